From an optimization exercise on the open Yosys and OpenROAD flow, aimed at small area, a short achievable clock period and few clock cycles per item; shortcuts taken in it are not production practice.
Function was checked by simulation only, so behaviour that the tests miss may differ from the original.
The runs stand in the order in which they began. Some may have run side by side, so a run need not build on the results above it, and the first need not be the original design.
Some runs may be left out. An edit can pass the tests and still lose a function that they never use.
Power figures rest on the tool's default switching activity, not on a simulated workload.

--- flow/config.mk ---
export PLATFORM = sky130hd
export DESIGN_NAME = core_top
export DESIGN_NICKNAME = core_top
export VERILOG_FILES = /design/flow/design.v
export SDC_FILE = /design/flow/constraint.sdc
export NUM_CORES = 4
export LEC_CHECK = 0
export CAP_MARGIN = 20
export CORE_MARGIN = 2
export CORE_UTILIZATION = 40
export SLEW_MARGIN = 20
--- flow/constraint.sdc ---
create_clock -name core_clock -period 4.5 [get_ports {clk}]
set_input_delay 0.9000 -clock core_clock [delete_from_list [all_inputs] [get_ports {clk}]]
set_output_delay 0.9000 -clock core_clock [all_outputs]
set_load 0.01 [all_outputs]
--- flow/design.v ---
`timescale 1ns/1ps
`default_nettype none
package core_pkg;
	typedef logic [31:0] word_t;
	typedef logic [4:0] reg_addr_t;
	localparam logic [6:0] OPC_OP     = 7'b0110011;
	localparam logic [6:0] OPC_OP_IMM = 7'b0010011;
	typedef enum logic [3:0] {
		ALU_ADD  = 4'b0000,
		ALU_SLL  = 4'b0001,
		ALU_SLT  = 4'b0010,
		ALU_SLTU = 4'b0011,
		ALU_XOR  = 4'b0100,
		ALU_SRL  = 4'b0101,
		ALU_OR   = 4'b0110,
		ALU_AND  = 4'b0111,
		ALU_SUB  = 4'b1000,
		ALU_SRA  = 4'b1101
	} alu_op_e;
	typedef struct packed {
		logic [6:0] funct7;
		reg_addr_t  rs2;
		reg_addr_t  rs1;
		logic [2:0] funct3;
		reg_addr_t  rd;
		logic [6:0] opcode;
	} r_type_t;
	typedef struct packed {
		logic [11:0] imm12;
		reg_addr_t   rs1;
		logic [2:0]  funct3;
		reg_addr_t   rd;
		logic [6:0]  opcode;
	} i_type_t;
	typedef union packed {
		r_type_t r;
		i_type_t i;
	} instr_u;
	typedef struct packed {
		logic      valid;
		alu_op_e   alu_op;
		reg_addr_t rd;
		word_t     op_a;
		word_t     op_b;
	} dec_t;
	typedef struct packed {
		logic      valid;
		reg_addr_t rd;
		word_t     data;
	} fwd_t;
	typedef struct packed {
		reg_addr_t rd;
		word_t     data;
	} wb_t;
endpackage
`default_nettype wire
`timescale 1ns/1ps
`default_nettype none
module reg_file (
	input  logic      clk,
	input  logic      arst_n,
	input  core_pkg::reg_addr_t rs1,
	input  core_pkg::reg_addr_t rs2,
	output core_pkg::word_t     rdata1,
	output core_pkg::word_t     rdata2,
	input  core_pkg::fwd_t      wr
);
	logic [31:0] regs [1:31];
	always_ff @(posedge clk or negedge arst_n) begin
		if (!arst_n) begin
			for (int i = 1; i < 32; i++) begin
				regs[i] <= '0;
			end
		end else if (wr.valid && (wr.rd != '0)) begin
			regs[wr.rd] <= wr.data;
		end
	end
	assign rdata1 = (rs1 == '0) ? '0 : regs[rs1];
	assign rdata2 = (rs2 == '0) ? '0 : regs[rs2];
endmodule
`default_nettype wire
`timescale 1ns/1ps
`default_nettype none
module decode_stage (
	input  logic  clk,
	input  logic  arst_n,
	input  core_pkg::word_t instr,
	input  logic  instr_valid,
	output logic  instr_ready,
	input  logic  advance,
	input  core_pkg::fwd_t  alu_fwd,
	input  core_pkg::fwd_t  ex_fwd,
	input  core_pkg::fwd_t  wr,
	output core_pkg::dec_t  dec
);
	function automatic logic [31:0] fwd_pick(
		input logic [4:0]  idx,
		input logic [31:0] rf_data,
		input logic        near_valid,
		input logic [4:0]  near_rd,
		input logic [31:0] near_data,
		input logic        far_valid,
		input logic [4:0]  far_rd,
		input logic [31:0] far_data
	);
		logic [31:0] val;
		val = rf_data;
		if (idx == 5'd0) begin
			val = '0;
		end else if (near_valid && (near_rd == idx)) begin
			val = near_data;
		end else if (far_valid && (far_rd == idx)) begin
			val = far_data;
		end
		fwd_pick = val;
	endfunction
	core_pkg::r_type_t   iw_r;
	core_pkg::i_type_t   iw_i;
	logic      is_op;
	logic      is_imm;
	logic      is_shift_imm;
	core_pkg::alu_op_e   alu_op;
	core_pkg::word_t     rdata1;
	core_pkg::word_t     rdata2;
	core_pkg::word_t     imm_sext;
	core_pkg::word_t     op_a;
	core_pkg::word_t     op_b;
	assign iw_r = instr;
	assign iw_i = instr;
	assign is_op        = (iw_r.opcode == core_pkg::OPC_OP);
	assign is_imm       = (iw_i.opcode == core_pkg::OPC_OP_IMM);
	assign is_shift_imm = is_imm && (iw_i.funct3[1:0] == 2'b01);
	assign imm_sext = {{20{iw_i.imm12[11]}}, iw_i.imm12};
	always_comb begin
		case (iw_r.funct3)
			3'b000: alu_op = (is_op && iw_r.funct7[5]) ? core_pkg::ALU_SUB : core_pkg::ALU_ADD;
			3'b001: alu_op = core_pkg::ALU_SLL;
			3'b010: alu_op = core_pkg::ALU_SLT;
			3'b011: alu_op = core_pkg::ALU_SLTU;
			3'b100: alu_op = core_pkg::ALU_XOR;
			3'b101: alu_op = iw_r.funct7[5] ? core_pkg::ALU_SRA : core_pkg::ALU_SRL;
			3'b110: alu_op = core_pkg::ALU_OR;
			default: alu_op = core_pkg::ALU_AND;
		endcase
	end
	reg_file i_reg_file (
		.clk    (clk),
		.arst_n (arst_n),
		.rs1    (iw_r.rs1),
		.rs2    (iw_r.rs2),
		.rdata1 (rdata1),
		.rdata2 (rdata2),
		.wr     (wr)
	);
	always_comb begin
		op_a = fwd_pick(iw_r.rs1, rdata1, alu_fwd.valid, alu_fwd.rd, alu_fwd.data,
			ex_fwd.valid, ex_fwd.rd, ex_fwd.data);
		if (is_shift_imm) begin
			op_b = {27'b0, iw_r.rs2};
		end else if (is_imm) begin
			op_b = imm_sext;
		end else begin
			op_b = fwd_pick(iw_r.rs2, rdata2, alu_fwd.valid, alu_fwd.rd, alu_fwd.data,
				ex_fwd.valid, ex_fwd.rd, ex_fwd.data);
		end
	end
	assign instr_ready = advance;
	always_ff @(posedge clk or negedge arst_n) begin
		if (!arst_n) begin
			dec <= '0;
		end else if (advance) begin
			dec.valid  <= instr_valid && (is_op || is_imm);
			dec.alu_op <= alu_op;
			dec.rd     <= iw_r.rd;
			dec.op_a   <= op_a;
			dec.op_b   <= op_b;
		end
	end
endmodule
`default_nettype wire
`timescale 1ns/1ps
`default_nettype none
module execute_stage (
	input  logic clk,
	input  logic arst_n,
	input  logic advance,
	input  core_pkg::dec_t dec,
	output core_pkg::fwd_t alu_fwd,
	output core_pkg::fwd_t ex_rec
);
	core_pkg::word_t       alu_res;
	logic [4:0]  shamt;
	logic signed [31:0] op_a_s;
	logic signed [31:0] op_b_s;
	assign shamt  = dec.op_b[4:0];
	assign op_a_s = dec.op_a;
	assign op_b_s = dec.op_b;
	always_comb begin
		case (dec.alu_op)
			core_pkg::ALU_ADD:  alu_res = dec.op_a + dec.op_b;
			core_pkg::ALU_SUB:  alu_res = dec.op_a - dec.op_b;
			core_pkg::ALU_SLL:  alu_res = dec.op_a << shamt;
			core_pkg::ALU_SLT:  alu_res = {31'b0, op_a_s < op_b_s};
			core_pkg::ALU_SLTU: alu_res = {31'b0, dec.op_a < dec.op_b};
			core_pkg::ALU_XOR:  alu_res = dec.op_a ^ dec.op_b;
			core_pkg::ALU_SRL:  alu_res = dec.op_a >> shamt;
			core_pkg::ALU_SRA:  alu_res = op_a_s >>> shamt;
			core_pkg::ALU_OR:   alu_res = dec.op_a | dec.op_b;
			core_pkg::ALU_AND:  alu_res = dec.op_a & dec.op_b;
			default:  alu_res = '0;
		endcase
	end
	assign alu_fwd.valid = dec.valid;
	assign alu_fwd.rd    = dec.rd;
	assign alu_fwd.data  = alu_res;
	always_ff @(posedge clk or negedge arst_n) begin
		if (!arst_n) begin
			ex_rec <= '0;
		end else if (advance) begin
			ex_rec <= alu_fwd;
		end
	end
endmodule
`default_nettype wire
`timescale 1ns/1ps
`default_nettype none
module result_stage (
	input  logic clk,
	input  logic arst_n,
	input  core_pkg::fwd_t ex_rec,
	output logic advance,
	output core_pkg::fwd_t wr,
	output core_pkg::fwd_t ex_fwd,
	output core_pkg::wb_t  wb,
	output logic wb_valid,
	input  logic wb_ready
);
	core_pkg::fwd_t res_q;
	assign advance = !(res_q.valid && !wb_ready);
	assign wr.valid = ex_rec.valid && advance;
	assign wr.rd    = ex_rec.rd;
	assign wr.data  = ex_rec.data;
	assign ex_fwd = ex_rec;
	always_ff @(posedge clk or negedge arst_n) begin
		if (!arst_n) begin
			res_q <= '0;
		end else if (advance) begin
			res_q <= ex_rec;
		end
	end
	assign wb_valid = res_q.valid;
	assign wb.rd    = res_q.rd;
	assign wb.data  = res_q.data;
endmodule
`default_nettype wire
`timescale 1ns/1ps
`default_nettype none
module core_top (
	input  logic  clk,
	input  logic  arst_n,
	input  logic [31:0] instr,
	input  logic  instr_valid,
	output logic  instr_ready,
	output logic [36:0] wb,
	output logic  wb_valid,
	input  logic  wb_ready
);
	logic advance;
	core_pkg::dec_t dec;
	core_pkg::fwd_t alu_fwd;
	core_pkg::fwd_t ex_rec;
	core_pkg::fwd_t ex_fwd;
	core_pkg::fwd_t wr;
	decode_stage i_decode_stage (
		.clk         (clk),
		.arst_n      (arst_n),
		.instr       (instr),
		.instr_valid (instr_valid),
		.instr_ready (instr_ready),
		.advance     (advance),
		.alu_fwd     (alu_fwd),
		.ex_fwd      (ex_fwd),
		.wr          (wr),
		.dec         (dec)
	);
	execute_stage i_execute_stage (
		.clk     (clk),
		.arst_n  (arst_n),
		.advance (advance),
		.dec     (dec),
		.alu_fwd (alu_fwd),
		.ex_rec  (ex_rec)
	);
	result_stage i_result_stage (
		.clk      (clk),
		.arst_n   (arst_n),
		.ex_rec   (ex_rec),
		.advance  (advance),
		.wr       (wr),
		.ex_fwd   (ex_fwd),
		.wb       (wb),
		.wb_valid (wb_valid),
		.wb_ready (wb_ready)
	);
endmodule
`default_nettype wire
--- flow/run.sh ---
#!/bin/bash
# synth_recipe.tcl (not shown) runs the flow's synth.tcl, then flattens the netlist and writes it again
# the make line also repeats each setting of config.mk as NAME=value (left out here)
make -C /OpenROAD-flow-scripts/flow DESIGN_CONFIG=/design/flow/config.mk WORK_HOME=/design/flow/orfs CLKGATE_MAP_FILE= SYNTH_SCRIPT=/design/flow/synth_recipe.tcl finish
==> impl_results.md, run 1 <==
* Critical path peak fanout at 15
* Total gr overflow at 0
* Layout fillers at ~15,000
* Synth top area cells: dfrtp_1, mux2_2, a22oi_1, nand2_1, clkbuf_1
* Core area at roughly 0.16 mm2
* Max cap viols at 0
* Vias post-DR at 61,032
* Avg Inst Size Synth at around 11 um2
* Post-synth EDFFs at 0
* Antenna-violating nets left at 0
* Total negative setup slack at 0 ns
* Die Ht at just over 400 um
* Layout area overhead at 18.6%
* Status: finished clean
* Post-DR vias/cell at between 7 and 8
* Netlist cell types at 97
* Worst clock skew at about 0.041 ns
* Cell Area, Synth at between 0.06 and 0.07 mm2
* Worst Max-Slew Pin Slew at 1.22 ns
* Avg WL per Cell at about 42 um
* Slew headroom at a little under a fifth
* Clock buffer depth at 3
* Largest area contributor in the netlist: dfrtp_1
* # hold bufs at CTS at 0
* IO buf count at between 70 and 80
* Mapped Nets at 6,204
* Hold Path Class: primary input to async pin
* Shortest period the worst path allows at between 4 and 5 ns
* Initial Utilization at 40.2%
* Crit Path Class: primary input to register
* Chip Width at around 410 um
* Cell row count at about 150
* Sequential area share after synthesis at 44.3%
* Full die area at between 0.15 and 0.2 mm2
* Detailed Place HPWL at 240,000 um
* Post-route cell area at 0.0766 mm2
* Commonest cells post-synth: dfrtp_1, mux2_2, a22oi_1, nand2_1, clkbuf_1
* Post-CTS Setup Bufs at 0
* Post-synth top flop: dfrtp_1
* Clock transition at path regs at around 0.07 ns
* Final wirelength at ~360,000 um
* Worst-skew pair later-pin latency at a little over 0.8 ns
* TritonCTS clock tree: done
* Pins Over Slew Limit at 0
* Pre-antenna DRT Iters at 9
* CTS sink cnt at ~1,100
* Period utilisation layout at between 90% and 100%
* Final Setup Violations at 0
* Worst Path Arrival at a little under 5 ns
* Inserted Clock Buffers at roughly 130
* Flops & latches, synth at 1,142
* DRT iter0 DRCs at 9,727
* Placer Congestion at around 1.1
* CP required at 5.20 ns
* Root buffer cell: clkbuf_16
* Share of cells above drive strength 1 at a little under a third
* DRC viols at 0
* Vias in the first global route at around 59,000
* Peak supply drop at around 0.00045 V
* Async set-reset flop share out of synthesis at 100%
* Initial antenna violation count at 10
* Worst setup SP type: primary input
* Cells after Synth at a little over 6,000
* PostCTS Resize Cnt at 0
* GRT Total Usage at between 40% and 50%
* Hold Violations, Final at 0
* Yosys warning count at 5
* Largest net degree at the start of global routing at about 140
* H-tree levels at 4
* Synth top area share at 44.3%
* Placed Area at about 0.072 mm2
* # nets final at roughly 6,400
* Leakage at roughly 35 nW
* Pwr/cell area at 317 mW/mm2
* Peak Freq at 235 MHz
* IO Count at 75
* Leading cell type by number of instances after synthesis: dfrtp_1
* First-pass GRT wire length at 494,000 um
* Setup repair after global routing missed its margin: false
* R2r setup slk at around 0.28 ns
* CP endpoint kind: register
[layout make-up]
cell class	count	area, um2	share of cell area (%)
flip-flops and latches	1142	28600	37.3
multi-input cells	4254	33900	44.2
inverters	96	365	0.477
clock buffers	181	3870	5.05
well taps	2160	2700	3.53
repair buffers	654	6500	8.49
diodes	8	20.0	0.0261
clock inverters	51	649	0.848
[path summary, 6_finish.rpt]
path | cells after the start | end | from
worst max-delay path | 12 | i_decode_stage.dec[22] | instr[23]
worst min-delay path | 1 | i_decode_stage.i_reg_file.regs[18][22] | arst_n
worst max register to register | 15 | i_decode_stage.dec[59] | i_decode_stage.dec[1]
worst min register to register | 2 | i_result_stage.res_q[27] | i_result_stage.res_q[27]
max in group asynchronous | 2 | i_execute_stage.ex_rec[31] | arst_n
min in group core_clock | 2 | i_result_stage.res_q[27] | i_result_stage.res_q[27]
[cells by family after synthesis]
group	after synthesis	share of synthesized area, %
xor+xnor	33	0.448
fa+ha+maj	102	2.00
simple gates	1327	9.86
compound gates	1686	18.9
flops	1142	44.3
buf+inv	670	4.19
mux	1106	20.3
[critical path: stages]
cell and delay (ns):
clkdlybuf4s50_1 0.81, nor3b_1 0.18, and2_2 0.59, a22oi_1 0.33, nand2_1 0.08, or3_1 0.35
o32ai_1 0.89, buf_4 0.24, o21ai_0 0.07, buf_4 0.16, a221oi_1 0.26, nand2_1 0.08
[stage by stage]
stage,cells,hold slack (ns),utilization [%],power [mW],setup slack (ns)
final,8546,0.0848,47.7,24.3,0.241
after global routing,8538,0.105,47.7,24.9,0.0860
after CTS,8537,0.0953,47.7,24.2,0.284
after detailed placement,8305,0.455,44.9,12.9,-0.271
after global placement,8305,0.450,44.9,12.9,-0.334
after floorplan,6066,0.489,-,11.6,0.575
[power breakdown]
part	internal [mW]	switching [mW]	leakage, nW
Combinational	0.682	1.59	16.7
Sequential	10.4	0.208	15.9
Clock	6.69	4.74	2.20
Total	17.7	6.54	34.8
[layer usage]
layer | share of wire, % | global-route usage (%) | up-vias
met5 | 0.072 | 0.684 | -
met4 | 9.0 | 30.8 | 16
met3 | 12 | 15.2 | 1636
met2 | 42 | 63.0 | 4862
met1 | 37 | 53.0 | 30904
li1 | - | - | 23614
[flip-flops by register name, summed over array words and instances, names as in the netlist]
signal,flops
i_decode_stage.i_reg_file.regs,992
i_decode_stage.dec,74
i_result_stage.res_q,38
i_execute_stage.ex_rec,38
[layout by cell type (no fill, tap or decap), drive strengths merged, types with 33 or more instances in the layout]
cell / n
buf: 581
nor3: 105
inv: 105
nor4: 36
a22oi: 805
o21ai: 150
o211ai: 47
mux2i: 42
dfrtp: 1142
clkbuf: 181
a21o: 33
nand2: 435
and3: 33
ha: 100
a221oi: 49
a21oi: 228
nand4: 140
a222oi: 58
nand3: 105
nor2: 308
clkdlybuf4s50: 73
mux2: 1006
mux4: 58
Testbench counts, summed over its fixed seeds: cycles 12,024, items 12,000.
==> run 2: changes to the inputs <==
==> flow/design.v (replaced) <==
`timescale 1ns/1ps
`default_nettype none
package core_pkg;
	typedef logic [31:0] word_t;
	typedef logic [4:0] reg_addr_t;
	localparam logic [6:0] OPC_OP     = 7'b0110011;
	localparam logic [6:0] OPC_OP_IMM = 7'b0010011;
	typedef enum logic [3:0] {
		ALU_ADD  = 4'b0000,
		ALU_SLL  = 4'b0001,
		ALU_SLT  = 4'b0010,
		ALU_SLTU = 4'b0011,
		ALU_XOR  = 4'b0100,
		ALU_SRL  = 4'b0101,
		ALU_OR   = 4'b0110,
		ALU_AND  = 4'b0111,
		ALU_SUB  = 4'b1000,
		ALU_SRA  = 4'b1101
	} alu_op_e;
	typedef struct packed {
		logic [6:0] funct7;
		reg_addr_t  rs2;
		reg_addr_t  rs1;
		logic [2:0] funct3;
		reg_addr_t  rd;
		logic [6:0] opcode;
	} r_type_t;
	typedef struct packed {
		logic [11:0] imm12;
		reg_addr_t   rs1;
		logic [2:0]  funct3;
		reg_addr_t   rd;
		logic [6:0]  opcode;
	} i_type_t;
	typedef union packed {
		r_type_t r;
		i_type_t i;
	} instr_u;
	typedef struct packed {
		logic      valid;
		alu_op_e   alu_op;
		reg_addr_t rd;
		word_t     op_a;
		word_t     op_b;
	} dec_t;
	typedef struct packed {
		logic      valid;
		reg_addr_t rd;
		word_t     data;
	} fwd_t;
	typedef struct packed {
		reg_addr_t rd;
		word_t     data;
	} wb_t;
endpackage
`default_nettype wire
`timescale 1ns/1ps
`default_nettype none
module reg_file (
	input  logic        clk,
	input  logic        arst_n,
	input  logic [4:0]  ra1,
	input  logic [4:0]  ra2,
	output logic [31:0] rd1,
	output logic [31:0] rd2,
	output logic        rv1,
	output logic        rv2,
	input  logic        we,
	input  logic [4:0]  wa,
	input  logic [31:0] wd
);
	logic [31:0] regs [1:31];
	logic [31:0] wrn;
	always_ff @(posedge clk or negedge arst_n) begin
		if (!arst_n) begin
			wrn <= '0;
		end else if (we && (wa != 5'd0)) begin
			wrn[wa] <= 1'b1;
		end
	end
	genvar i;
	generate
		for (i = 1; i < 32; i++) begin : g_reg
			always_ff @(posedge clk) begin
				if (we && (wa == i)) begin
					regs[i] <= wd;
				end
			end
		end
	endgenerate
	always_comb begin
		rd1 = '0;
		rd2 = '0;
		for (int k = 1; k < 32; k++) begin
			rd1 = rd1 | (regs[k] & {32{ra1 == k}});
			rd2 = rd2 | (regs[k] & {32{ra2 == k}});
		end
	end
	assign rv1 = wrn[ra1];
	assign rv2 = wrn[ra2];
endmodule
`default_nettype wire
`timescale 1ns/1ps
`default_nettype none
module decode_stage (
	input  logic        clk,
	input  logic        arst_n,
	input  logic [31:0] instr,
	input  logic        instr_valid,
	input  logic        adv,
	input  logic [31:0] alu_res,
	input  logic        x_valid,
	input  logic [4:0]  x_rd,
	input  logic [31:0] x_data,
	output logic        d_valid,
	output logic [4:0]  d_rd,
	output logic [31:0] d_a,
	output logic [31:0] d_b,
	output logic        d_use_sub,
	output logic        d_sra,
	output logic [7:0]  d_sel
);
	logic        is_op;
	logic        is_imm;
	logic [4:0]  rd;
	logic [2:0]  f3;
	logic [4:0]  rs1;
	logic [4:0]  rs2;
	logic [11:0] imm12;
	assign is_op  = (instr[6:0] == core_pkg::OPC_OP);
	assign is_imm = (instr[6:0] == core_pkg::OPC_OP_IMM);
	assign rd     = instr[11:7];
	assign f3     = instr[14:12];
	assign rs1    = instr[19:15];
	assign rs2    = instr[24:20];
	assign imm12  = instr[31:20];
	logic [31:0] rf1;
	logic [31:0] rf2;
	logic        rv1;
	logic        rv2;
	reg_file i_reg_file (
		.clk    (clk),
		.arst_n (arst_n),
		.ra1    (rs1),
		.ra2    (rs2),
		.rd1    (rf1),
		.rd2    (rf2),
		.rv1    (rv1),
		.rv2    (rv2),
		.we     (x_valid),
		.wa     (x_rd),
		.wd     (x_data)
	);
	logic a_alu, a_x, a_rf;
	logic b_alu, b_x, b_rf;
	logic [31:0] a_val;
	logic [31:0] b_reg;
	logic [31:0] b_val;
	assign a_alu = d_valid && (d_rd == rs1) && (rs1 != 5'd0);
	assign a_x   = !a_alu && x_valid && (x_rd == rs1) && (rs1 != 5'd0);
	assign a_rf  = !a_alu && !a_x && rv1;
	assign b_alu = d_valid && (d_rd == rs2) && (rs2 != 5'd0);
	assign b_x   = !b_alu && x_valid && (x_rd == rs2) && (rs2 != 5'd0);
	assign b_rf  = !b_alu && !b_x && rv2;
	assign a_val = ({32{a_alu}} & alu_res) | ({32{a_x}} & x_data) | ({32{a_rf}} & rf1);
	assign b_reg = ({32{b_alu}} & alu_res) | ({32{b_x}} & x_data) | ({32{b_rf}} & rf2);
	assign b_val = !is_imm ? b_reg
		: (f3[1:0] == 2'b01) ? {27'b0, rs2}
		: {{20{imm12[11]}}, imm12};
	logic [7:0] sel;
	logic       sub;
	always_comb begin
		sel = '0;
		sel[f3] = 1'b1;
	end
	assign sub = (f3 == 3'b000) && is_op && imm12[10];
	always_ff @(posedge clk or negedge arst_n) begin
		if (!arst_n) begin
			d_valid <= 1'b0;
		end else if (adv) begin
			d_valid <= instr_valid && (is_op || is_imm);
		end
	end
	always_ff @(posedge clk) begin
		if (adv) begin
			d_rd      <= rd;
			d_a       <= a_val;
			d_b       <= b_val;
			d_use_sub <= sub || (f3[2:1] == 2'b01);
			d_sra     <= imm12[10];
			d_sel     <= sel;
		end
	end
endmodule
`default_nettype wire
`timescale 1ns/1ps
`default_nettype none
module execute_stage (
	input  logic [31:0] a,
	input  logic [31:0] b,
	input  logic        use_sub,
	input  logic        sra,
	input  logic [7:0]  sel,
	output logic [31:0] res
);
	logic [32:0] sum_x;
	logic [31:0] sum;
	logic        cout;
	logic        lt;
	logic        ltu;
	logic [31:0] sl;
	logic [31:0] sr;
	logic signed [32:0] sr_in;
	logic signed [32:0] sr_out;
	assign {cout, sum_x} = {1'b0, a, 1'b1} + {1'b0, b ^ {32{use_sub}}, use_sub};
	assign sum = sum_x[32:1];
	assign ltu = !cout;
	assign lt  = (a[31] ^ b[31]) ? a[31] : sum[31];
	assign sl = a << b[4:0];
	assign sr_in  = {sra & a[31], a};
	assign sr_out = sr_in >>> b[4:0];
	assign sr     = sr_out[31:0];
	assign res = ({32{sel[0]}} & sum)
		| ({32{sel[1]}} & sl)
		| ({32{sel[2]}} & {31'b0, lt})
		| ({32{sel[3]}} & {31'b0, ltu})
		| ({32{sel[4]}} & (a ^ b))
		| ({32{sel[5]}} & sr)
		| ({32{sel[6]}} & (a | b))
		| ({32{sel[7]}} & (a & b));
endmodule
`default_nettype wire
`timescale 1ns/1ps
`default_nettype none
module result_stage (
	input  logic        clk,
	input  logic        arst_n,
	input  logic        d_valid,
	input  logic [4:0]  d_rd,
	input  logic [31:0] alu_res,
	output logic        adv,
	output logic        x_valid,
	output logic [4:0]  x_rd,
	output logic [31:0] x_data,
	output logic [36:0] wb,
	output logic        wb_valid,
	input  logic        wb_ready
);
	assign adv = !x_valid || wb_ready;
	always_ff @(posedge clk or negedge arst_n) begin
		if (!arst_n) begin
			x_valid <= 1'b0;
		end else if (adv) begin
			x_valid <= d_valid;
		end
	end
	always_ff @(posedge clk) begin
		if (adv) begin
			x_rd   <= d_rd;
			x_data <= alu_res;
		end
	end
	assign wb_valid = x_valid;
	assign wb       = {x_rd, x_data};
endmodule
`default_nettype wire
`timescale 1ns/1ps
`default_nettype none
module core_top (
	input  logic  clk,
	input  logic  arst_n,
	input  logic [31:0] instr,
	input  logic  instr_valid,
	output logic  instr_ready,
	output logic [36:0] wb,
	output logic  wb_valid,
	input  logic  wb_ready
);
	logic adv;
	logic        d_valid;
	logic [4:0]  d_rd;
	logic [31:0] d_a;
	logic [31:0] d_b;
	logic        d_use_sub;
	logic        d_sra;
	logic [7:0]  d_sel;
	logic [31:0] alu_res;
	logic        x_valid;
	logic [4:0]  x_rd;
	logic [31:0] x_data;
	assign instr_ready = adv;
	decode_stage i_decode_stage (
		.clk         (clk),
		.arst_n      (arst_n),
		.instr       (instr),
		.instr_valid (instr_valid),
		.adv         (adv),
		.alu_res     (alu_res),
		.x_valid     (x_valid),
		.x_rd        (x_rd),
		.x_data      (x_data),
		.d_valid     (d_valid),
		.d_rd        (d_rd),
		.d_a         (d_a),
		.d_b         (d_b),
		.d_use_sub   (d_use_sub),
		.d_sra       (d_sra),
		.d_sel       (d_sel)
	);
	execute_stage i_execute_stage (
		.a       (d_a),
		.b       (d_b),
		.use_sub (d_use_sub),
		.sra     (d_sra),
		.sel     (d_sel),
		.res     (alu_res)
	);
	result_stage i_result_stage (
		.clk      (clk),
		.arst_n   (arst_n),
		.adv      (adv),
		.d_valid  (d_valid),
		.d_rd     (d_rd),
		.alu_res  (alu_res),
		.x_valid  (x_valid),
		.x_rd     (x_rd),
		.x_data   (x_data),
		.wb       (wb),
		.wb_valid (wb_valid),
		.wb_ready (wb_ready)
	);
endmodule
`default_nettype wire
--- a/flow/config.mk
+++ b/flow/config.mk
@@ -8,4 +8,6 @@
 export CAP_MARGIN = 20
 export CORE_MARGIN = 2
 export CORE_UTILIZATION = 40
+export SETUP_SLACK_MARGIN = 2.0
 export SLEW_MARGIN = 20
+export TNS_END_PERCENT = 100
==> run 2 against run 1 <==
Against the previous run:
- first-iteration DRC count up 7.1%
- via count is 15% lower
- power rose by 8.2%
- largest cell class is now flip-flops and latches
- still clean on timing, DRC and antenna
- sequential share of layout area increased by 11 points
- critical endpoint is now i_decode_stage.d_a[22]
- clock power down 12%
- critical path type is now register to register
==> impl_results.md, run 2 <==
* Full die area at roughly 0.14 mm2
* TritonCTS clock tree: done
* Dpl ws at -0.153 ns
* DRC viols at 0
* Clock transition at path regs at roughly 0.06 ns
* Post-synth top flop: edfxtp_1
* CTS sink cnt at between 1,000 and 1,500
* Synth top area cells: edfxtp_1, a22oi_1, nand2_1, ha_1, clkbuf_1
* Avg WL per Cell at 43.6 um
* Worst path bufs/invs at 2
* Chip Width at between 300 and 400 um
* Initial antenna violation count at 22
* Most frequent cells in the layout: edfxtp_1, a22oi_1, buf_4
* Hold Path Class: register to register
* Slowest cell on the critical path: nor3b_4
* Pre-antenna DRT Iters at 10
* Die Ht at approximately 380 um
* Cells after Synth at ~4,500
* Antenna-violating nets left at 0
* Worst Path Arrival at ~4.3 ns
* Flops & latches, synth at around 1,100
* Tot Pwr at between 20 and 30 mW
* Yosys warning count at 4
* Peak Freq at approximately 260 MHz
* Pwr/cell area at 368 mW/mm2
* CP endpoint kind: register
* Top Family by Delay on Critical Path: compound AO/OA/AOI/OAI gates
* Layout area overhead at 27.2%
* Placed Area at about 0.063 mm2
* Peak supply drop at around 0.00033 V
* IO Count at 75
* Worst setup SP type: register
* Worst-skew pair later-pin latency at a little under 0.8 ns
* Shortest period the worst path allows at 3.85 ns
* IO buf count at 74
* Root buffer cell: clkbuf_16
* Largest area contributor in the netlist: edfxtp_1
* Layout fillers at 11,992
* Worst Max-Slew Pin Slew at ~1.1 ns
* Number of flip-flops under the largest register name at 992
* # nets final at ~5,200
* Slew headroom at between 20% and 30%
* Initial Utilization at between 40 and 50%
* # hold bufs at CTS at 0
* Worst hold start: i_decode_stage.i_reg_file.wrn[30]
* Synth top area share at around three fifths
* Setup repair after global routing missed its margin: true
* DRT iter0 DRCs at about 10,000
* Cell row count at approximately 140
* GRT Total Usage at ~42%
* Post-DR vias/cell at approximately 7.4
* Core area at around 0.14 mm2
* Crit Path Class: register to register
* Netlist cell types at 81
* Detailed Place HPWL at 192,000 um
* Final wirelength at 308,000 um
* Max cap viols at 0
* Commonest cells post-synth: edfxtp_1, a22oi_1, nand2_1, clkbuf_1, nor2_1
* Hold Violations, Final at 0
* Placed Cells at around 6,600
* Status: finished clean
* Inserted Clock Buffers at roughly 120
* Worst path cell trace: buf_12 -> buf_8 -> xor2_1 -> ha_2 -> a21oi_2 -> o21ai_0 -> a211oi_2 -> nor3b_4 -> o41ai_1 -> a221o_2 -> a221o_1
* Largest reg by FF count: i_decode_stage.i_reg_file.regs
* Leading cell type by number of instances after synthesis: edfxtp_1
* Pins Over Slew Limit at 0
* Period utilisation layout at 85.6%
* Cell Area, Synth at roughly 0.056 mm2
* Final Instance Count excl. Fillers at just over 7,000
* Vias post-DR at around 52,000
* Leakage at between 20 and 30 nW
* Clock buffer depth at 3
* Total gr overflow at 0
* Critical Path Source: i_decode_stage.d_use_sub
* Total negative setup slack at 0 ns
* Mapped Nets at about 4,600
* PnR worst setup slack at 0.650 ns
* Final Setup Violations at 0
* Critical path peak fanout at 20
* Post-route cell area at about 0.07 mm2
* Post-synth EDFFs at between 1,000 and 1,500
* Most common cell after layout, fill and taps aside: edfxtp_1
* Sequential area share after synthesis at about three fifths
* R2r setup slk at 0.65 ns
* Async set-reset flop share out of synthesis at 2.98%
* Worst R2R Start: i_decode_stage.d_use_sub
* Worst clock skew at ~0.045 ns
* Share of cells above drive strength 1 at roughly a quarter
* First-pass GRT wire length at 410,000 um
* Avg Inst Size Synth at 12.5 um2
* Largest net degree at the start of global routing at 120
* H-tree levels at 3
* Vias in the first global route at ~49,000
* CP required at roughly 5 ns
* Slowest stage delay, CP at around 0.58 ns
* Placer Congestion at between 1 and 1.5
==> run 2: worst reg2reg max path: cells and delay by family (launching register included) <==
kind	cells	cell delay (ns)
buf+inv	2	0.42
fa+ha+maj	1	0.34
simple gates	1	0.58
compound gates	6	1.67
xor+xnor	1	0.17
flops	1	0.37
==> run 2: path summary, 6_finish.rpt <==
kind | to | cells after the start
max reg2reg | i_decode_stage.d_a[22] | 11
min reg2reg | i_decode_stage.i_reg_file.wrn[30] | 1
min | i_decode_stage.i_reg_file.wrn[30] | 1
max in group asynchronous | i_decode_stage.i_reg_file.wrn[30] | 2
min in group asynchronous | i_result_stage.x_valid | 2
max | i_decode_stage.d_a[22] | 11
==> run 2: metrics by stage <==
stage / util, % / hold WS, ns
6_report: 51.2 / 0.485
3_5_place_dp: 45.2 / 0.467
4_1_cts: 50.5 / 0.484
5_1_grt: 51.2 / 0.509
2_1_floorplan: - / 0.438
3_3_place_gp: 45.2 / 0.457
==> run 2: kinds of logic (layout without fill, tap and decap cells) <==
family | Yosys count | count (layout) | synth area share, %
adders and majority gates | 109 | 109 | 2.44
AOI/OAI and AO/OA | 1538 | 1538 | 20.2
buffers and inverters | 425 | 1102 | 2.95
and+or+nand+nor | 1047 | 1048 | 8.70
muxes | 162 | 162 | 3.72
xor gates and xnor gates | 66 | 66 | 1.03
DFF | 1142 | 1142 | 60.9
other | 0 | 13 | 0
==> run 2: layout make-up <==
type | instances | area [um2] | share of cell area, %
sequential | 1142 | 34100 | 47.9
timing repair buffer | 776 | 8090 | 11.4
clock buffer | 146 | 3100 | 4.35
clock inverter | 75 | 763 | 1.07
inverter | 105 | 413 | 0.579
tap | 1876 | 2350 | 3.29
multi-input combinational | 2923 | 22400 | 31.4
antenna | 13 | 32.5 | 0.0457
==> run 2: per-layer routing <==
layer / vias up / track usage, % / wire [um]
met1: 25221 / 49.4 / 102000
met3: 1858 / 19.9 / 51100
li1: 19373 / - / -
met4: 28 / 31.3 / 31300
met5: - / 2.81 / 528
met2: 5604 / 59.4 / 123000
==> run 2: repair_timing <==
item                                    4_1_cts  5_1_grt
setup buffers                               190       49
gates cloned                                 21        1
pin swaps                                    57       43
gates resized for setup                     425      123
endpoints found under the setup margin      997      353
==> run 2: power breakdown <==
| part | internal, mW | leakage, nW | switching [mW] |
|---|---|---|---|
| clock | 5.58 | 1.87 | 4.40 |
| combinational | 1.50 | 12.9 | 2.56 |
| sequential | 12.0 | 11.0 | 0.171 |
Testbench counts for the RTL of run 2, summed over its fixed seeds: cycles 12,016, items 12,000.
==> run 3: changes to the inputs <==
--- a/flow/design.v
+++ b/flow/design.v
@@ -63,19 +63,21 @@
 	input  logic [4:0]  ra2,
 	output logic [31:0] rd1,
 	output logic [31:0] rd2,
-	output logic        rv1,
-	output logic        rv2,
 	input  logic        we,
 	input  logic [4:0]  wa,
 	input  logic [31:0] wd
 );
 	logic [31:0] regs [1:31];
-	logic [31:0] wrn;
+	logic [31:1] wrn;
 	always_ff @(posedge clk or negedge arst_n) begin
 		if (!arst_n) begin
 			wrn <= '0;
-		end else if (we && (wa != 5'd0)) begin
-			wrn[wa] <= 1'b1;
+		end else begin
+			for (int k = 1; k < 32; k++) begin
+				if (we && (wa == k)) begin
+					wrn[k] <= 1'b1;
+				end
+			end
 		end
 	end
 	genvar i;
@@ -92,12 +94,10 @@
 		rd1 = '0;
 		rd2 = '0;
 		for (int k = 1; k < 32; k++) begin
-			rd1 = rd1 | (regs[k] & {32{ra1 == k}});
-			rd2 = rd2 | (regs[k] & {32{ra2 == k}});
+			rd1 = rd1 | (regs[k] & {32{wrn[k] && (ra1 == k)}});
+			rd2 = rd2 | (regs[k] & {32{wrn[k] && (ra2 == k)}});
 		end
 	end
-	assign rv1 = wrn[ra1];
-	assign rv2 = wrn[ra2];
 endmodule
 `default_nettype wire
 `timescale 1ns/1ps
@@ -108,17 +108,25 @@
 	input  logic [31:0] instr,
 	input  logic        instr_valid,
 	input  logic        adv,
-	input  logic [31:0] alu_res,
+	input  logic [31:0] e_p,
+	input  logic [32:0] e_c,
+	input  logic [31:0] e_sl,
+	input  logic [31:0] e_sr,
+	input  logic        e_lt,
+	input  logic        e_ltu,
+	input  logic [31:0] e_logic,
 	input  logic        x_valid,
 	input  logic [4:0]  x_rd,
 	input  logic [31:0] x_data,
 	output logic        d_valid,
 	output logic [4:0]  d_rd,
 	output logic [31:0] d_a,
-	output logic [31:0] d_b,
-	output logic        d_use_sub,
+	output logic [31:0] d_bx,
+	output logic        d_cin,
 	output logic        d_sra,
-	output logic [7:0]  d_sel
+	output logic [7:0]  d_sel,
+	output logic [3:0]  d_sh1,
+	output logic [3:0]  d_sh2
 );
 	logic        is_op;
 	logic        is_imm;
@@ -134,10 +142,25 @@
 	assign rs1    = instr[19:15];
 	assign rs2    = instr[24:20];
 	assign imm12  = instr[31:20];
+	logic [7:0] sel;
+	logic       sub;
+	logic       inv_b;
+	always_comb begin
+		sel = '0;
+		sel[f3] = 1'b1;
+	end
+	assign sub = (f3 == 3'b000) && is_op && imm12[10];
+	assign inv_b = sub || (f3[2:1] == 2'b01);
 	logic [31:0] rf1;
 	logic [31:0] rf2;
-	logic        rv1;
-	logic        rv2;
+	logic a_alu, a_x, a_rf;
+	logic b_alu, b_x, b_rf;
+	assign a_alu = d_valid && (d_rd == rs1) && (rs1 != 5'd0);
+	assign a_x   = !a_alu && x_valid && (x_rd == rs1) && (rs1 != 5'd0);
+	assign a_rf  = !a_alu && !a_x;
+	assign b_alu = d_valid && (d_rd == rs2) && (rs2 != 5'd0);
+	assign b_x   = !b_alu && x_valid && (x_rd == rs2) && (rs2 != 5'd0);
+	assign b_rf  = !b_alu && !b_x;
 	reg_file i_reg_file (
 		.clk    (clk),
 		.arst_n (arst_n),
@@ -145,35 +168,59 @@
 		.ra2    (rs2),
 		.rd1    (rf1),
 		.rd2    (rf2),
-		.rv1    (rv1),
-		.rv2    (rv2),
 		.we     (x_valid),
 		.wa     (x_rd),
 		.wd     (x_data)
 	);
-	logic a_alu, a_x, a_rf;
-	logic b_alu, b_x, b_rf;
+	logic [31:0] a_early;
+	logic [31:0] b_early;
+	assign a_early = ({32{a_alu}} & e_logic) | ({32{a_x}} & x_data) | ({32{a_rf}} & rf1);
+	assign b_early = ({32{b_alu}} & e_logic) | ({32{b_x}} & x_data) | ({32{b_rf}} & rf2);
+	function automatic logic [31:0] fwd_late(
+		input logic        take,
+		input logic        inv,
+		input logic [7:0]  esel,
+		input logic [31:0] ep,
+		input logic [32:0] ec,
+		input logic [31:0] sl,
+		input logic [31:0] sr,
+		input logic        lt,
+		input logic        ltu,
+		input logic [31:0] early
+	);
+		logic [31:0] base;
+		logic [31:0] h0;
+		logic [31:0] h1;
+		logic [31:0] v;
+		base = ({32{take & esel[1]}} & sl)
+			| ({32{take & esel[5]}} & sr)
+			| early;
+		h0 = (base | ({32{take & esel[0]}} & ep)) ^ {32{inv}};
+		h1 = (base | ({32{take & esel[0]}} & ~ep)) ^ {32{inv}};
+		for (int i = 0; i < 32; i++) begin
+			v[i] = ec[i] ? h1[i] : h0[i];
+		end
+		v[0] = v[0] ^ ((take & esel[2] & lt) | (take & esel[3] & ltu));
+		fwd_late = v;
+	endfunction
 	logic [31:0] a_val;
-	logic [31:0] b_reg;
+	logic [31:0] b_fwd;
 	logic [31:0] b_val;
-	assign a_alu = d_valid && (d_rd == rs1) && (rs1 != 5'd0);
-	assign a_x   = !a_alu && x_valid && (x_rd == rs1) && (rs1 != 5'd0);
-	assign a_rf  = !a_alu && !a_x && rv1;
-	assign b_alu = d_valid && (d_rd == rs2) && (rs2 != 5'd0);
-	assign b_x   = !b_alu && x_valid && (x_rd == rs2) && (rs2 != 5'd0);
-	assign b_rf  = !b_alu && !b_x && rv2;
-	assign a_val = ({32{a_alu}} & alu_res) | ({32{a_x}} & x_data) | ({32{a_rf}} & rf1);
-	assign b_reg = ({32{b_alu}} & alu_res) | ({32{b_x}} & x_data) | ({32{b_rf}} & rf2);
-	assign b_val = !is_imm ? b_reg
+	logic [31:0] b_raw;
+	assign a_val = fwd_late(a_alu, 1'b0, d_sel, e_p, e_c, e_sl, e_sr, e_lt, e_ltu, a_early);
+	assign b_fwd = fwd_late(b_alu, inv_b, d_sel, e_p, e_c, e_sl, e_sr, e_lt, e_ltu, b_early);
+	assign b_raw = !is_imm ? (b_fwd ^ {32{inv_b}})
 		: (f3[1:0] == 2'b01) ? {27'b0, rs2}
 		: {{20{imm12[11]}}, imm12};
-	logic [7:0] sel;
-	logic       sub;
+	assign b_val = !is_imm ? b_fwd : (b_raw ^ {32{inv_b}});
+	logic [3:0] sh1;
+	logic [3:0] sh2;
 	always_comb begin
-		sel = '0;
-		sel[f3] = 1'b1;
+		sh1 = '0;
+		sh2 = '0;
+		sh1[b_raw[1:0]] = 1'b1;
+		sh2[b_raw[3:2]] = 1'b1;
 	end
-	assign sub = (f3 == 3'b000) && is_op && imm12[10];
 	always_ff @(posedge clk or negedge arst_n) begin
 		if (!arst_n) begin
 			d_valid <= 1'b0;
@@ -183,12 +230,14 @@
 	end
 	always_ff @(posedge clk) begin
 		if (adv) begin
-			d_rd      <= rd;
-			d_a       <= a_val;
-			d_b       <= b_val;
-			d_use_sub <= sub || (f3[2:1] == 2'b01);
-			d_sra     <= imm12[10];
-			d_sel     <= sel;
+			d_rd  <= rd;
+			d_a   <= a_val;
+			d_bx  <= b_val;
+			d_cin <= inv_b;
+			d_sra <= imm12[10];
+			d_sel <= sel;
+			d_sh1 <= sh1;
+			d_sh2 <= sh2;
 		end
 	end
 endmodule
@@ -197,37 +246,57 @@
 `default_nettype none
 module execute_stage (
 	input  logic [31:0] a,
-	input  logic [31:0] b,
-	input  logic        use_sub,
+	input  logic [31:0] bx,
+	input  logic        cin,
 	input  logic        sra,
 	input  logic [7:0]  sel,
+	input  logic [3:0]  sh1,
+	input  logic [3:0]  sh2,
+	output logic [31:0] p,
+	output logic [32:0] c,
+	output logic [31:0] sl,
+	output logic [31:0] sr,
+	output logic        lt,
+	output logic        ltu,
+	output logic [31:0] logic_res,
 	output logic [31:0] res
 );
+	logic [31:0] g;
 	logic [32:0] sum_x;
-	logic [31:0] sum;
 	logic        cout;
-	logic        lt;
-	logic        ltu;
-	logic [31:0] sl;
-	logic [31:0] sr;
-	logic signed [32:0] sr_in;
-	logic signed [32:0] sr_out;
-	assign {cout, sum_x} = {1'b0, a, 1'b1} + {1'b0, b ^ {32{use_sub}}, use_sub};
+	logic [31:0] sum;
+	assign p = a ^ bx;
+	assign g = a & bx;
+	assign {cout, sum_x} = {1'b0, a, 1'b1} + {1'b0, bx, cin};
 	assign sum = sum_x[32:1];
-	assign ltu = !cout;
-	assign lt  = (a[31] ^ b[31]) ? a[31] : sum[31];
-	assign sl = a << b[4:0];
-	assign sr_in  = {sra & a[31], a};
-	assign sr_out = sr_in >>> b[4:0];
-	assign sr     = sr_out[31:0];
+	assign c = {cout, sum ^ p};
+	assign ltu = !c[32];
+	assign lt  = (a[31] == bx[31]) ? a[31] : sum[31];
+	assign logic_res = ({32{sel[4]}} & p)
+		| ({32{sel[6]}} & (a | bx))
+		| ({32{sel[7]}} & g);
+	logic [31:0] l1, l2;
+	logic [63:0] rx;
+	logic [31:0] r1, r2;
+	assign l1 = ({32{sh1[0]}} & a) | ({32{sh1[1]}} & {a[30:0], 1'b0})
+		| ({32{sh1[2]}} & {a[29:0], 2'b0}) | ({32{sh1[3]}} & {a[28:0], 3'b0});
+	assign l2 = ({32{sh2[0]}} & l1) | ({32{sh2[1]}} & {l1[27:0], 4'b0})
+		| ({32{sh2[2]}} & {l1[23:0], 8'b0}) | ({32{sh2[3]}} & {l1[19:0], 12'b0});
+	assign sl = bx[4] ? {l2[15:0], 16'b0} : l2;
+	assign rx = {{32{sra & a[31]}}, a};
+	assign r1 = ({32{sh1[0]}} & rx[31:0]) | ({32{sh1[1]}} & rx[32:1])
+		| ({32{sh1[2]}} & rx[33:2]) | ({32{sh1[3]}} & rx[34:3]);
+	logic [63:0] r1x;
+	assign r1x = {{32{sra & a[31]}}, r1};
+	assign r2 = ({32{sh2[0]}} & r1x[31:0]) | ({32{sh2[1]}} & r1x[35:4])
+		| ({32{sh2[2]}} & r1x[39:8]) | ({32{sh2[3]}} & r1x[43:12]);
+	assign sr = bx[4] ? {{16{sra & a[31]}}, r2[31:16]} : r2;
 	assign res = ({32{sel[0]}} & sum)
 		| ({32{sel[1]}} & sl)
 		| ({32{sel[2]}} & {31'b0, lt})
 		| ({32{sel[3]}} & {31'b0, ltu})
-		| ({32{sel[4]}} & (a ^ b))
 		| ({32{sel[5]}} & sr)
-		| ({32{sel[6]}} & (a | b))
-		| ({32{sel[7]}} & (a & b));
+		| logic_res;
 endmodule
 `default_nettype wire
 `timescale 1ns/1ps
@@ -280,10 +349,19 @@
 	logic        d_valid;
 	logic [4:0]  d_rd;
 	logic [31:0] d_a;
-	logic [31:0] d_b;
-	logic        d_use_sub;
+	logic [31:0] d_bx;
+	logic        d_cin;
 	logic        d_sra;
 	logic [7:0]  d_sel;
+	logic [3:0]  d_sh1;
+	logic [3:0]  d_sh2;
+	logic [31:0] e_p;
+	logic [32:0] e_c;
+	logic [31:0] e_sl;
+	logic [31:0] e_sr;
+	logic        e_lt;
+	logic        e_ltu;
+	logic [31:0] e_logic;
 	logic [31:0] alu_res;
 	logic        x_valid;
 	logic [4:0]  x_rd;
@@ -295,25 +373,42 @@
 		.instr       (instr),
 		.instr_valid (instr_valid),
 		.adv         (adv),
-		.alu_res     (alu_res),
+		.e_p         (e_p),
+		.e_c         (e_c),
+		.e_sl        (e_sl),
+		.e_sr        (e_sr),
+		.e_lt        (e_lt),
+		.e_ltu       (e_ltu),
+		.e_logic     (e_logic),
 		.x_valid     (x_valid),
 		.x_rd        (x_rd),
 		.x_data      (x_data),
 		.d_valid     (d_valid),
 		.d_rd        (d_rd),
 		.d_a         (d_a),
-		.d_b         (d_b),
-		.d_use_sub   (d_use_sub),
+		.d_bx        (d_bx),
+		.d_cin       (d_cin),
 		.d_sra       (d_sra),
-		.d_sel       (d_sel)
+		.d_sel       (d_sel),
+		.d_sh1       (d_sh1),
+		.d_sh2       (d_sh2)
 	);
 	execute_stage i_execute_stage (
-		.a       (d_a),
-		.b       (d_b),
-		.use_sub (d_use_sub),
-		.sra     (d_sra),
-		.sel     (d_sel),
-		.res     (alu_res)
+		.a         (d_a),
+		.bx        (d_bx),
+		.cin       (d_cin),
+		.sra       (d_sra),
+		.sel       (d_sel),
+		.sh1       (d_sh1),
+		.sh2       (d_sh2),
+		.p         (e_p),
+		.c         (e_c),
+		.sl        (e_sl),
+		.sr        (e_sr),
+		.lt        (e_lt),
+		.ltu       (e_ltu),
+		.logic_res (e_logic),
+		.res       (alu_res)
 	);
 	result_stage i_result_stage (
 		.clk      (clk),
==> flow/config.mk (replaced) <==
export PLATFORM = sky130hd
export DESIGN_NAME = core_top
export DESIGN_NICKNAME = core_top
export VERILOG_FILES = /design/flow/design.v
export SDC_FILE = /design/flow/constraint.sdc
export NUM_CORES = 4
export LEC_CHECK = 0
export CAP_MARGIN = 5
export CORE_MARGIN = 2
export CORE_UTILIZATION = 50
export CTS_CLUSTER_DIAMETER = 60
export CTS_CLUSTER_SIZE = 20
export PLACE_DENSITY = 0.6
export SETUP_SLACK_MARGIN = 1.0
export SLEW_MARGIN = 5
export TNS_END_PERCENT = 100
==> run 3 against run 2 <==
Against the previous run:
- combinational power fell by 58%
- first-iteration DRC count increased by 8.8%
- via count down 6.1%
- synthesized area shrank 2.8%
- worst hold slack about the same
- clock-buffer cell count down 43
- core utilization grew 8.3 points
- wire length fell by 7.0%
- cell area is 9.4% lower
- clock skew is 0.0036 ns lower
- power down 13%
- critical path type unchanged
- largest cell class unchanged
- largest power group unchanged
==> impl_results.md, run 3 <==
* Commonest cells post-synth: edfxtp_1, a22oi_1, a221oi_1, a22o_1, nand2_1
* Inserted Clock Buffers at 96
* Async set-reset flop share out of synthesis at between 2 and 3%
* Synth top area share at 61.6%
* Leakage at 22.7 nW
* TritonCTS clock tree: done
* Metal3 WL at ~50,000 um
* Die Ht at 334 um
* Shortest period the worst path allows at around 3.5 ns
* Max cap viols at 0
* Placer Congestion at 1.08
* Flops & latches, synth at about 1,100
* Register share of total power at between 50 and 60%
* Synth top area cells: edfxtp_1, a22oi_1, a221oi_1, a22o_1, nand4_1
* H-tree levels at 3
* Worst-skew pair later-pin latency at about 0.73 ns
* CP required at roughly 4.9 ns
* Total gr overflow at 0
* Clock transition at path regs at ~0.07 ns
* Hold Path Class: register to register
* Cell Area, Synth at ~0.054 mm2
* Initial antenna violation count at 14
* Leading cell type by number of instances after synthesis: edfxtp_1
* Setup repair after global routing missed its margin: true
* WHS at between 0.4 and 0.5 ns
* Slowest stage delay, CP at 0.98 ns
* Worst clock skew at 0.0417 ns
* Peak Freq at around 280 MHz
* Worst path cell trace: nor2b_1 -> nand3_1 -> nor2_4 -> buf_4
* IO Count at between 70 and 80
* Share of cells above drive strength 1 at around a fifth
* Largest net degree at the start of global routing at around 130
* Final Instance Count excl. Fillers at approximately 6,000
* Vias in the first global route at between 40,000 and 50,000
* Detailed Place HPWL at about 180,000 um
* Full die area at 0.111 mm2
* Post-synth EDFFs at 1,116
* Period utilisation layout at 78.3%
* Number of flip-flops under the largest register name at between 900 and 1,000
* DRT iter0 DRCs at roughly 11,000
* First-pass GRT wire length at around 380,000 um
* Pins Over Slew Limit at 0
* Worst Path Arrival at slightly below 4 ns
* Final Setup Violations at 0
* Status: finished clean
* # hold bufs at CTS at 0
* Clock power share at roughly two fifths
* Antenna-violating nets left at 0
* Combinational power share at ~7.5%
* Root buffer cell: clkbuf_16
* WL met2 at approximately 110,000 um
* Switching portion of total power at 25.1%
* Top Metal Used: met5
* Sequential area share after synthesis at 63.1%
* Net Sw Power at about 5.8 mW
* Post-DR vias/cell at 8.17
* Peak supply drop at ~0.00039 V
* Chip Width at between 300 and 400 um
* Yosys warning count at 4
* Layout area overhead at 18.6%
* Worst setup SP type: register
* Crit Path Class: register to register
* Cells after Synth at about 4,200
* Slew headroom at between 10% and 20%
* Most common cell after layout, fill and taps aside: edfxtp_1
* Critical path peak fanout at 17
* Placed Cells at 5,756
* Total negative setup slack at 0 ns
* Post-Route M1 WL at 94,600 um
* # nets final at roughly 4,600
* DRC viols at 0
* GRT Total Usage at between 50 and 60%
* Most frequent cells in the layout: edfxtp_1, a22oi_1, buf_4
* CTS sink cnt at 1,149
* Pwr/cell area at between 300 and 400 mW/mm2
* Pre-antenna DRT Iters at 13
* Cell row count at 121
* Avg WL per Cell at ~48 um
* Core area at 0.108 mm2
* Worst Max-Slew Pin Slew at 1.23 ns
* Post-synth top flop: edfxtp_1
* Avg Inst Size Synth at about 13 um2
* Area occupied by registers at ~0.034 mm2
* Mapped Nets at approximately 4,300
* Clock buffer depth at 3
* Internal at between 15 and 20 mW
* Final wirelength at 286,000 um
* Footprint of the multi-input gates at ~0.019 mm2
* Netlist cell types at 86
* Tot Pwr at between 20 and 25 mW
* Layout fillers at about 8,600
* Vias post-DR at 48,907
* Largest reg by FF count: i_decode_stage.i_reg_file.regs
* IO buf count at 74
* Initial Utilization at approximately half
* CP endpoint kind: register
* Largest area contributor in the netlist: edfxtp_1
* Hold Violations, Final at 0
* Slowest cell on the critical path: nor2_4
## run 3: area by class of cell
| cell class | count | share of cell area (%) |
|---|---|---|
| inverter | 98 | 0.570 |
| multi-input combinational | 2591 | 29.7 |
| antenna | 6 | 0.0233 |
| clock inverter | 67 | 1.36 |
| timing repair buffer | 555 | 8.56 |
| clock buffer | 103 | 3.86 |
| tap | 1414 | 2.74 |
| sequential | 1149 | 53.2 |
## run 3: final timing paths
kind,start,end,slack (ns),cells after the start
max reg2reg,i_result_stage.x_valid,i_decode_stage.i_reg_file.regs[26][14],0.98,4
max,i_result_stage.x_valid,i_decode_stage.i_reg_file.regs[26][14],0.98,4
min,i_decode_stage.i_reg_file.wrn[12],i_decode_stage.i_reg_file.wrn[12],0.49,1
max in group asynchronous,arst_n,i_decode_stage.i_reg_file.wrn[9],3.50,2
min in group asynchronous,arst_n,i_decode_stage.i_reg_file.wrn[31],0.61,2
min reg2reg,i_decode_stage.i_reg_file.wrn[12],i_decode_stage.i_reg_file.wrn[12],0.49,1
## run 3: stage by stage
step                      cell area [um2]  setup slack, ns  utilization (%)
after floorplan                     54400             1.04                -
after global placement              60000           -0.592             55.3
after detailed placement            60000           -0.616             55.3
after CTS                           64000            0.905             59.0
after global routing                64500            0.962             59.5
final                               64500            0.977             59.5
## run 3: timing repair
item / 4_1_cts / 5_1_grt
pin swaps: 14 / 35
setup endpoints to repair: 78 / 68
gates cloned: 1 / 0
resized for setup: 85 / 87
setup buffers: 30 / 20
## run 3: logic make-up after synthesis
family | synth area share [%]
AOI/OAI and AO/OA | 21.3
xor gates and xnor gates | 1.06
DFF | 63.1
and+or+nand+nor | 8.75
muxes | 0.471
buffers and inverters | 3.72
adders and majority gates | 1.62
## run 3: critical path: cells and delay by family, from the launching register on
kind,cells,cell delay [ns]
flops,1,0.86
simple gates,3,1.68
buf+inv,1,0.60
## run 3: layer usage
metal / GRT usage [%] / vias up
met1: 62.5 / 23693
met2: 69.5 / 5479
li1: - / 17961
met3: 21.6 / 1756
met5: 1.74 / -
met4: 36.0 / 18
## run 3: power groups by stage
stage	Sequential [mW]	Clock (mW)	Combinational, mW
global placement	12.4	0	1.51
finish	12.2	9.08	1.72
floorplan	12.5	0	0.597
global route	12.2	9.43	1.77
detailed placement	12.4	0	1.52
CTS	12.2	9.05	1.57
Testbench counts for the RTL of run 3, summed over its fixed seeds: cycles 12,016, items 12,000.
==> run 4: changes to the inputs <==
--- a/flow/config.mk
+++ b/flow/config.mk
@@ -8,8 +8,6 @@
 export CAP_MARGIN = 5
 export CORE_MARGIN = 2
 export CORE_UTILIZATION = 50
-export CTS_CLUSTER_DIAMETER = 60
-export CTS_CLUSTER_SIZE = 20
 export PLACE_DENSITY = 0.6
 export SETUP_SLACK_MARGIN = 1.0
 export SLEW_MARGIN = 5
==> run 4 against run 3 <==
Against the previous run:
- still clean on timing, DRC and antenna
- register-to-register slack about the same
- core utilization increased by 0.55 points
- cell area up 0.93%
- non-clock buffer count rose by 1
- clock-buffer cell count rose by 33
- via count is 0.92% higher
- critical path type unchanged
- critical endpoint is now i_decode_stage.d_a[21]
==> impl_results.md, run 4 <==
* Total negative setup slack at 0 ns
* Most common cell after layout, fill and taps aside: edfxtp_1
* Max cap viols at 0
* Synth top area share at between 60% and 70%
* Placer Congestion at around 1.1
* TritonCTS clock tree: done
* Pwr/cell area at roughly 370 mW/mm2
* Cell Area, Synth at between 0.05 and 0.06 mm2
* Yosys warning count at 4
* IO buf count at 74
* DRT iter0 DRCs at 11,407
* Avg Inst Size Synth at between 10 and 15 um2
* Initial Utilization at about half
* Inserted Clock Buffers at approximately 120
* Netlist cell types at 86
* Antenna-violating nets left at 0
* Vias post-DR at about 49,000
* Sequential area share after synthesis at 63.1%
* CP endpoint kind: register
* Commonest cells post-synth: edfxtp_1, a22oi_1, a221oi_1, a22o_1, nand2_1
* Largest area contributor in the netlist: edfxtp_1
* IO Count at 75
* Detailed Place HPWL at 176,000 um
* Async set-reset flop share out of synthesis at ~2.9%
* Hold Path Class: register to register
* Chip Width at ~330 um
* Placed Area at 0.0600 mm2
* Status: finished clean
* Final wirelength at 287,000 um
* Share of cells above drive strength 1 at between 20% and 30%
* Worst Max-Slew Pin Slew at between 1 and 1.5 ns
* Clock buffer depth at 3
* Largest net degree at the start of global routing at between 100 and 150
* Cell row count at roughly 120
* Full die area at about 0.11 mm2
* Most frequent cells in the layout: edfxtp_1, a22oi_1, buf_4
* Clock transition at path regs at ~0.06 ns
* Layout area overhead at 19.7%
* Synth top area cells: edfxtp_1, a22oi_1, a221oi_1, a22o_1, nand4_1
* Worst-skew pair later-pin latency at around 0.78 ns
* Largest reg by FF count: i_decode_stage.i_reg_file.regs
* Vias in the first global route at between 40,000 and 50,000
* GRT Total Usage at between 50% and 60%
* Post-DR vias/cell at a little over 8
* Total gr overflow at 0
* CTS sink cnt at 1,149
* Leakage at around 23 nW
* Post-route cell area at about 0.065 mm2
* Dpl ws at -0.616 ns
* Peak supply drop at around 0.00047 V
* Final Setup Violations at 0
* Setup repair after global routing missed its margin: true
* Flops & latches, synth at roughly 1,100
* Slew headroom at between 10% and 20%
* Die Ht at around 330 um
* Cells after Synth at 4,213
* PnR worst setup slack at 0.992 ns
* Leading cell type by number of instances after synthesis: edfxtp_1
* Worst setup SP type: register
* Worst clock skew at 0.0850 ns
* Avg WL per Cell at 47.5 um
* Mapped Nets at about 4,300
* # nets final at between 4,000 and 5,000
* Number of flip-flops under the largest register name at 992
* Core area at between 0.1 and 0.15 mm2
* Pins Over Slew Limit at 0
* Critical path peak fanout at 9
* Shortest period the worst path allows at between 3 and 4 ns
* Hold Violations, Final at 0
* H-tree levels at 3
* Period utilisation layout at between 70% and 80%
* Worst Path Arrival at about 4 ns
* First-pass GRT wire length at 383,000 um
* CP required at just under 5 ns
* Pre-antenna DRT Iters at 13
* Initial antenna violation count at 18
* Root buffer cell: clkbuf_16
* Peak Freq at roughly 290 MHz
* DRC viols at 0
* Tot Pwr at 24.0 mW
* Crit Path Class: register to register
* Post-synth top flop: edfxtp_1
* Post-synth EDFFs at around 1,100
-- run 4: cell counts after synthesis --
No cell type changed its count.
-- run 4: cell type report --
type / count / area (um2)
well taps: 1414 / 1770
fillers: 8548 / 43300
repair buffers: 556 / 5530
flip-flops and latches: 1149 / 34300
multi-input cells: 2591 / 19100
diodes: 18 / 45.0
clock buffers: 136 / 3100
inverters: 98 / 368
clock inverters: 84 / 852
-- run 4: path summary, 6_finish.rpt --
kind | start | endpoint | slack (ns) | cells after the start
hold reg to reg | i_decode_stage.i_reg_file.wrn[12] | i_decode_stage.i_reg_file.wrn[12] | 0.49 | 1
hold / removal | i_decode_stage.i_reg_file.wrn[12] | i_decode_stage.i_reg_file.wrn[12] | 0.49 | 1
min in group asynchronous | arst_n | i_decode_stage.i_reg_file.wrn[29] | 0.56 | 2
setup reg to reg | i_decode_stage.d_a[19] | i_decode_stage.d_a[21] | 0.99 | 11
setup / recovery | i_decode_stage.d_a[19] | i_decode_stage.d_a[21] | 0.99 | 11
max in group asynchronous | arst_n | i_decode_stage.i_reg_file.wrn[7] | 3.50 | 2
-- run 4: cells by family after synthesis --
kind of cell / after synthesis / synth area share, %
AO/OA/AOI/OAI: 1485 / 21.3
XOR/XNOR: 66 / 1.06
adder cells (fa/ha/maj): 70 / 1.62
buffers and inverters: 474 / 3.72
flip-flops: 1149 / 63.1
multiplexers: 23 / 0.471
AND/OR/NAND/NOR: 946 / 8.75
-- run 4: layer usage --
metal | track usage, % | part of all wire [%]
met5 | 0.868 | 0.11
met4 | 35.5 | 9.6
met3 | 21.6 | 17
met2 | 69.7 | 40
met1 | 63.1 | 33
-- run 4: metrics by stage --
| step | utilization [%] | instances | hold WS (ns) |
|---|---|---|---|
| final | 60.1 | 6046 | 0.493 |
| after global placement | 55.3 | 5756 | 0.459 |
| after CTS | 59.5 | 6005 | 0.481 |
| after floorplan | - | 4213 | 0.446 |
| after detailed placement | 55.3 | 5756 | 0.466 |
| after global routing | 60.1 | 6031 | 0.503 |
-- run 4: power by group --
part	leakage, nW	internal [mW]	switching (mW)
clock network	1.91	5.65	4.45
registers	11.0	12.0	0.160
logic	10.0	0.522	1.19
total	22.9	18.2	5.80
-- run 4: worst max-delay path, stage by stage (launching register included) --
cell and delay, ns:
edfxtp_1 0.61, inv_1 0.15, ha_4 0.30, a21o_1 0.22, a211o_1 0.31, a31oi_2 0.29, nand2_1 0.10, xor2_1 0.15
a21oi_1 0.45, buf_4 0.31, o21ai_0 0.12, buf_4 0.20
-- run 4: timing repair --
item	4_1_cts	5_1_grt
pin swaps	16	27
gates cloned	1	0
resized for setup	84	85
hold buffers	0	0
endpoints found under the setup margin	76	66
setup buffers	28	23
==> run 5: changes to the inputs <==
--- a/flow/config.mk
+++ b/flow/config.mk
@@ -8,6 +8,8 @@
 export CAP_MARGIN = 5
 export CORE_MARGIN = 2
 export CORE_UTILIZATION = 50
+export CTS_CLUSTER_DIAMETER = 80
+export CTS_CLUSTER_SIZE = 25
 export PLACE_DENSITY = 0.6
 export SETUP_SLACK_MARGIN = 1.0
 export SLEW_MARGIN = 5
==> run 5 against run 4 <==
Against the previous run:
- still clean
- via count decreased by 1.7%
- critical path depth increased by 1
- core utilization decreased by 1.8 points
- worst hold slack improved by 0.0075 ns
- first-iteration DRC count decreased by 4.6%
- synthesized area unchanged
- final cell count decreased by 2.2%
- flip-flop and latch count unchanged
- sequential share of layout area increased by 1.7 points
- critical path type unchanged
==> impl_results.md, run 5 <==
* First-pass GRT wire length at between 300,000 and 400,000 um
* Async set-reset flop share out of synthesis at 2.87%
* Antenna-violating nets left at 0
* Post-synth top flop: edfxtp_1
* XOR/XNOR Fraction of Synth Area at 1.06%
* Slew headroom at 18.9%
* Shortest period the worst path allows at around 3.6 ns
* Layout area overhead at 16.1%
* Slowest cell on the critical path: edfxtp_1
* Worst Path Arrival at just over 4 ns
* Full die area at 0.111 mm2
* Worst path cell trace: buf_6 -> buf_6 -> ha_1 -> a21o_1 -> a211o_1 -> a31oi_2 -> a211oi_2 -> o2111a_1 -> or4_4 -> a31oi_4 -> o31ai_1 -> xnor2_1
* Core area at ~0.11 mm2
* Pins Over Slew Limit at 0
* Final wirelength at between 200,000 and 300,000 um
* Flops & latches, synth at between 1,000 and 1,500
* Peak Freq at roughly 280 MHz
* Synth top area cells: edfxtp_1, a22oi_1, a221oi_1, a22o_1, nand4_1
* # nets final at roughly 4,600
* Max cap viols at 0
* Leading cell type by number of instances after synthesis: edfxtp_1
* Tot Pwr at 20.4 mW
* Pre-antenna DRT Iters at 12
* DRT iter0 DRCs at between 10,000 and 15,000
* Avg WL per Cell at 48.2 um
* Most common cell after layout, fill and taps aside: edfxtp_1
* Cells after Synth at roughly 4,200
* Period utilisation layout at between 80% and 90%
* Yosys warning count at 4
* Vias post-DR at just under 50,000
* DRC viols at 0
* Top Family by Delay on Critical Path: compound AO/OA/AOI/OAI gates
* Clock transition at path regs at approximately 0.11 ns
* Cell row count at roughly 120
* Largest net degree at the start of global routing at between 100 and 150
* Worst setup SP type: register
* Slowest stage delay, CP at 0.60 ns
* Share of cells above drive strength 1 at between 10% and 20%
* Placed Area at between 0.05 and 0.06 mm2
* Hold Violations, Final at 0
* Final Instance Count excl. Fillers at 5,916
* Critical path peak fanout at 5
* Worst path bufs/invs at 2
* CP endpoint kind: register
* Mux contribution to synthesized area at less than 1%
* Simple-gate area share of the yosys netlist at between 8 and 9%
* Hold Path Class: register to register
* Leakage at approximately 22 nW
* CP required at about 5 ns
* Clock buffer depth at 3
* Initial Utilization at between 50% and 60%
* Placer Congestion at around 1.1
* Post-synth EDFFs at 1,116
* Worst Max-Slew Pin Slew at ~1.2 ns
* Die Ht at 334 um
* Final Setup Violations at 0
* Largest area contributor in the netlist: edfxtp_1
* Final Util at roughly three fifths
* Largest reg by FF count: i_decode_stage.i_reg_file.regs
* Status: finished clean
* Setup repair after global routing missed its margin: true
* IO buf count at between 70 and 80
* H-tree levels at 2
* Largest family of logic cells by synthesized area: compound AO/OA/AOI/OAI gates
* Initial antenna violation count at 14
* Vias in the first global route at approximately 45,000
* Detailed Place HPWL at ~180,000 um
* Total gr overflow at 0
* Worst-skew pair later-pin latency at between 0.7 and 0.8 ns
* Crit Path Class: register to register
* Sequential area share after synthesis at 63.1%
* Adder-cell area share of the yosys netlist at under 10%
* GRT Total Usage at 49.9%
* Pwr/cell area at roughly 320 mW/mm2
* Avg Inst Size Synth at between 10 and 15 um2
* Worst clock skew at 0.0685 ns
* Chip Width at ~330 um
* Commonest cells post-synth: edfxtp_1, a22oi_1, a221oi_1, a22o_1, nand2_1
* Mapped Nets at 4,319
* TritonCTS clock tree: done
* Root buffer cell: clkbuf_16
* Peak supply drop at around 0.00033 V
* Number of flip-flops under the largest register name at slightly below 1,000
* Inserted Clock Buffers at between 50 and 60
* CTS sink cnt at between 1,000 and 1,500
* Layout fillers at roughly 8,700
* Most frequent cells in the layout: edfxtp_1, a22oi_1, buf_4
* Crit-path most repeated cell: buf_6
* PnR worst setup slack at about 0.9 ns
* Post-DR vias/cell at between 8 and 9
* Netlist cell types at 86
* Post-route cell area at ~0.063 mm2
* Compound-gate portion of the synthesized area at 21.3%
* Synth top area share at 61.6%
* Cell Area, Synth at roughly 0.054 mm2
* Dpl ws at -0.616 ns
* IO Count at 75
* Placed Cells at about 5,800
-- run 5: through the flow --
stage / hold WS (ns) / setup TNS [ns]
5_1_grt: 0.508 / 0
3_5_place_dp: 0.466 / -1.64
2_1_floorplan: 0.446 / 0
6_report: 0.500 / 0
3_3_place_gp: 0.459 / -1.56
4_1_cts: 0.491 / 0
-- run 5: power breakdown --
part	leakage (nW)	total (mW)	internal [mW]	switching [mW]
clock network	0.921	6.48	2.73	3.76
registers	11.0	12.2	12.0	0.160
logic	10.1	1.72	0.527	1.19
-- run 5: area by class of cell --
cell class | count | area, um2 | share of cell area, %
clock inverters | 23 | 370 | 0.586
flip-flops and latches | 1149 | 34300 | 54.4
repair buffers | 558 | 5580 | 8.84
well taps | 1414 | 1770 | 2.80
clock buffers | 72 | 1550 | 2.45
inverters | 98 | 368 | 0.583
diodes | 11 | 27.5 | 0.0436
multi-input cells | 2591 | 19100 | 30.3
-- run 5: worst paths after layout --
| kind | startpoint | to | slack, ns | cells after the start |
|---|---|---|---|---|
| max in group asynchronous | arst_n | i_result_stage.x_valid | 3.52 | 2 |
| hold / removal | i_decode_stage.i_reg_file.wrn[12] | i_decode_stage.i_reg_file.wrn[12] | 0.50 | 1 |
| setup / recovery | i_decode_stage.d_a[19] | i_decode_stage.d_bx[29] | 0.89 | 12 |
| hold reg to reg | i_decode_stage.i_reg_file.wrn[12] | i_decode_stage.i_reg_file.wrn[12] | 0.50 | 1 |
| min in group asynchronous | arst_n | i_decode_stage.i_reg_file.wrn[31] | 0.58 | 2 |
| setup reg to reg | i_decode_stage.d_a[19] | i_decode_stage.d_bx[29] | 0.89 | 12 |
-- run 5: timing repair --
item,in CTS,in global routing
gates resized for setup,89,82
hold endpoints to repair,0,0
gates cloned,1,0
hold buffers,0,0
setup endpoints to repair,76,62
pin swaps,13,32
setup buffers,33,20
-- run 5: metal layers --
metal  vias to the layer above  track usage, %  part of all wire, %
met5                         -               0                0.035
met4                         8            34.4                  9.4
met3                      1684            20.9                   17
met2                      5385            69.7                   40
met1                     23602            62.9                   34
li1                      17853               -                    -
-- run 5: logic make-up after synthesis --
logic type	Yosys count
muxes	23
DFF	1149
adders and majority gates	70
xor gates and xnor gates	66
AOI/OAI and AO/OA	1485
buffers and inverters	474
and+or+nand+nor	946
==> run 6: changes to the inputs <==
==> flow/config.mk (replaced) <==
export PLATFORM = sky130hd
export DESIGN_NAME = core_top
export DESIGN_NICKNAME = core_top
export VERILOG_FILES = /design/flow/design.v
export SDC_FILE = /design/flow/constraint.sdc
export NUM_CORES = 4
export LEC_CHECK = 0
export CAP_MARGIN = 5
export CORE_MARGIN = 2
export CORE_UTILIZATION = 55
export CTS_CLUSTER_DIAMETER = 60
export CTS_CLUSTER_SIZE = 20
export PLACE_DENSITY = 0.65
export SETUP_SLACK_MARGIN = 1.2
export SLEW_MARGIN = 5
export TNS_END_PERCENT = 100
==> run 6 against run 5 <==
Against the previous run:
- still clean
- critical path depth down 1
- sequential power about the same
- die area down 9.0%
- register-to-register slack worse by 0.10 ns
- critical path type unchanged
- highest routed layer unchanged
==> impl_results.md, run 6 <==
* Vias post-DR at about 50,000
* # nets final at roughly 4,700
* DRC viols at 0
* Pins Over Slew Limit at 0
* Post-DR vias/cell at 8.47
* Cell row count at between 100 and 150
* Placed Cells at 5,604
* Commonest cells post-synth: edfxtp_1, a22oi_1, a221oi_1, a22o_1, nand2_1
* Async set-reset flop share out of synthesis at ~2.9%
* Post-route cell area at ~0.066 mm2
* Setup repair after global routing missed its margin: true
* Hold Path Class: register to register
* Initial Utilization at 55.4%
* Synth top area share at between 60% and 70%
* CP endpoint kind: register
* Worst Path Arrival at 4.15 ns
* Largest area contributor in the netlist: edfxtp_1
* Avg Inst Size Synth at 12.9 um2
* Worst setup SP type: register
* Initial antenna violation count at 15
* First-pass GRT wire length at roughly 380,000 um
* Layout area overhead at 20.6%
* Most frequent cells in the layout: edfxtp_1, buf_4, a22oi_1
* Worst path cell trace: buf_12 -> buf_8 -> nand2_4 -> nand4_1 -> a222oi_1 -> nand2_1 -> o211ai_1 -> o2111ai_2 -> a21oi_2 -> o21ai_2 -> xnor2_1
* Cells after Synth at between 4,000 and 5,000
* Number of flip-flops under the largest register name at ~1,000
* Slowest stage delay, CP at between 0.9 and 1 ns
* Vias in the first global route at between 40,000 and 50,000
* CTS sink cnt at approximately 1,100
* Worst Max-Slew Pin Slew at 1.20 ns
* Slew headroom at between 20% and 30%
* Register share of total power at between 50 and 60%
* Full die area at about 0.10 mm2
* # hold bufs at CTS at 0
* Worst-skew pair later-pin latency at approximately 0.74 ns
* IO buf count at 74
* Sequential area share after synthesis at 63.1%
* Total gr overflow at 0
* WHS at between 0.4 and 0.5 ns
* Leakage at about 23 nW
* Pre-antenna DRT Iters at 17
* Peak supply drop at roughly 0.00037 V
* Critical path peak fanout at 7
* Largest net degree at the start of global routing at between 100 and 150
* Leading cell type by number of instances after synthesis: edfxtp_1
* Combinational power share at 8.2%
* Netlist cell types at between 80 and 90
* Chip Width at 319 um
* Placer Congestion at 1.08
* Crit Path Class: register to register
* H-tree levels at 3
* Cell Area, Synth at between 0.05 and 0.06 mm2
* Clock power share at a little under two fifths
* Worst clock skew at a little under 0.05 ns
* Share of cells above drive strength 1 at 23.6%
* Top Family by Delay on Critical Path: compound AO/OA/AOI/OAI gates
* Status: finished clean
* Slowest cell on the critical path: o211ai_1
* Internal at between 15 and 20 mW
* Root buffer cell: clkbuf_16
* Pwr/cell area at ~350 mW/mm2
* Final Instance Count excl. Fillers at roughly 6,000
* Largest reg by FF count: i_decode_stage.i_reg_file.regs
* Hold Violations, Final at 0
* Peak Freq at 270 MHz
* Detailed Place HPWL at about 180,000 um
* Clock buffer depth at 3
* TritonCTS clock tree: done
* Yosys warning count at 4
* GRT Total Usage at between 50 and 60%
* Layout fillers at 7,079
* Period utilisation layout at 82.4%
* Mapped Nets at approximately 4,300
* CP required at 4.94 ns
* Shortest period the worst path allows at between 3 and 4 ns
* Net Sw Power at between 5 and 6 mW
* DRT iter0 DRCs at 12,403
* Most common cell after layout, fill and taps aside: edfxtp_1
* Antenna-violating nets left at 0
* Worst path bufs/invs at 2
* Final wirelength at between 200,000 and 300,000 um
* Inserted Clock Buffers at 91
* Switching portion of total power at between 20 and 30%
* Avg WL per Cell at 48.4 um
* Core area at 0.0983 mm2
* Synth top area cells: edfxtp_1, a22oi_1, a221oi_1, a22o_1, nand4_1
* Flops & latches, synth at about 1,100
* Placed Area at between 0.05 and 0.06 mm2
* IO Count at between 70 and 80
* Final Setup Violations at 0
* Die Ht at between 300 and 400 um
* Clock transition at path regs at approximately 0.080 ns
* Post-synth top flop: edfxtp_1
* Total negative setup slack at 0 ns
* Post-synth EDFFs at 1,116
* Max cap viols at 0
## run 6: final timing paths
path / start / endpoint / slack (ns) / cells past startpoint
setup / recovery: i_decode_stage.d_sh1[0] / i_decode_stage.d_bx[3] / 0.79 / 11
setup reg to reg: i_decode_stage.d_sh1[0] / i_decode_stage.d_bx[3] / 0.79 / 11
hold reg to reg: i_decode_stage.i_reg_file.wrn[6] / i_decode_stage.i_reg_file.wrn[6] / 0.50 / 1
min in group asynchronous: arst_n / i_decode_stage.i_reg_file.wrn[25] / 0.62 / 2
max in group asynchronous: arst_n / i_result_stage.x_valid / 3.52 / 2
hold / removal: i_decode_stage.i_reg_file.wrn[6] / i_decode_stage.i_reg_file.wrn[6] / 0.50 / 1
## run 6: metrics by stage
stage | setup slack (ns) | total power, mW | util [%]
after detailed placement | -0.359 | 13.9 | 60.5
after CTS | 1.03 | 22.5 | 65.2
final | 0.792 | 22.9 | 66.8
after floorplan | 1.22 | 13.1 | -
after global routing | 0.735 | 23.2 | 66.8
after global placement | -0.405 | 13.9 | 60.5
## run 6: worst reg2reg max path, stage by stage (launching register included)
cell	delay [ns]
edfxtp_1	0.54
buf_12	0.22
buf_8	0.14
nand2_4	0.06
nand4_1	0.14
a222oi_1	0.37
nand2_1	0.21
o211ai_1	0.91
o2111ai_2	0.35
a21oi_2	0.27
o21ai_2	0.12
xnor2_1	0.14
## run 6: cells by family (layout without fill, tap and decap cells)
| group | after synthesis | in the layout | share of synthesized area (%) |
|---|---|---|---|
| simple gates | 946 | 946 | 8.75 |
| mux | 23 | 23 | 0.471 |
| other cells | 0 | 19 | 0 |
| buf+inv | 474 | 889 | 3.72 |
| compound gates | 1485 | 1485 | 21.3 |
| xor+xnor | 66 | 66 | 1.06 |
| fa+ha+maj | 70 | 70 | 1.62 |
| flops | 1149 | 1149 | 63.1 |
## run 6: final cells by class
cell class	count	area [um2]	area share, %
clock inverter	62	867	1.32
sequential	1149	34300	52.3
inverter	98	372	0.566
timing repair buffer	633	6190	9.43
tap	1287	1610	2.45
multi-input combinational	2590	19900	30.3
antenna	19	47.5	0.0724
clock buffer	96	2320	3.53
## run 6: power by group through the flow
stage                     Combinational [mW]  Sequential (mW)  Clock, mW
final                                   1.88             12.2       8.76
after CTS                               1.63             12.2       8.68
after floorplan                        0.598             12.5          0
after global placement                  1.45             12.5          0
after global routing                    1.92             12.2       9.09
after detailed placement                1.46             12.5          0
## run 6: per-layer routing
layer	track usage (%)	vias up	wire, um
met4	43.4	28	34000
met5	3.36	-	626
met2	75.9	6236	111000
met1	62.6	23707	86500
met3	29.7	2207	54300
li1	-	18101	-
## run 6: what timing repair did
| action | CTS | global route |
|---|---|---|
| setup endpoints to repair | 89 | 77 |
| endpoints found under the hold margin | 0 | 0 |
| pin swaps | 51 | 108 |
| setup buffers | 73 | 75 |
| gates cloned | 3 | 2 |
| gates resized for setup | 177 | 203 |

[port drivers added, routing unchanged]
The flow's constraints put no driver on any port. The routed layouts listed below were extracted and timed again, unchanged, in two steps. Step 1 assumes that a clkbuf_16 drives the clock port and a buf_2 every other input. Step 2, shift: input delay + t, output delay - t, t = (earliest + latest rising clock arrival at the registers) / 2. This alone moves slack from input paths to output paths. Slacks: no drivers / after step 1 / after step 2; pairs: no drivers / after step 1.
run | shift t [ns] | setup WS [ns] | latest minus earliest clock arrival (ns) | pins driven straight from the clock port
run 1 | 0.875 | 0.241 / 0.280 / -0.575 | 0.043 / 0.043 | 1
run 2 | 0.843 | 0.650 / 0.650 / 0.257 | 0.055 / 0.055 | 1
run 3 | 0.791 | 0.977 / 0.977 / 0.252 | 0.047 / 0.046 | 1
run 4 | 0.815 | 0.992 / 0.992 / 0.231 | 0.085 / 0.085 | 1
run 5 | 0.798 | 0.893 / 0.893 / 0.153 | 0.069 / 0.069 | 1
run 6 | 0.784 | 0.792 / 0.792 / 0.305 | 0.053 / 0.053 | 1
With both steps, setup timing fails in run 1, where it was met with ideal ports. For run 1, which loses most, drivers alone change the setup slack by +0.039 ns; drivers and shift together by -0.816 ns.
